This design comes from an exercise in tuning for small area on the open sky130 flow, not from production work. Where RTL was checked, it was by simulation tests only, not by an equivalence proof against the original. The runs stand in the order in which they began. Some may have run side by side, so a run need not build on the results above it, and the first need not be the original design. The series may have gaps, and a smaller design here may also do less where the tests do not look. No functional check of the RTL was part of runs 6 to 9, 11 and 12. No activity file was given, so power comes from the tool's default toggle rates.

`design.v`:
```
package pwl_pkg;
  localparam int A_W   = 24;  
  localparam int B_W   = 16;  
  localparam int LEN_W = 16;  
  localparam int U_W   = 32;  
  localparam int Y_W   = 16;  
  localparam int T_W   = 32;  
endpackage
`timescale 1ns/100ps
module pwl_sqrt_top (
  input  logic                            clk,
  input  logic                            rst_n,
  input  logic                            in_valid,
  input  logic [pwl_pkg::A_W-1:0]         in_a,
  input  logic signed [pwl_pkg::B_W-1:0]  in_b,
  input  logic [pwl_pkg::LEN_W-1:0]       in_len,
  output logic                            in_credit,
  output logic                            out_valid,
  output logic [pwl_pkg::T_W-1:0]         out_t,
  output logic [pwl_pkg::LEN_W-1:0]       out_len,
  output logic [pwl_pkg::Y_W-1:0]         out_y0,
  output logic [pwl_pkg::Y_W-1:0]         out_y1,
  input  logic                            out_credit
);
  localparam logic [2:0] S_IDLE = 3'd0;
  localparam logic [2:0] S_SQ   = 3'd1;
  localparam logic [2:0] S_FIN  = 3'd2;
  localparam logic [2:0] S_EMIT = 3'd3;
  localparam logic [2:0] S_TADD = 3'd4;
  localparam logic [2:0] S_SCAN = 3'd5;
  localparam logic [2:0] S_LEFT = 3'd6;
  localparam logic [2:0] S_MULT = 3'd7;
  logic [55:0] c2, c1, c0;
  logic        v2, v1, v0;
  logic [2:0]  st;
  logic        mw, m0, m1;
  assign mw = v0 && (st == S_IDLE);
  assign m0 = v1 && (!v0 || mw);
  assign m1 = v2 && (!v1 || m0);
  always_ff @(posedge clk) begin
    if (!rst_n) begin
      v2 <= 1'b0;
      v1 <= 1'b0;
      v0 <= 1'b0;
    end else begin
      v2 <= in_valid || (v2 && !m1);
      v1 <= m1 || (v1 && !m0);
      v0 <= m0 || (v0 && !mw);
    end
  end
  always_ff @(posedge clk) begin
    if (in_valid) c2 <= {in_a, in_b, in_len};
    if (m1)       c1 <= c2;
    if (m0)       c0 <= c1;
  end
  logic [4:0]  ph;
  logic [4:0]  cnt;
  logic [31:0] u;
  logic [15:0] b;
  logic [15:0] lf;
  logic [15:0] y0;
  logic [15:0] q;
  logic [17:0] r;
  logic [31:0] t;
  logic [3:0]  k;
  logic        first, neg, last, s, cy, p0, p1, pj, qd, rd1, rd2, tz;
  logic [1:0]  cred;
  logic pe, sq_it, fi, tact, done;
  assign pe    = (ph == 5'd31);
  assign sq_it = (st == S_SQ) && (cnt != 5'd0);
  assign fi    = (st == S_SQ) && (cnt == 5'd1);
  assign out_valid = (st == S_EMIT) && (ph == 5'd0) && (cred != 2'd0);
  assign tact  = out_valid || (st == S_TADD);
  assign done  = last || (lf == 16'd0);
  logic u_eff;
  assign u_eff = u[0] && !neg;
  logic [3:0] j;
  logic ge, win, aft, atj, pjx, bs, add_m;
  assign j     = cnt[3:0];
  assign ge    = (ph[3:0] >= j);
  assign win   = ph[4] ^ ge;
  assign aft   = ph[4] && ge;
  assign atj   = (ph == {1'b0, j});
  assign pjx   = !last || (atj ? lf[0] : pj);
  assign bs    = win ? b[0] : (aft ? b[15] : 1'b0);
  assign add_m = bs && pjx;
  logic pl;
  assign pl = last ? (!ph[4] && lf[0]) : (ph == {1'b0, k});
  logic rop, top_b;
  assign rop   = (ph == 5'd0) ? p0 : (ph == 5'd1) ? p1 : (fi ? 1'b0 : rd2);
  assign top_b = (ph == 5'd0) ? s : (ph == 5'd1) ? 1'b1 : (q[14] ^ !s);
  logic x_a, x_b, x_ci, x_s, x_co;
  always_comb begin
    case (st)
      S_MULT:  begin x_a = u_eff; x_b = add_m;                   x_ci = (ph == 5'd0) ? 1'b0 : cy; end
      S_LEFT:  begin x_a = lf[0]; x_b = !(ph == {1'b0, k});      x_ci = (ph == 5'd0) ? 1'b1 : cy; end
      S_SQ:    begin x_a = rop;   x_b = top_b;                   x_ci = (ph == 5'd0) ? !s   : cy; end
      default: begin x_a = t[0];  x_b = pl;                      x_ci = (ph == 5'd0) ? 1'b0 : cy; end
    endcase
    x_s  = x_a ^ x_b ^ x_ci;
    x_co = (x_a & x_b) | (x_a & x_ci) | (x_b & x_ci);
  end
  logic u_in, lf_in, q_in, y0_in, t_in, r_en, t_en, b_rot, q_upd;
  assign u_in  = (st == S_MULT) ? x_s : u_eff;
  assign lf_in = ((st == S_LEFT) && !ph[4]) ? x_s :
                 ((st == S_MULT) && last)   ? (lf[0] && (ph[3:0] < k)) : lf[0];
  assign q_upd = (sq_it || (st == S_FIN)) && !ph[4];
  assign q_in  = q_upd ? (fi ? 1'b0 : ((ph == 5'd0) ? !s : qd)) : q[0];
  assign y0_in = ((st == S_FIN) && first && !ph[4]) ? q_in :
                 (tact && !ph[4]) ? q[0] : y0[0];
  assign r_en  = sq_it && (ph < 5'd18);
  assign t_en  = tact || (tz && (st != S_IDLE));
  assign t_in  = tz ? 1'b0 : x_s;
  assign b_rot = (st == S_MULT) && win;
  always_ff @(posedge clk) begin
    ph  <= mw ? 5'd0 : ph + 5'd1;
    cy  <= x_co;
    qd  <= q[0];
    rd1 <= r[0];
    rd2 <= rd1;
    y0  <= {y0_in, y0[15:1]};
    q   <= {q_in, q[15:1]};
    if (r_en) r <= {x_s, r[17:1]};
    if (t_en) t <= {t_in, t[31:1]};
    if (mw) begin
      u  <= {8'd0, c0[55:32]};
      b  <= c0[31:16];
      lf <= c0[15:0];
    end else begin
      u  <= {u_in, u[31:1]};
      lf <= {lf_in, lf[15:1]};
      if (b_rot) b <= {b[0], b[15:1]};
    end
  end
  logic [3:0] kf;
  always_comb begin
    if (ph[4:1] <= 4'd2)       kf = 4'd0;
    else if (ph[4:1] >= 4'd12) kf = 4'd10;
    else                       kf = ph[4:1] - 4'd2;
  end
  always_ff @(posedge clk) begin
    if ((st == S_SCAN) && (u[0] || (ph == 5'd0))) k <= kf;
    if ((st == S_LEFT) && (ph == 5'd15)) last <= !x_co;
    if ((st == S_MULT) && atj) pj <= lf[0];
    if ((st == S_SQ) && (ph[4:1] == ~cnt[3:0])) begin
      if (ph[0]) p1 <= u_eff;
      else       p0 <= u_eff;
    end
    if (sq_it && (ph == 5'd17)) s <= x_s;
    if (mw) neg <= 1'b0;
    else if ((st == S_MULT) && pe) neg <= add_m && !x_co;
    else if ((st == S_SQ) && (cnt == 5'd0) && pe) begin
      neg <= 1'b0;
      s   <= 1'b0;
    end
  end
  always_ff @(posedge clk) begin
    if (!rst_n) begin
      st        <= S_IDLE;
      cred      <= 2'd2;
      in_credit <= 1'b0;
      tz        <= 1'b1;
    end else begin
      in_credit <= (st == S_TADD) && pe && done;
      cred      <= cred + {1'b0, out_credit} - {1'b0, out_valid};
      if (tz && (st != S_IDLE) && pe) tz <= 1'b0;
      case (st)
        S_IDLE: if (mw) begin
          st    <= S_SQ;
          cnt   <= 5'd0;
          first <= 1'b1;
        end
        S_SQ: if (pe) begin
          if (cnt == 5'd16) st <= S_FIN;
          cnt <= cnt + 5'd1;
        end
        S_FIN: if (pe) begin
          st    <= first ? S_SCAN : S_EMIT;
          first <= 1'b0;
        end
        S_EMIT: if (out_valid) st <= S_TADD;
        S_TADD: if (pe) st <= done ? S_IDLE : S_SCAN;
        S_SCAN: if (pe) st <= S_LEFT;
        S_LEFT: if (pe) begin
          st  <= S_MULT;
          cnt <= last ? 5'd0 : {1'b0, k};
        end
        S_MULT: if (pe) begin
          if (cnt[3:0] == k) begin
            st  <= S_SQ;
            cnt <= 5'd0;
          end else begin
            cnt <= cnt + 5'd1;
          end
        end
        default: st <= S_IDLE;
      endcase
    end
  end
  assign out_t   = t;
  assign out_y0  = y0;
  assign out_y1  = q;
  assign out_len = last ? lf : (16'd1 << k);
endmodule
```
`run.sh`:
```
#!/bin/bash
# synth_recipe.tcl (not shown) runs the flow's synth.tcl, then flattens the netlist and writes it again
# the make line also repeats each setting of config.mk as NAME=value (left out here)
make -C /OpenROAD-flow-scripts/flow DESIGN_CONFIG=/design/flow/config.mk WORK_HOME=/design/flow/orfs CLKGATE_MAP_FILE= SYNTH_SCRIPT=/design/flow/synth_recipe.tcl finish
```
`config.mk`:
```
export PLATFORM = sky130hd
export DESIGN_NAME = pwl_sqrt_top
export DESIGN_NICKNAME = pwl_sqrt_top
export VERILOG_FILES = /design/flow/design.v
export SDC_FILE = /design/flow/constraint.sdc
export NUM_CORES = 4
export LEC_CHECK = 0
export CAP_MARGIN = 20
export CORE_MARGIN = 2
export CORE_UTILIZATION = 40
export SLEW_MARGIN = 20
```
`constraint.sdc`:
```
create_clock -name core_clock -period 15.0 [get_ports {clk}]
set_input_delay 3.0000 -clock core_clock [delete_from_list [all_inputs] [get_ports {clk}]]
set_output_delay 3.0000 -clock core_clock [all_outputs]
set_load 0.01 [all_outputs]
```
==> out/results.ini, run 1 <==
[outcome]
status = finished clean

[worst_setup_path]
worstSetupEndpoint = out_valid
startpoint_type = flip-flop
arrival_ns = 2.66
timing.rr.end = lf[15]$_DFF_P_
r2r_start = cnt[2]$_DFFE_PP_
crit_start = ph[3]$_SDFF_PP0_
crit_type = flip-flop to output pin
path_max_fanout = 9
r2r_cells = 14
required_ns = 12.00
endpoint_kind = output pin
r2r_slack_ns = 11.39

[logic_synthesis]
syn_area_per_cell_sq_um = 16.6
synth_fp_nets = 820
synth_area_leaders = edfxtp_1, dfxtp_1, mux2_2
synth.cell_area_sq_um = 12200
synth_top_area_share_pct = 61.1
synth-seq-cells = 349
synth_flop_cell = edfxtp_1
ys_seq_area_share_pct = 77.6
synth_top_area_cell = edfxtp_1
synth_warnings = 1
synthArstFlopShare_pct = 0
synth-edff-count = 248
synthDistinctLibCells = 63
synthCells = 735

[clock_network]
cts_root_buffer = clkbuf_16
htree_num_levels = 2
cts_hold_buf = 0
cts.sink_count = 349
cts_resized = 0
clk_pin_slew_worst_paths_ns = 0.06
cts-buffers-inserted = 37
post-cts-setup-buffers = 0
tritoncts = built
clockBufferDepth = 3
insertion_delay_ns = 0.53

[finish]
stdcell_count = 1316
fill_cells = 2535
regArea_sq_um = 9470
nets = 983
fin_area_sq_um = 15200
num_antenna_cells = 0
final_layout_size_suffix_gt1_share_pct = 13.8
multi_input_area_sq_um = 2510
final_util_pct = 51.1
area_delta_synth_final_pct = 24.9

[drt]
vias_per_cell = 4.86
drtIter0Drc = 418
vias = 6391
drt_wl_total_um = 22000
wl_per_cell_um = 16.7
ant_nets = 0
drc_errors = 0
dr.pass1.iters = 7

[run]
cap_violations = 0

[floorplan]
fp.dieH_um = 179
coreArea_sq_um = 29800
dieArea_sq_um = 31900
fp.dieW_um = 179
rows = 63
boundaryPins = 142
start_util_pct = 40.9

[sta]
finalCritPeriodShare_pct = 37.7
slew_viol_final = 0
fin_crit_ns = 5.66
max_clock_freq_ghz = 0.177
fin_tns_setup_ns = 0
setup_violations = 0
slew_headroom_pct = 45.0
hold_viol = 0
skew_ns = 0.0165
rsz0062_at_grt = no
worst_slew_pin_slew_ns = 0.826

[power_and_ir_drop]
p_leak_nw = 5.30
pwr-share-comb_pct = 10.4
internal-power_mw = 1.78
p_sw_mw = 0.535
power.density_nw_per_um2 = 152
power_frac_seq_pct = 50.9
clockPowerShare_pct = 38.7
p_sw_share_pct = 23.1
ir_drop_v = 0.0000841

[place]
place_hpwl_um = 14300
place_inst = 1249
place_congestion = 0.852
port-buffer-count = 141
dpl_cell_area_sq_um = 14000

[global_routing]
grt_max_degree = 64
grt_pass1_wl_um = 33900
grt_pass1_vias = 6199
grt_antenna_before_repair = 0
track_usage_pct = 13.9
gr-total-overflow = 0

[min_path]
hp-class = flip-flop to flip-flop

cell usage after synthesis (2+ instances only):
cell,instances
mux2_2,56
and3_1,2
buf_2,10
xor2_1,5
a22oi_1,5
o41ai_1,7
and3b_1,2
nor3_1,8
o21a_1,3
buf_1,3
nor4_1,9
a211oi_1,4
edfxtp_1,248
xnor2_1,9
o2111ai_1,2
a21o_1,3
nor2_2,2
nand4_1,2
a21oi_1,16
nand3_1,11
nor2b_1,9
inv_1,22
clkbuf_1,2
o221ai_1,2
buf_4,9
nand2b_1,3
o21ai_0,19
mux2i_1,2
or3_1,5
nor2_1,28
o31a_1,2
and2_1,12
o31ai_1,9
dfxtp_1,101
nand2_1,48
a31oi_1,5
ha_1,24
flip-flops by register name (all words and copies together), names as in the netlist, 2 cells and up:
register  cells
c0           56
c1           56
c2           56
t            32
u            32
r            18
b            16
lf           16
q            16
y0           16
cnt           5
ph            5
k             4
st            3
cred          2
cells by family after synthesis:
kind of cell | after synthesis | share of synthesized area (%)
AO/OA/AOI/OAI | 91 | 5.33
XOR/XNOR | 15 | 1.14
adder cells (fa/ha/maj) | 25 | 2.63
buffers and inverters | 49 | 1.95
flip-flops | 349 | 77.6
multiplexers | 58 | 5.33
AND/OR/NAND/NOR | 148 | 5.98
worst min path at each step:
stage	slack, ns	end	startpoint	cells after the start
floorplan	0.31	rd2$_DFF_P_	rd1$_DFF_P_	0
global placement	0.32	rd2$_DFF_P_	rd1$_DFF_P_	0
detailed placement	0.33	rd2$_DFF_P_	rd1$_DFF_P_	0
CTS	0.34	rd1$_DFF_P_	r[0]$_DFFE_PP_	0
global route	0.35	q[10]$_DFF_P_	q[11]$_DFF_P_	0
finish	0.34	rd1$_DFF_P_	r[0]$_DFFE_PP_	0
through the flow:
stage               power, mW  setup WS (ns)  hold slack, ns
CTS                      2.34           9.33           0.343
finish                   2.31           9.34           0.339
global route             2.41           9.17           0.351
global placement         1.43           9.94           0.320
detailed placement       1.43           9.90           0.326
floorplan                1.33           9.49           0.310
cell type report:
class	instances	share of cell area (%)
clock buffers	55	6.73
clock inverters	12	1.23
inverters	24	0.591
multi-input cells	337	16.5
flip-flops and latches	349	62.1
well taps	390	3.20
repair buffers	149	9.62
layer usage:
layer	global-route usage (%)	wire, um
met5	0	0
met4	5.79	782
met3	3.18	1240
met2	21.6	10100
met1	18.8	9900
power groups by stage:
stage	clock (mW)	sequential (mW)	combinational (mW)
after floorplan	0	1.18	0.150
after global placement	0	1.19	0.240
after detailed placement	0	1.20	0.239
after CTS	0.923	1.18	0.242
after global routing	0.960	1.19	0.264
final	0.894	1.18	0.240
layout by cell type (no fill, tap or decap), types with 3 or more instances in the layout:
master | netlist | routed
buf_4 | 9 | 8
edfxtp_1 | 248 | 248
nor4_1 | 9 | 9
nor3_1 | 8 | 8
mux2_2 | 56 | 56
and2_1 | 12 | 11
clkbuf_1 | 2 | 16
inv_1 | 22 | 22
a211oi_1 | 4 | 4
a22oi_1 | 5 | 5
nand2b_1 | 3 | 3
o41ai_1 | 7 | 7
xnor2_1 | 9 | 9
o21ai_0 | 19 | 19
nand2_1 | 48 | 48
dfxtp_1 | 101 | 101
clkinv_2 | 0 | 3
nor2b_1 | 9 | 8
a21oi_1 | 16 | 16
o31ai_1 | 9 | 9
clkinv_1 | 1 | 3
a31oi_1 | 5 | 5
nor2_1 | 28 | 28
xor2_1 | 5 | 5
nand3_1 | 11 | 11
o21a_1 | 3 | 3
clkdlybuf4s50_1 | 0 | 140
a21o_1 | 3 | 3
or3_1 | 5 | 5
ha_1 | 24 | 24
bufinv_16 | 0 | 3
clkbuf_16 | 0 | 38
worst max-delay path, stage by stage (launching register included):
cell	delay, ns
dfxtp_1	0.39
inv_1	0.24
ha_1	0.24
and3b_1	0.34
o2111ai_1	0.22
inv_1	0.15
clkdlybuf4s50_1	0.55
==> run 2, diff against run 1 <==
==> flow/run.sh (new file) <==
#!/bin/bash
# Standard ORFS layout, with the smallest buffer on the ports and a clock tree of
# smaller buffers without dummy loads.
set -euo pipefail
export BUFFER_PORTS_ARGS="-buffer_cell sky130_fd_sc_hd__buf_1"
export CTS_ARGS="-sink_clustering_enable -repair_clock_nets -buf_list sky130_fd_sc_hd__clkbuf_4 -dont_use_dummy_load"
bash standard.sh finish > orfs_make.log 2>&1
==> standard.sh (new file) <==
#!/bin/bash
# synth_recipe.tcl (not shown) runs the flow's synth.tcl, then flattens the netlist and writes it again
# the make line also repeats each setting of config.mk as NAME=value (left out here)
make -C /OpenROAD-flow-scripts/flow DESIGN_CONFIG=/design/flow/config.mk WORK_HOME=/design/flow/orfs CLKGATE_MAP_FILE= SYNTH_SCRIPT=/design/flow/synth_recipe.tcl "${@:-finish}"
removed: run.sh
==> out/results.ini, run 2 <==
[worst_setup_path]
cp_top_family = buffers and inverters
crit_cells = 6
required_ns = 12.00
path_max_fanout = 9
arrival_ns = 2.50
crit_chain = inv_1 > ha_1 > and3b_1 > o2111ai_1 > inv_1 > buf_1
critPathMostFrequentCell = inv_1
endpoint_kind = output pin
slowest_stage = dfxtp_1
cpPeakStageDelay_ns = 0.40
crit_type = flip-flop to output pin
crit_buf_inv = 3
startpoint_type = flip-flop
r2r_cells = 15

[logic_synthesis]
yosysMostFrequentCell = edfxtp_1
synthDistinctLibCells = 63
ys_seq_area_share_pct = 77.6
synth_flop_cell = edfxtp_1
synthCells = 735
synth.cell_area_sq_um = 12200
synthTopCellsByCount = edfxtp_1, dfxtp_1, mux2_2
synth-edff-count = 248
synth_area_leaders = edfxtp_1, dfxtp_1, mux2_2
synth_top_area_share_pct = 61.1
synth_warnings = 1
synth_fp_nets = 820
synthArstFlopShare_pct = 0
synth_top_area_cell = edfxtp_1
synth-seq-cells = 349
syn_area_per_cell_sq_um = 16.6

[floorplan]
boundaryPins = 142
fp.dieH_um = 179
rows = 63
coreArea_sq_um = 29800
start_util_pct = 40.9
fp.dieW_um = 179
dieArea_sq_um = 31900

[sta]
hold_viol = 0
slew_viol_final = 0
fin_tns_setup_ns = 0
slew_headroom_pct = 44.6
setup_violations = 0
worst_slew_pin_slew_ns = 0.831
finalCritPeriodShare_pct = 36.6
rsz0062_at_grt = no
fin_crit_ns = 5.50
setup_slack_ns = 9.50
skew_ns = 0.0710
max_clock_freq_ghz = 0.182

[clock_network]
cts-buffers-inserted = 91
cts_hold_buf = 0
clk_pin_slew_worst_paths_ns = 0.05
tritoncts = built
cts.sink_count = 349
insertion_delay_ns = 0.71
cts_resized = 0
post-cts-setup-buffers = 0
cts_root_buffer = clkbuf_4
htree_num_levels = 3
clockBufferDepth = 3

[power_and_ir_drop]
power.density_nw_per_um2 = 143
p_leak_nw = 4.78
power_mw = 1.98
ir_drop_v = 0.0000674

[place]
dp_slack_ns = 10.20
place_congestion = 0.830
place_hpwl_um = 13800
port-buffer-count = 141

[global_routing]
grt_antenna_before_repair = 1
grt_max_degree = 64
grt_pass1_wl_um = 34700
gr-total-overflow = 0
track_usage_pct = 14.2
grt_pass1_vias = 6534

[run]
cap_violations = 0

[drt]
vias_per_cell = 4.88
vias = 6548
ant_nets = 0
drt_wl_total_um = 21900
drtIter0Drc = 357
drc_errors = 0
wl_per_cell_um = 16.3
dr.pass1.iters = 6

[outcome]
status = finished clean

[min_path]
hold_path_depth = 0
hp-class = flip-flop to flip-flop

[finish]
regArea_sq_um = 9470
multi_input_area_sq_um = 2510
fill_cells = 2678
final_layout_size_suffix_gt1_share_pct = 17.9
reg_top3 = c0 (56), c1 (56), c2 (56)
area_delta_synth_final_pct = 13.4
final_cell_mix = edfxtp_1, buf_1, dfxtp_1
nets = 1037
layout_commonest_cell = edfxtp_1

[run 2: cell counts after synthesis]
Identical to the previous run, type by type.
[run 2: final timing paths]
check                         from          end  slack (ns)
setup / recovery  ph[3]$_SDFF_PP0_    out_valid        9.50
hold / removal         rd1$_DFF_P_  rd2$_DFF_P_        0.33
setup reg to reg  cnt[2]$_DFFE_PP_    s$_DFF_P_       11.27
hold reg to reg        rd1$_DFF_P_  rd2$_DFF_P_        0.33
[run 2: worst register-to-register path: cells and delay by family, from the launching register on]
family / cells / cell delay [ns]
flops: 1 / 0.60
fa+ha+maj: 3 / 1.36
buf+inv: 1 / 0.09
simple gates: 3 / 0.35
compound gates: 8 / 1.25
[run 2: final cells by class]
cell class | count | area share [%]
flip-flops and latches | 349 | 68.4
multi-input cells | 337 | 18.1
clock buffers | 91 | 4.94
repair buffers | 149 | 4.30
well taps | 390 | 3.53
inverters | 24 | 0.651
diodes | 1 | 0.0181
[run 2: per-stage QoR]
stage / hold slack (ns) / utilization, % / std cells / cell area (sq um)
6_report: 0.329 / 46.4 / 1341 / 13800
5_1_grt: 0.324 / 46.4 / 1341 / 13800
4_1_cts: 0.308 / 46.4 / 1339 / 13800
3_5_place_dp: 0.315 / 44.1 / 1248 / 13100
3_3_place_gp: 0.319 / 44.1 / 1248 / 13100
2_1_floorplan: 0.310 / - / 735 / 12200
[run 2: power by group]
group | switching (mW) | internal, mW | leakage, nW
Combinational | 0.117 | 0.0929 | 1.21
Clock | 0.319 | 0.274 | 0.419
Sequential | 0.0529 | 1.12 | 3.15
[run 2: cell families after synthesis]
| group | share of synthesized area [%] |
|---|---|
| buffers and inverters | 1.95 |
| muxes | 5.33 |
| and+or+nand+nor | 5.98 |
| AOI/OAI and AO/OA | 5.33 |
| adders and majority gates | 2.63 |
| xor gates and xnor gates | 1.14 |
| DFF | 77.6 |
[run 2: layer usage]
metal / wire, um / track usage (%) / part of all wire, % / vias up
met5: 0 / 0 / 0 / -
met4: 811 / 7.96 / 3.7 / 0
met3: 1250 / 4.22 / 5.7 / 67
met2: 10200 / 21.7 / 47 / 194
met1: 9650 / 18.3 / 44 / 3107
li1: - / - / - / 3180
==> run 3, diff against run 2 <==
==> flow/run.sh (replaced) <==
#!/bin/bash
# Standard ORFS layout, with the smallest buffer on the ports.
set -euo pipefail
export BUFFER_PORTS_ARGS="-buffer_cell sky130_fd_sc_hd__buf_1"
bash standard.sh finish > orfs_make.log 2>&1
==> out/results.ini, run 3 <==
[outcome]
status = finished clean

[place]
place_congestion = 0.830
place_hpwl_um = 13800
dpl_cell_area_sq_um = 13100
port-buffer-count = 141

[run]
cap_violations = 0

[drt]
dr.pass1.iters = 5
top_layer = met4
drt-met1-wl_um = 9810
wl_per_cell_um = 16.4
vias_per_cell = 4.84
drtIter0Drc = 366
ant_nets = 0
wl_met2_um = 10000
drc_errors = 0
vias = 6375
route.met3.wl_um = 1100
drt_wl_total_um = 21500

[floorplan]
fp.dieW_um = 179
dieArea_sq_um = 31900
start_util_pct = 40.9
boundaryPins = 142
fp.dieH_um = 179
rows = 63
coreArea_sq_um = 29800

[clock_network]
cts_hold_buf = 0
cts-buffers-inserted = 37
insertion_delay_ns = 0.53
htree_num_levels = 2
cts_root_buffer = clkbuf_16
tritoncts = built
clockBufferDepth = 3
cts_resized = 0
post-cts-setup-buffers = 0
cts.sink_count = 349
clk_pin_slew_worst_paths_ns = 0.06

[finish]
final_cell_mix = edfxtp_1, buf_1, dfxtp_1
layout_commonest_cell = edfxtp_1
num_antenna_cells = 0
reg_top3 = c0 (56), c1 (56), c2 (56)
fill_cells = 2614
final_layout_size_suffix_gt1_share_pct = 14.7
area_delta_synth_final_pct = 17.4
nets = 983
fin_area_sq_um = 14300

[power_and_ir_drop]
power_frac_seq_pct = 52.4
pwr-share-comb_pct = 9.4
ir_drop_v = 0.0000891
internal-power_mw = 1.70
clockPowerShare_pct = 38.2
power.density_nw_per_um2 = 157
p_sw_mw = 0.540
p_sw_share_pct = 24.0
p_leak_nw = 4.94

[worst_setup_path]
r2r_slack_ns = 11.25
crit_type = flip-flop to output pin
r2r_start = cnt[2]$_DFFE_PP_
path_max_fanout = 9
timing.rr.end = s$_DFF_P_
arrival_ns = 2.37
endpoint_kind = output pin
r2r_cells = 15
required_ns = 12.00
crit_start = ph[3]$_SDFF_PP0_
startpoint_type = flip-flop

[logic_synthesis]
synth_compound_gate_area_share_pct = 5.33
synth_top_area_cell = edfxtp_1
synth_flop_cell = edfxtp_1
synth_top_area_share_pct = 61.1
synthAdderAreaFrac_pct = 2.63
synthTopCellsByCount = edfxtp_1, dfxtp_1, mux2_2
synthSimpleGateAreaFrac_pct = 5.98
synth.cell_area_sq_um = 12200
synth_area_leaders = edfxtp_1, dfxtp_1, mux2_2
synth-edff-count = 248
yosysMostFrequentCell = edfxtp_1
synthCells = 735
synth-seq-cells = 349
muxShareOfSynthArea_pct = 5.33
synth_fp_nets = 820
syn_area_per_cell_sq_um = 16.6
synth_comb_area_leader = simple AND/OR/NAND/NOR gates
synth_warnings = 1
synthArstFlopShare_pct = 0
ys_seq_area_share_pct = 77.6
synthDistinctLibCells = 63
synth_xor_area_share_pct = 1.14

[min_path]
hp-class = flip-flop to flip-flop
hold_path_depth = 0
worstHoldStart = rd1$_DFF_P_
hold_end = rd2$_DFF_P_

[global_routing]
track_usage_pct = 13.6
grt_max_degree = 64
grt_antenna_before_repair = 0
grt_pass1_wl_um = 33800
gr-total-overflow = 0
grt_pass1_vias = 6117

[sta]
fin_tns_setup_ns = 0
rsz0062_at_grt = no
slew_viol_final = 0
hold_viol = 0
worst_slew_pin_slew_ns = 0.835
slew_headroom_pct = 44.3
fin_crit_ns = 5.37
finalCritPeriodShare_pct = 35.8
skew_ns = 0.0109
setup_violations = 0
max_clock_freq_ghz = 0.186

-- run 3: changes by cell type in the layout (fill, tap and decap cells not counted), sizes merged --
cell,previous run,this run
inv,23,25
clkbuf,92,44
diode,1,0
clkinv,1,23
bufinv,0,1
-- run 3: worst max-delay path by stage --
stage / to / slack [ns] / depth (start not counted)
2_1_floorplan: c1[0]$_DFFE_PP_ / 9.49 / 4
3_3_place_gp: out_valid / 10.22 / 6
3_5_place_dp: out_valid / 10.20 / 6
4_1_cts: out_valid / 9.64 / 6
5_1_grt: out_valid / 9.44 / 6
6_report: out_valid / 9.63 / 6
-- run 3: worst max-delay path, stage by stage, from the launching register on --
cell and delay (ns):
dfxtp_1 0.41, inv_1 0.25, ha_1 0.26, and3b_1 0.36, o2111ai_1 0.27, inv_1 0.15
buf_1 0.16
-- run 3: routing by layer --
metal  vias up  global-route usage [%]
li1       3082                       -
met5         -                       0
met3        48                    2.83
met2       170                    21.3
met4         0                    5.28
met1      3075                    18.7
-- run 3: power by group through the flow --
| stage | clock [mW] | combinational [mW] | sequential [mW] |
|---|---|---|---|
| after global routing | 0.922 | 0.237 | 1.19 |
| after floorplan | 0 | 0.150 | 1.18 |
| final | 0.857 | 0.211 | 1.18 |
| after CTS | 0.884 | 0.213 | 1.18 |
| after detailed placement | 0 | 0.210 | 1.20 |
| after global placement | 0 | 0.213 | 1.20 |
-- run 3: logic make-up (layout without fill, tap and decap cells) --
logic type,Yosys count,after routing
mux,58,58
fa+ha+maj,25,25
flops,349,349
compound gates,91,91
xor+xnor,15,15
buf+inv,49,241
simple gates,148,148
-- run 3: area by class of cell --
class,count,area [sq um],share of cell area [%]
Multi-Input combinational cell,337,2510,17.5
Inverter,24,90.1,0.629
Sequential cell,349,9470,66.1
Tap cell,390,488,3.41
Clock buffer,43,968,6.76
Timing Repair Buffer,149,594,4.15
Clock inverter,25,204,1.42
-- run 3: metrics by stage --
step | utilization [%] | total power, mW | hold WS [ns] | setup slack (ns) | instances
after floorplan | - | 1.33 | 0.310 | 9.49 | 735
after global placement | 44.1 | 1.41 | 0.319 | 10.22 | 1248
after detailed placement | 44.1 | 1.41 | 0.315 | 10.20 | 1248
after CTS | 48.0 | 2.27 | 0.333 | 9.64 | 1316
after global routing | 48.1 | 2.35 | 0.335 | 9.44 | 1317
final | 48.1 | 2.24 | 0.331 | 9.63 | 1317
==> run 4, diff against run 3 <==
--- a/design.v
+++ b/design.v
@@ -63,6 +63,7 @@
   logic [17:0] r;
   logic [31:0] t;
   logic [3:0]  k;
+  logic        bsg;
   logic        first, neg, last, s, cy, p0, p1, pj, qd, rd1, rd2, tz;
   logic [1:0]  cred;
   logic pe, sq_it, fi, tact, done;
@@ -73,16 +74,31 @@
   assign tact  = out_valid || (st == S_TADD);
   assign done  = last || (lf == 16'd0);
   logic u_eff;
-  assign u_eff = u[0] && !neg;
+  assign u_eff = u[0] && !neg && !(first && (st == S_SQ) && (cnt == 5'd0) && ph[4] && ph[3]);
   logic [3:0] j;
-  logic ge, win, aft, atj, pjx, bs, add_m;
+  logic ge, win, aft, atj, pjx, bs, add_m, btap;
   assign j     = cnt[3:0];
   assign ge    = (ph[3:0] >= j);
   assign win   = ph[4] ^ ge;
   assign aft   = ph[4] && ge;
   assign atj   = (ph == {1'b0, j});
   assign pjx   = !last || (atj ? lf[0] : pj);
-  assign bs    = win ? b[0] : (aft ? b[15] : 1'b0);
+  always_comb begin
+    case (j)
+      4'd0:    btap = b[0];
+      4'd1:    btap = b[15];
+      4'd2:    btap = b[14];
+      4'd3:    btap = b[13];
+      4'd4:    btap = b[12];
+      4'd5:    btap = b[11];
+      4'd6:    btap = b[10];
+      4'd7:    btap = b[9];
+      4'd8:    btap = b[8];
+      4'd9:    btap = b[7];
+      default: btap = b[6];
+    endcase
+  end
+  assign bs    = win ? btap : (aft ? bsg : 1'b0);
   assign add_m = bs && pjx;
   logic pl;
   assign pl = last ? (!ph[4] && lf[0]) : (ph == {1'b0, k});
@@ -100,7 +116,7 @@
     x_s  = x_a ^ x_b ^ x_ci;
     x_co = (x_a & x_b) | (x_a & x_ci) | (x_b & x_ci);
   end
-  logic u_in, lf_in, q_in, y0_in, t_in, r_en, t_en, b_rot, q_upd;
+  logic u_in, lf_in, q_in, y0_in, t_in, r_en, t_en, q_upd;
   assign u_in  = (st == S_MULT) ? x_s : u_eff;
   assign lf_in = ((st == S_LEFT) && !ph[4]) ? x_s :
                  ((st == S_MULT) && last)   ? (lf[0] && (ph[3:0] < k)) : lf[0];
@@ -111,7 +127,6 @@
   assign r_en  = sq_it && (ph < 5'd18);
   assign t_en  = tact || (tz && (st != S_IDLE));
   assign t_in  = tz ? 1'b0 : x_s;
-  assign b_rot = (st == S_MULT) && win;
   always_ff @(posedge clk) begin
     ph  <= mw ? 5'd0 : ph + 5'd1;
     cy  <= x_co;
@@ -123,13 +138,14 @@
     if (r_en) r <= {x_s, r[17:1]};
     if (t_en) t <= {t_in, t[31:1]};
     if (mw) begin
-      u  <= {8'd0, c0[55:32]};
+      u  <= {u_in, u[31:25], c0[55:32]};
       b  <= c0[31:16];
+      bsg <= c0[31];
       lf <= c0[15:0];
     end else begin
       u  <= {u_in, u[31:1]};
       lf <= {lf_in, lf[15:1]};
-      if (b_rot) b <= {b[0], b[15:1]};
+      b  <= {b[0], b[15:1]};
     end
   end
   logic [3:0] kf;
==> flow/run.sh (replaced) <==
#!/bin/bash
# Standard ORFS layout with two changes: the smallest buffer on the ports, and a
# clock tree of small buffers in small clusters, without dummy loads.
set -euo pipefail
export BUFFER_PORTS_ARGS="-buffer_cell sky130_fd_sc_hd__buf_1"
export CTS_ARGS="-sink_clustering_enable -repair_clock_nets -dont_use_dummy_load -buf_list sky130_fd_sc_hd__clkbuf_4 -sink_clustering_size 8 -sink_clustering_max_diameter 50"
bash standard.sh finish > orfs_make.log 2>&1
--- a/config.mk
+++ b/config.mk
@@ -5,6 +5,7 @@
 export SDC_FILE = /design/flow/constraint.sdc
 export NUM_CORES = 4
 export LEC_CHECK = 0
+export ABC_AREA = 1
 export CAP_MARGIN = 20
 export CORE_MARGIN = 2
 export CORE_UTILIZATION = 40
==> out/results.ini, run 4 <==
[min_path]
hold_path_depth = 0
worstHoldStart = q[7]$_DFF_P_
hp-class = flip-flop to flip-flop
hold_end = q[6]$_DFF_P_

[logic_synthesis]
synth_top_area_cell = edfxtp_1
synth-edff-count = 233
synth_area_leaders = edfxtp_1, dfxtp_1, nand2_1
syn_area_per_cell_sq_um = 13.6
synthTopCellsByCount = edfxtp_1, nand2_1, dfxtp_1
synth_flop_cell = edfxtp_1
synthCells = 878
synth-seq-cells = 350
ys_seq_area_share_pct = 78.4
synth.cell_area_sq_um = 11900
synthArstFlopShare_pct = 0
synth_fp_nets = 963
yosysMostFrequentCell = edfxtp_1
synth_top_area_share_pct = 58.7
synth_warnings = 1
synthDistinctLibCells = 36

[floorplan]
dieArea_sq_um = 31200
rows = 63
coreArea_sq_um = 29500
start_util_pct = 40.4
boundaryPins = 142
fp.dieH_um = 177
fp.dieW_um = 177

[drt]
route.met3.wl_um = 1330
dr.pass1.iters = 5
top_layer = met4
vias = 6707
wl_met2_um = 9210
ant_nets = 0
wl_per_cell_um = 14.1
drt_wl_total_um = 20400
vias_per_cell = 4.63
drc_errors = 0
drtIter0Drc = 376
drt-met1-wl_um = 9400

[clock_network]
cts_resized = 0
cts_hold_buf = 0
clockBufferDepth = 3
post-cts-setup-buffers = 0
insertion_delay_ns = 0.71
htree_num_levels = 2
cts.sink_count = 350
cts-buffers-inserted = 52
cts_root_buffer = clkbuf_4
clk_pin_slew_worst_paths_ns = 0.09
tritoncts = built

[sta]
hold_viol = 0
hold-worst-slack_ns = 0.311
max_clock_freq_ghz = 0.185
worst_slew_pin_slew_ns = 0.819
setup_slack_ns = 9.60
rsz0062_at_grt = no
fin_tns_setup_ns = 0
setup_violations = 0
slew_viol_final = 0
slew_headroom_pct = 44.9
finalCritPeriodShare_pct = 36.0
skew_ns = 0.128
fin_crit_ns = 5.40

[global_routing]
grt_pass1_wl_um = 32800
grt_max_degree = 75
track_usage_pct = 13.3
grt_pass1_vias = 6460
gr-total-overflow = 0
grt_antenna_before_repair = 1

[worst_setup_path]
startpoint_type = flip-flop
timing.rr.end = lf[15]$_DFF_P_
r2r_cells = 14
required_ns = 12.00
arrival_ns = 2.40
r2r_slack_ns = 11.42
endpoint_kind = output pin
crit_type = flip-flop to output pin
path_max_fanout = 14
r2r_start = cnt[2]$_DFFE_PP_
crit_start = ph[4]$_SDFF_PP0_

[place]
place_inst = 1396
dpl_cell_area_sq_um = 12900
place_congestion = 0.841
place_hpwl_um = 13500
port-buffer-count = 141
dp_slack_ns = 10.32

[power_and_ir_drop]
power_mw = 2.31
ir_drop_v = 0.0000678
power.density_nw_per_um2 = 174
p_leak_nw = 4.97

[outcome]
status = finished clean

[finish]
stdcell_count = 1449
area_delta_synth_final_pct = 11.5
final_layout_size_suffix_gt1_share_pct = 7.47
final_util_pct = 45.1
final_cell_mix = edfxtp_1, nand2_1, buf_1
layout_commonest_cell = edfxtp_1
nets = 1145
reg_top3 = c0 (56), c1 (56), c2 (56)
fin_area_sq_um = 13300

[run]
cap_violations = 0

[run 4: changes by cell type after synthesis, sizes merged, moves of 8 or more]
cell	previous run	this run
a21oi	16	25
and2	13	0
dfxtp	101	117
edfxtp	248	233
inv	23	75
mux2	56	0
nand2	48	209
nand3	11	34
nor2	30	47
nor2b	9	0
o21ai	20	32
o22ai	1	22
o31ai	9	1
[run 4: worst max-delay path by stage]
| stage | endpoint |
|---|---|
| after floorplan | out_valid |
| after global placement | out_valid |
| after detailed placement | out_valid |
| after CTS | out_valid |
| after global routing | out_valid |
| final | out_valid |
[run 4: layout make-up]
cell class | count | area, sq um
Tap cell | 390 | 488
Clock buffer | 52 | 390
Antenna cell | 1 | 2.50
Timing Repair Buffer | 147 | 576
Inverter | 75 | 282
Sequential cell | 350 | 9340
Multi-Input combinational cell | 434 | 2210
Fill cell | 2724 | 16200
[run 4: power by group]
group          switching (mW)  internal (mW)
combinational           0.324          0.159
sequential              0.106           1.28
clock                   0.279          0.159
total                   0.709           1.60
[run 4: critical path: stages (launching register included)]
cell and delay, ns:
dfxtp_1 0.44, inv_1 0.38, nand3_1 0.27, inv_1 0.22, nand3_1 0.12, inv_1 0.12
buf_1 0.16
[run 4: layer usage]
layer | up-vias | track usage [%]
met5 | - | 0
met1 | 3072 | 18.1
met4 | 0 | 4.99
met2 | 221 | 20.8
met3 | 43 | 3.01
li1 | 3371 | -
[run 4: kinds of logic after synthesis]
group	synth area share (%)
simple gates	10.7
compound gates	4.26
fa+ha+maj	2.69
flops	78.4
xor+xnor	0.735
buf+inv	3.20
==> run 5, diff against run 4 <==
==> flow/run.sh (replaced) <==
#!/bin/bash
# Standard ORFS layout with two changes: the smallest buffer on the ports, and a
# clock tree of small buffers in small clusters, without dummy loads.
set -euo pipefail
export BUFFER_PORTS_ARGS="-buffer_cell sky130_fd_sc_hd__buf_1"
export CTS_ARGS="-sink_clustering_enable -repair_clock_nets -dont_use_dummy_load -buf_list sky130_fd_sc_hd__clkbuf_4 -sink_clustering_size 10 -sink_clustering_max_diameter 60"
bash standard.sh finish > orfs_make.log 2>&1
==> out/results.ini, run 5 <==
[outcome]
status = finished clean

[power_and_ir_drop]
p_sw_mw = 0.705
internal-power_mw = 1.57
pwr-share-comb_pct = 21.2
clockPowerShare_pct = 17.8
p_leak_nw = 4.93
power.density_nw_per_um2 = 172
power_frac_seq_pct = 61.0
ir_drop_v = 0.0000756
p_sw_share_pct = 31.0

[finish]
final_layout_size_suffix_gt1_share_pct = 6.58
final_cell_mix = edfxtp_1, nand2_1, buf_1
nets = 1135
layout_commonest_cell = edfxtp_1
fill_cells = 2715
area_delta_synth_final_pct = 10.9
fin_area_sq_um = 13200
regArea_sq_um = 9340
multi_input_area_sq_um = 2210
stdcell_count = 1439
reg_top3 = c0 (56), c1 (56), c2 (56)

[worst_setup_path]
startpoint_type = flip-flop
endpoint_kind = output pin
arrival_ns = 2.37
crit_type = flip-flop to output pin
path_max_fanout = 10
required_ns = 12.00

[logic_synthesis]
yosysMostFrequentCell = edfxtp_1
synth-edff-count = 233
synth-seq-cells = 350
synth_top_area_cell = edfxtp_1
ys_seq_area_share_pct = 78.4
synthCells = 878
syn_area_per_cell_sq_um = 13.6
synth.cell_area_sq_um = 11900
synth_top_area_share_pct = 58.7
synthArstFlopShare_pct = 0
synth_warnings = 1
synth_flop_cell = edfxtp_1
synth_area_leaders = edfxtp_1, dfxtp_1, nand2_1
synthTopCellsByCount = edfxtp_1, nand2_1, dfxtp_1
synthDistinctLibCells = 36
synth_fp_nets = 963

[sta]
setup_slack_ns = 9.63
skew_ns = 0.132
hold_viol = 0
max_clock_freq_ghz = 0.186
setup_violations = 0
fin_crit_ns = 5.37
fin_tns_setup_ns = 0
rsz0062_at_grt = no
hold-worst-slack_ns = 0.288
slew_viol_final = 0
slew_headroom_pct = 42.3
worst_slew_pin_slew_ns = 0.858
finalCritPeriodShare_pct = 35.8

[floorplan]
dieArea_sq_um = 31200
rows = 63
fp.dieW_um = 177
boundaryPins = 142
fp.dieH_um = 177
start_util_pct = 40.4
coreArea_sq_um = 29500

[clock_network]
tritoncts = built
cts_root_buffer = clkbuf_4
cts.sink_count = 350
clockBufferDepth = 3
post-cts-setup-buffers = 0
insertion_delay_ns = 0.68
cts-buffers-inserted = 42
cts_resized = 0
htree_num_levels = 2
clk_pin_slew_worst_paths_ns = 0.10
cts_hold_buf = 0

[global_routing]
grt_antenna_before_repair = 1
grt_pass1_wl_um = 32800
gr-total-overflow = 0
track_usage_pct = 13.3
grt_max_degree = 75
grt_pass1_vias = 6404

[place]
place_inst = 1396
port-buffer-count = 141
dpl_cell_area_sq_um = 12900
place_congestion = 0.841
dp_slack_ns = 10.32
place_hpwl_um = 13500

[drt]
wl_met2_um = 9150
vias_per_cell = 4.62
drt_wl_total_um = 20300
drtIter0Drc = 406
top_layer = met4
vias = 6642
route.met3.wl_um = 1290
dr.pass1.iters = 5
wl_per_cell_um = 14.1
ant_nets = 0
drt-met1-wl_um = 9340
drc_errors = 0

[run]
cap_violations = 0

[min_path]
hp-class = flip-flop to flip-flop

## run 5: area by class of cell
type | count | area share (%)
clock buffer | 42 | 2.39
sequential | 350 | 70.7
timing repair buffer | 147 | 4.36
tap | 390 | 3.69
antenna | 1 | 0.0189
multi-input combinational | 434 | 16.7
inverter | 75 | 2.13
## run 5: critical path, cell delays in order (launching register included)
cell     delay, ns
dfxtp_1       0.59
inv_1         0.13
ha_1          0.26
nand3_1       0.21
inv_1         0.15
nand3_1       0.13
inv_1         0.08
buf_1         0.13
## run 5: power by group through the flow
stage	logic, mW	registers [mW]	clock network, mW
6_report	0.482	1.39	0.405
2_1_floorplan	0.292	1.41	0
3_3_place_gp	0.484	1.40	0
5_1_grt	0.551	1.41	0.467
4_1_cts	0.487	1.39	0.429
3_5_place_dp	0.486	1.41	0
## run 5: final timing paths
check                   startpoint        endpoint  slack (ns)  cells past startpoint
setup / recovery  ph[2]$_SDFF_PP0_       out_valid        9.63                      7
setup reg to reg  cnt[3]$_DFFE_PP_  lf[15]$_DFF_P_       11.44                     14
hold reg to reg       q[7]$_DFF_P_    q[6]$_DFF_P_        0.29                      0
hold / removal        q[7]$_DFF_P_    q[6]$_DFF_P_        0.29                      0
## run 5: per-layer routing
| metal | vias up | GRT usage, % |
|---|---|---|
| met3 | 47 | 2.91 |
| met4 | 0 | 5.30 |
| met5 | - | 0 |
| li1 | 3345 | - |
| met1 | 3039 | 18.2 |
| met2 | 211 | 20.7 |
## run 5: kinds of logic (layout without fill, tap and decap cells)
group           Yosys count  after routing  synth area share, %
simple gates            309            309                 10.7
compound gates           90             90                 4.26
fa+ha+maj                25             25                 2.69
flops                   350            350                 78.4
buf+inv                  94            264                 3.20
xor+xnor                 10             10                0.735
other cells               0              1                    0
## run 5: stage by stage
stage	util (%)	total power, mW
final	44.8	2.27
after global routing	44.8	2.43
after CTS	44.8	2.31
after detailed placement	43.7	1.89
after global placement	43.7	1.89
after floorplan	-	1.70
==> run 6, diff against run 5 <==
--- a/design.v
+++ b/design.v
@@ -63,8 +63,7 @@
   logic [17:0] r;
   logic [31:0] t;
   logic [3:0]  k;
-  logic        bsg;
-  logic        first, neg, last, s, cy, p0, p1, pj, qd, rd1, rd2, tz;
+  logic        first, neg, last, s, cy, p0, p1, qd, rd1, rd2, tz;
   logic [1:0]  cred;
   logic pe, sq_it, fi, tact, done;
   assign pe    = (ph == 5'd31);
@@ -73,6 +72,7 @@
   assign out_valid = (st == S_EMIT) && (ph == 5'd0) && (cred != 2'd0);
   assign tact  = out_valid || (st == S_TADD);
   assign done  = last || (lf == 16'd0);
+  assign in_credit = (st == S_TADD) && pe && done;
   logic u_eff;
   assign u_eff = u[0] && !neg && !(first && (st == S_SQ) && (cnt == 5'd0) && ph[4] && ph[3]);
   logic [3:0] j;
@@ -82,7 +82,7 @@
   assign win   = ph[4] ^ ge;
   assign aft   = ph[4] && ge;
   assign atj   = (ph == {1'b0, j});
-  assign pjx   = !last || (atj ? lf[0] : pj);
+  assign pjx   = !last || (atj ? lf[0] : p1);
   always_comb begin
     case (j)
       4'd0:    btap = b[0];
@@ -98,7 +98,7 @@
       default: btap = b[6];
     endcase
   end
-  assign bs    = win ? btap : (aft ? bsg : 1'b0);
+  assign bs    = win ? btap : (aft ? p0 : 1'b0);
   assign add_m = bs && pjx;
   logic pl;
   assign pl = last ? (!ph[4] && lf[0]) : (ph == {1'b0, k});
@@ -140,7 +140,6 @@
     if (mw) begin
       u  <= {u_in, u[31:25], c0[55:32]};
       b  <= c0[31:16];
-      bsg <= c0[31];
       lf <= c0[15:0];
     end else begin
       u  <= {u_in, u[31:1]};
@@ -157,7 +156,8 @@
   always_ff @(posedge clk) begin
     if ((st == S_SCAN) && (u[0] || (ph == 5'd0))) k <= kf;
     if ((st == S_LEFT) && (ph == 5'd15)) last <= !x_co;
-    if ((st == S_MULT) && atj) pj <= lf[0];
+    if ((st == S_MULT) && win) p0 <= btap;
+    if ((st == S_MULT) && atj) p1 <= lf[0];
     if ((st == S_SQ) && (ph[4:1] == ~cnt[3:0])) begin
       if (ph[0]) p1 <= u_eff;
       else       p0 <= u_eff;
@@ -174,10 +174,8 @@
     if (!rst_n) begin
       st        <= S_IDLE;
       cred      <= 2'd2;
-      in_credit <= 1'b0;
       tz        <= 1'b1;
     end else begin
-      in_credit <= (st == S_TADD) && pe && done;
       cred      <= cred + {1'b0, out_credit} - {1'b0, out_valid};
       if (tz && (st != S_IDLE) && pe) tz <= 1'b0;
       case (st)
@@ -216,5 +214,5 @@
   assign out_t   = t;
   assign out_y0  = y0;
   assign out_y1  = q;
-  assign out_len = last ? lf : (16'd1 << k);
+  assign out_len = last ? {6'd0, lf[9:0]} : (16'd1 << k);
 endmodule
==> out/results.ini, run 6 <==
[outcome]
status = finished clean

[logic_synthesis]
synth.cell_area_sq_um = 12000
synth_warnings = 1
synth_top_area_share_pct = 57.2
synthArstFlopShare_pct = 0
ys_seq_area_share_pct = 76.9
synth_area_leaders = edfxtp_1, dfxtp_1, nand2_1
synth_top_area_cell = edfxtp_1
synthCells = 912
synth_fp_nets = 1001
synth_flop_cell = edfxtp_1
yosysMostFrequentCell = edfxtp_1
synth-seq-cells = 347
syn_area_per_cell_sq_um = 13.2
synthDistinctLibCells = 35
synth-edff-count = 229
synthTopCellsByCount = edfxtp_1, nand2_1, dfxtp_1

[worst_setup_path]
crit_chain = ha_1 > nand2_1 > inv_1 > ha_1 > inv_1 > nor3_1 > buf_1
r2r_start = cnt[2]$_DFFE_PP_
r2r_slack_ns = 11.62
crit_type = flip-flop to output pin
r2r_cells = 14
endpoint_kind = output pin
startpoint_type = flip-flop
timing.rr.end = u[31]$_DFF_P_
cpPeakStageDelay_ns = 0.63
worstSetupEndpoint = in_credit
path_max_fanout = 10
required_ns = 12.00
slowest_stage = dfxtp_1
crit_start = ph[2]$_SDFF_PP0_
arrival_ns = 2.39

[global_routing]
track_usage_pct = 13.3
grt_pass1_wl_um = 33000
gr-total-overflow = 0
grt_pass1_vias = 6466
grt_antenna_before_repair = 1
grt_max_degree = 77

[power_and_ir_drop]
p_leak_nw = 5.08
power.density_nw_per_um2 = 175
ir_drop_v = 0.0000686

[drt]
vias = 6834
vias_per_cell = 4.64
drt_wl_total_um = 20600
ant_nets = 0
drc_errors = 0
wl_per_cell_um = 14.0
dr.pass1.iters = 5
drtIter0Drc = 466

[finish]
final_layout_size_suffix_gt1_share_pct = 7.12
layout_commonest_cell = edfxtp_1
final_util_pct = 44.9
reg_top3 = c0 (56), c1 (56), c2 (56)
nets = 1173
final_cell_mix = edfxtp_1, nand2_1, buf_1
stdcell_count = 1473
area_delta_synth_final_pct = 10.7

[clock_network]
tritoncts = built
insertion_delay_ns = 0.65
cts.sink_count = 347
clockBufferDepth = 3
cts_hold_buf = 0
cts_root_buffer = clkbuf_4
htree_num_levels = 2
cts-buffers-inserted = 41
post-cts-setup-buffers = 0
clk_pin_slew_worst_paths_ns = 0.10
cts_resized = 0

[floorplan]
rows = 63
start_util_pct = 40.5
fp.dieH_um = 177
fp.dieW_um = 177
dieArea_sq_um = 31400
boundaryPins = 142
coreArea_sq_um = 29600

[sta]
setup_violations = 0
slew_headroom_pct = 47.6
skew_ns = 0.0741
worst_slew_pin_slew_ns = 0.786
max_clock_freq_ghz = 0.186
slew_viol_final = 0
hold_viol = 0
fin_tns_setup_ns = 0
rsz0062_at_grt = no
finalCritPeriodShare_pct = 35.9
fin_crit_ns = 5.39
setup_slack_ns = 9.61

[place]
place_inst = 1431
place_hpwl_um = 13800
port-buffer-count = 141
place_congestion = 0.860
dp_slack_ns = 10.30

[min_path]
hp-class = flip-flop to flip-flop

[run]
cap_violations = 0

run 6: changes by cell type after synthesis, sizes merged, moves of 4 or more:
cell / change
nand2: +20
nor2: +13
o22ai: -11
o21ai: +7
buf: -6
inv: +6
clkbuf: +4
edfxtp: -4
ha: +4
run 6: cells by family (layout without fill, tap and decap cells):
kind of cell / after synthesis / count (layout) / share of synthesized area [%]
AOI/OAI and AO/OA: 89 / 89 / 4.15
xor gates and xnor gates: 9 / 9 / 0.656
adders and majority gates: 29 / 29 / 3.08
buffers and inverters: 98 / 268 / 3.44
DFF: 347 / 347 / 76.9
other: 0 / 1 / 0
and+or+nand+nor: 340 / 340 / 11.8
run 6: area by class of cell:
| type | instances | area [sq um] |
|---|---|---|
| flip-flops and latches | 347 | 9240 |
| inverters | 81 | 312 |
| clock buffers | 41 | 308 |
| multi-input cells | 467 | 2390 |
| fillers | 2757 | 16300 |
| repair buffers | 146 | 568 |
| diodes | 1 | 2.50 |
| well taps | 390 | 488 |
run 6: routing by layer:
layer | share of wire [%] | global-route usage, % | up-vias
met5 | 0 | 0 | -
met4 | 3.1 | 5.40 | 0
met3 | 6.6 | 3.04 | 56
met2 | 45 | 20.8 | 225
met1 | 46 | 17.9 | 3118
li1 | - | - | 3435
run 6: worst min-delay path by stage:
stage | startpoint | cells after the start | slack [ns] | to
2_1_floorplan | rd1$_DFF_P_ | 0 | 0.31 | rd2$_DFF_P_
5_1_grt | rd1$_DFF_P_ | 0 | 0.30 | rd2$_DFF_P_
4_1_cts | rd1$_DFF_P_ | 0 | 0.29 | rd2$_DFF_P_
3_5_place_dp | u[29]$_DFF_P_ | 0 | 0.31 | u[28]$_DFF_P_
3_3_place_gp | u[31]$_DFF_P_ | 0 | 0.32 | u[30]$_DFF_P_
6_report | rd1$_DFF_P_ | 0 | 0.29 | rd2$_DFF_P_
run 6: stage by stage:
step	hold WS [ns]	cell area, sq um	total power, mW
2_1_floorplan	0.310	12000	1.75
3_3_place_gp	0.320	13000	1.95
3_5_place_dp	0.313	13000	1.96
4_1_cts	0.291	13300	2.36
5_1_grt	0.300	13300	2.50
6_report	0.293	13300	2.32
run 6: power breakdown:
group	internal, mW	switching, mW
registers	1.28	0.109
logic	0.173	0.363
clock network	0.126	0.270
total	1.58	0.743
run 6: worst max-delay path, delay by kind of cell (launching register included):
kind | cells | cell delay, ns
DFF | 1 | 0.63
adders and majority gates | 2 | 0.41
buffers and inverters | 3 | 0.40
and+or+nand+nor | 2 | 0.29
==> run 7, diff against run 6 <==
--- a/design.v
+++ b/design.v
@@ -24,7 +24,7 @@
 );
   localparam logic [2:0] S_IDLE = 3'd0;
   localparam logic [2:0] S_SQ   = 3'd1;
-  localparam logic [2:0] S_FIN  = 3'd2;
+  localparam logic [2:0] S_REC  = 3'd2;
   localparam logic [2:0] S_EMIT = 3'd3;
   localparam logic [2:0] S_TADD = 3'd4;
   localparam logic [2:0] S_SCAN = 3'd5;
@@ -60,15 +60,13 @@
   logic [15:0] lf;
   logic [15:0] y0;
   logic [15:0] q;
-  logic [17:0] r;
   logic [31:0] t;
   logic [3:0]  k;
-  logic        first, neg, last, s, cy, p0, p1, qd, rd1, rd2, tz;
+  logic        first, neg, last, s, cy, p0, p1, qd, tz;
   logic [1:0]  cred;
-  logic pe, sq_it, fi, tact, done;
+  logic pe, fin, tact, done;
   assign pe    = (ph == 5'd31);
-  assign sq_it = (st == S_SQ) && (cnt != 5'd0);
-  assign fi    = (st == S_SQ) && (cnt == 5'd1);
+  assign fin   = (cnt == 5'd16);   
   assign out_valid = (st == S_EMIT) && (ph == 5'd0) && (cred != 2'd0);
   assign tact  = out_valid || (st == S_TADD);
   assign done  = last || (lf == 16'd0);
@@ -76,7 +74,7 @@
   logic u_eff;
   assign u_eff = u[0] && !neg && !(first && (st == S_SQ) && (cnt == 5'd0) && ph[4] && ph[3]);
   logic [3:0] j;
-  logic ge, win, aft, atj, pjx, bs, add_m, btap;
+  logic ge, win, aft, atj, pjx, bs, add_m, btap, qtap, add_r, mb;
   assign j     = cnt[3:0];
   assign ge    = (ph[3:0] >= j);
   assign win   = ph[4] ^ ge;
@@ -98,44 +96,54 @@
       default: btap = b[6];
     endcase
   end
+  assign qtap  = q[4'd0 - j];
   assign bs    = win ? btap : (aft ? p0 : 1'b0);
   assign add_m = bs && pjx;
+  assign mb    = atj ? ((j == 4'd0) || q[0]) : p1;
+  assign add_r = win && (atj || qtap) && mb;
+  logic [5:0] dsum;
+  logic [4:0] d;
+  logic       aft_sh, at_sh, sq_b, sq_t;
+  assign dsum   = {1'b0, ph} + {1'b0, cnt[3:0], 1'b0} + 6'd2;
+  assign aft_sh = dsum[5];                  
+  assign d      = dsum[4:0];                
+  assign at_sh  = aft_sh && (d == 5'd0);
+  assign sq_t   = (d == 5'd0) ? s :
+                  (d == 5'd1) ? 1'b1 :
+                  (d[4] && (d[3:1] != 3'd0)) ? !s :
+                  (q[{cnt[2:0], 1'b0}] ^ !s);
+  assign sq_b   = aft_sh && sq_t;
   logic pl;
   assign pl = last ? (!ph[4] && lf[0]) : (ph == {1'b0, k});
-  logic rop, top_b;
-  assign rop   = (ph == 5'd0) ? p0 : (ph == 5'd1) ? p1 : (fi ? 1'b0 : rd2);
-  assign top_b = (ph == 5'd0) ? s : (ph == 5'd1) ? 1'b1 : (q[14] ^ !s);
   logic x_a, x_b, x_ci, x_s, x_co;
   always_comb begin
     case (st)
-      S_MULT:  begin x_a = u_eff; x_b = add_m;                   x_ci = (ph == 5'd0) ? 1'b0 : cy; end
-      S_LEFT:  begin x_a = lf[0]; x_b = !(ph == {1'b0, k});      x_ci = (ph == 5'd0) ? 1'b1 : cy; end
-      S_SQ:    begin x_a = rop;   x_b = top_b;                   x_ci = (ph == 5'd0) ? !s   : cy; end
-      default: begin x_a = t[0];  x_b = pl;                      x_ci = (ph == 5'd0) ? 1'b0 : cy; end
+      S_MULT:  begin x_a = u_eff; x_b = add_m;              x_ci = (ph == 5'd0) ? 1'b0 : cy; end
+      S_REC:   begin x_a = u_eff; x_b = add_r;              x_ci = (ph == 5'd0) ? 1'b0 : cy; end
+      S_LEFT:  begin x_a = lf[0]; x_b = !(ph == {1'b0, k}); x_ci = (ph == 5'd0) ? 1'b1 : cy; end
+      S_SQ:    begin x_a = u_eff; x_b = sq_b && !fin;       x_ci = (at_sh && !fin) ? !s : ((ph == 5'd0) ? 1'b0 : cy); end
+      default: begin x_a = t[0];  x_b = pl;                 x_ci = (ph == 5'd0) ? 1'b0 : cy; end
     endcase
     x_s  = x_a ^ x_b ^ x_ci;
     x_co = (x_a & x_b) | (x_a & x_ci) | (x_b & x_ci);
   end
-  logic u_in, lf_in, q_in, y0_in, t_in, r_en, t_en, q_upd;
-  assign u_in  = (st == S_MULT) ? x_s : u_eff;
+  logic u_in, lf_in, q_in, y0_in, t_in, t_en, q_upd;
+  assign u_in  = ((st == S_MULT) || (st == S_REC) || (st == S_SQ)) ? x_s : u_eff;
   assign lf_in = ((st == S_LEFT) && !ph[4]) ? x_s :
                  ((st == S_MULT) && last)   ? (lf[0] && (ph[3:0] < k)) : lf[0];
-  assign q_upd = (sq_it || (st == S_FIN)) && !ph[4];
-  assign q_in  = q_upd ? (fi ? 1'b0 : ((ph == 5'd0) ? !s : qd)) : q[0];
-  assign y0_in = ((st == S_FIN) && first && !ph[4]) ? q_in :
+  assign q_upd = (st == S_SQ) && !ph[4];
+  assign q_in  = q_upd ? ((cnt == 5'd0) ? 1'b0 : ((ph == 5'd0) ? !s : qd)) : q[0];
+  assign y0_in = ((st == S_SQ) && fin && first && !ph[4]) ? q_in :
                  (tact && !ph[4]) ? q[0] : y0[0];
-  assign r_en  = sq_it && (ph < 5'd18);
   assign t_en  = tact || (tz && (st != S_IDLE));
   assign t_in  = tz ? 1'b0 : x_s;
   always_ff @(posedge clk) begin
     ph  <= mw ? 5'd0 : ph + 5'd1;
     cy  <= x_co;
     qd  <= q[0];
-    rd1 <= r[0];
-    rd2 <= rd1;
     y0  <= {y0_in, y0[15:1]};
     q   <= {q_in, q[15:1]};
-    if (r_en) r <= {x_s, r[17:1]};
+    b   <= {b[0], b[15:1]};
     if (t_en) t <= {t_in, t[31:1]};
     if (mw) begin
       u  <= {u_in, u[31:25], c0[55:32]};
@@ -144,7 +152,6 @@
     end else begin
       u  <= {u_in, u[31:1]};
       lf <= {lf_in, lf[15:1]};
-      b  <= {b[0], b[15:1]};
     end
   end
   logic [3:0] kf;
@@ -158,17 +165,12 @@
     if ((st == S_LEFT) && (ph == 5'd15)) last <= !x_co;
     if ((st == S_MULT) && win) p0 <= btap;
     if ((st == S_MULT) && atj) p1 <= lf[0];
-    if ((st == S_SQ) && (ph[4:1] == ~cnt[3:0])) begin
-      if (ph[0]) p1 <= u_eff;
-      else       p0 <= u_eff;
-    end
-    if (sq_it && (ph == 5'd17)) s <= x_s;
+    if ((st == S_REC) && atj)  p1 <= mb;
+    if (mw || ((st == S_MULT) && pe)) s <= 1'b0;
+    else if ((st == S_SQ) && !fin && pe) s <= !x_co;
     if (mw) neg <= 1'b0;
     else if ((st == S_MULT) && pe) neg <= add_m && !x_co;
-    else if ((st == S_SQ) && (cnt == 5'd0) && pe) begin
-      neg <= 1'b0;
-      s   <= 1'b0;
-    end
+    else if ((st == S_SQ) && (cnt == 5'd0) && pe) neg <= 1'b0;
   end
   always_ff @(posedge clk) begin
     if (!rst_n) begin
@@ -185,12 +187,19 @@
           first <= 1'b1;
         end
         S_SQ: if (pe) begin
-          if (cnt == 5'd16) st <= S_FIN;
+          if (fin) begin
+            st  <= S_REC;
+            cnt <= 5'd0;
+          end else begin
+            cnt <= cnt + 5'd1;
+          end
+        end
+        S_REC: if (pe) begin
+          if (cnt[3:0] == 4'd15) begin
+            st    <= first ? S_SCAN : S_EMIT;
+            first <= 1'b0;
+          end
           cnt <= cnt + 5'd1;
-        end
-        S_FIN: if (pe) begin
-          st    <= first ? S_SCAN : S_EMIT;
-          first <= 1'b0;
         end
         S_EMIT: if (out_valid) st <= S_TADD;
         S_TADD: if (pe) st <= done ? S_IDLE : S_SCAN;
--- a/config.mk
+++ b/config.mk
@@ -5,7 +5,6 @@
 export SDC_FILE = /design/flow/constraint.sdc
 export NUM_CORES = 4
 export LEC_CHECK = 0
-export ABC_AREA = 1
 export CAP_MARGIN = 20
 export CORE_MARGIN = 2
 export CORE_UTILIZATION = 40
==> out/results.ini, run 7 <==
[logic_synthesis]
synthDistinctLibCells = 62
synth_flop_cell = edfxtp_1
synth.cell_area_sq_um = 11700
synth_fp_nets = 955
synth_top_area_cell = edfxtp_1
syn_area_per_cell_sq_um = 13.7
synth_area_leaders = edfxtp_1, dfxtp_1, nand2_1
synthCells = 858
synthTopCellsByCount = edfxtp_1, nand2_1, dfxtp_1
yosysMostFrequentCell = edfxtp_1
synth-edff-count = 213
synth-seq-cells = 327
synth_warnings = 1
synthArstFlopShare_pct = 0
ys_seq_area_share_pct = 73.9
synth_top_area_share_pct = 54.5

[drt]
ant_nets = 0
wl_per_cell_um = 15.3
vias = 6757
vias_per_cell = 4.84
drt_wl_total_um = 21400
drtIter0Drc = 442
drc_errors = 0
dr.pass1.iters = 5

[finish]
multi_input_area_sq_um = 2860
fill_cells = 2648
final_util_pct = 45.1
fin_area_sq_um = 13000
final_layout_size_suffix_gt1_share_pct = 6.33
regArea_sq_um = 8680
layout_commonest_cell = edfxtp_1
nets = 1110
reg_top3 = c0 (56), c1 (56), c2 (56)
area_delta_synth_final_pct = 10.6
final_cell_mix = edfxtp_1, nand2_1, buf_1

[power_and_ir_drop]
ir_drop_v = 0.0000669
power_frac_seq_pct = 58.2
p_sw_mw = 0.717
p_sw_share_pct = 32.1
power_mw = 2.23
pwr-share-comb_pct = 24.4
internal-power_mw = 1.52
p_leak_nw = 4.81
clockPowerShare_pct = 17.4
power.density_nw_per_um2 = 172

[sta]
hold-worst-slack_ns = 0.276
slew_headroom_pct = 31.5
fin_crit_ns = 5.40
setup_violations = 0
skew_ns = 0.117
worst_slew_pin_slew_ns = 1.02
fin_tns_setup_ns = 0
slew_viol_final = 0
rsz0062_at_grt = no
max_clock_freq_ghz = 0.185
hold_viol = 0
finalCritPeriodShare_pct = 36.0

[floorplan]
start_util_pct = 40.8
rows = 62
fp.dieH_um = 175
boundaryPins = 142
dieArea_sq_um = 30700
fp.dieW_um = 175
coreArea_sq_um = 28800

[min_path]
hold_path_depth = 0
worstHoldStart = u[27]$_DFF_P_
hp-class = flip-flop to flip-flop
hold_end = u[26]$_DFF_P_

[global_routing]
grt_pass1_vias = 6509
grt_max_degree = 61
gr-total-overflow = 0
grt_pass1_wl_um = 34500
grt_antenna_before_repair = 1
track_usage_pct = 14.1

[worst_setup_path]
r2r_slack_ns = 10.72
crit_type = flip-flop to output pin
required_ns = 12.00
endpoint_kind = output pin
timing.rr.end = lf[15]$_DFF_P_
r2r_start = cnt[0]$_DFFE_PP_
r2r_cells = 13
arrival_ns = 2.40
path_max_fanout = 30
crit_start = last$_DFFE_PP_
startpoint_type = flip-flop

[clock_network]
cts-buffers-inserted = 40
insertion_delay_ns = 0.69
clk_pin_slew_worst_paths_ns = 0.11
tritoncts = built
cts_root_buffer = clkbuf_4
cts_resized = 0
cts.sink_count = 327
clockBufferDepth = 3
cts_hold_buf = 0
htree_num_levels = 2
post-cts-setup-buffers = 0

[place]
place_congestion = 0.863
place_hpwl_um = 14000
dpl_cell_area_sq_um = 12700
port-buffer-count = 141

[outcome]
status = finished clean

[run]
cap_violations = 0

==> run 7: how the worst max path moves through the flow <==
stage	cells past startpoint	endpoint
after floorplan	4	c0[0]$_DFFE_PP_
after global placement	2	out_len[1]
after detailed placement	3	cnt[3]$_DFFE_PP_
after CTS	5	out_valid
after global routing	5	out_valid
final	2	out_len[3]
==> run 7: metrics by stage <==
| step | cells | worst slack [ns] |
|---|---|---|
| 2_1_floorplan | 858 | 9.55 |
| 3_3_place_gp | 1355 | 10.33 |
| 3_5_place_dp | 1355 | 10.29 |
| 4_1_cts | 1395 | 9.55 |
| 5_1_grt | 1396 | 9.39 |
| 6_report | 1396 | 9.60 |
==> run 7: area by class of cell <==
type	instances	area share, %
well taps	384	3.70
inverters	25	0.723
diodes	1	0.0193
clock buffers	40	2.31
multi-input cells	474	22.0
flip-flops and latches	327	66.9
repair buffers	145	4.32
==> run 7: routing by layer <==
layer | part of all wire (%) | up-vias | routed length, um | GRT usage [%]
li1 | - | 3332 | - | -
met1 | 47 | 3171 | 10100 | 19.7
met2 | 44 | 205 | 9500 | 21.8
met3 | 5.8 | 49 | 1240 | 2.92
met4 | 2.9 | 0 | 623 | 5.52
met5 | 0 | - | 0 | 0
==> run 7: cell families after synthesis <==
family                   count (synthesis)  synth area share [%]
buffers and inverters                   57                  1.97
AO/OA/AOI/OAI                           84                  4.80
flip-flops                             327                  73.9
XOR/XNOR                                16                  1.26
multiplexers                            16                  1.84
AND/OR/NAND/NOR                        321                  12.1
adder cells (fa/ha/maj)                 37                  4.07
==> run 7: power groups by stage <==
stage | clock network [mW] | logic (mW) | registers (mW)
CTS | 0.411 | 0.553 | 1.30
finish | 0.389 | 0.546 | 1.30
detailed placement | 0 | 0.546 | 1.32
floorplan | 0 | 0.384 | 1.30
global route | 0.443 | 0.620 | 1.32
global placement | 0 | 0.542 | 1.31
==> run 7: worst max-delay path: stages (launching register included) <==
cell,delay (ns)
edfxtp_1,0.76
o41ai_1,0.78
buf_1,0.22
==> run 8, diff against run 7 <==
==> design.v: back to that of run 6 <==
==> out/results.ini, run 8 <==
[outcome]
status = finished clean

[worst_setup_path]
crit_chain = ha_1 > and2_1 > ha_1 > inv_1 > nor3b_1 > buf_1
arrival_ns = 2.51
timing.rr.end = lf[15]$_DFF_P_
required_ns = 12.00
endpoint_kind = output pin
crit_type = flip-flop to output pin
slowest_stage = dfxtp_1
path_max_fanout = 10
r2r_start = cnt[2]$_DFFE_PP_
startpoint_type = flip-flop
critPathMostFrequentCell = ha_1
cpPeakStageDelay_ns = 0.59
r2r_cells = 13
r2r_slack_ns = 11.14

[place]
place_congestion = 0.893
dpl_cell_area_sq_um = 12900
place_hpwl_um = 13500
port-buffer-count = 141
place_inst = 1340

[logic_synthesis]
synthArstFlopShare_pct = 0
synth-seq-cells = 347
synthCells = 832
synth.cell_area_sq_um = 11900
synthDistinctLibCells = 64
syn_area_per_cell_sq_um = 14.4
synth_top_area_cell = edfxtp_1
synth-edff-count = 229
yosysMostFrequentCell = edfxtp_1
synth_warnings = 1
synth_fp_nets = 921
synthAdderAreaFrac_pct = 3.10
synth_area_leaders = edfxtp_1, dfxtp_1, nand2_1
synthTopCellsByCount = edfxtp_1, nand2_1, dfxtp_1
synth_top_area_share_pct = 57.6
muxShareOfSynthArea_pct = 0.964
synth_compound_gate_area_share_pct = 5.14
synthSimpleGateAreaFrac_pct = 10.3
synth_comb_area_leader = simple AND/OR/NAND/NOR gates
synth_xor_area_share_pct = 1.10
ys_seq_area_share_pct = 77.4
synth_flop_cell = edfxtp_1

[sta]
skew_ns = 0.0792
fin_crit_ns = 5.51
slew_viol_final = 0
rsz0062_at_grt = no
finalCritPeriodShare_pct = 36.7
setup_violations = 0
slew_headroom_pct = 35.7
worst_slew_pin_slew_ns = 0.961
hold_viol = 0
max_clock_freq_ghz = 0.181
fin_tns_setup_ns = 0

[global_routing]
gr-total-overflow = 0
grt_pass1_wl_um = 33900
grt_antenna_before_repair = 2
grt_max_degree = 62
track_usage_pct = 13.8
grt_pass1_vias = 6485

[finish]
reg_top3 = c0 (56), c1 (56), c2 (56)
fin_area_sq_um = 13200
final_layout_size_suffix_gt1_share_pct = 6.65
fill_cells = 2727
stdcell_count = 1385
nets = 1084
area_delta_synth_final_pct = 10.8
final_cell_mix = edfxtp_1, nand2_1, buf_1
layout_commonest_cell = edfxtp_1
final_util_pct = 44.9

[power_and_ir_drop]
ir_drop_v = 0.0000661
power_mw = 2.20
power.density_nw_per_um2 = 166
p_leak_nw = 4.86

[clock_network]
cts_resized = 0
cts-buffers-inserted = 43
tritoncts = built
clk_pin_slew_worst_paths_ns = 0.11
insertion_delay_ns = 0.66
clockBufferDepth = 3
cts_root_buffer = clkbuf_4
cts.sink_count = 347
post-cts-setup-buffers = 0
htree_num_levels = 2
cts_hold_buf = 0

[drt]
dr.pass1.iters = 5
wl_per_cell_um = 15.1
drc_errors = 0
vias = 6618
ant_nets = 0
vias_per_cell = 4.78
drt_wl_total_um = 20900
drtIter0Drc = 462

[floorplan]
fp.dieW_um = 177
coreArea_sq_um = 29500
fp.dieH_um = 177
rows = 63
start_util_pct = 40.5
boundaryPins = 142
dieArea_sq_um = 31300

[min_path]
hold_end = u[26]$_DFF_P_
worstHoldStart = u[27]$_DFF_P_
hold_path_depth = 0
hp-class = flip-flop to flip-flop

[run]
cap_violations = 0

run 8: cell type report:
cell class | instances | area, sq um | area share, %
Clock buffer | 43 | 323 | 2.44
Inverter | 26 | 97.6 | 0.738
Multi-Input combinational cell | 429 | 2490 | 18.9
Tap cell | 390 | 488 | 3.69
Timing Repair Buffer | 148 | 583 | 4.41
Antenna cell | 2 | 5.00 | 0.0378
Sequential cell | 347 | 9240 | 69.8
run 8: worst max path at each step:
stage	to	slack [ns]	startpoint
detailed placement	in_credit	10.17	ph[2]$_SDFF_PP0_
global route	in_credit	9.21	ph[2]$_SDFF_PP0_
finish	in_credit	9.49	ph[2]$_SDFF_PP0_
global placement	in_credit	10.20	ph[2]$_SDFF_PP0_
floorplan	c1[0]$_DFFE_PP_	9.44	st[0]$_SDFFE_PN0P_
CTS	in_credit	9.37	ph[2]$_SDFF_PP0_
run 8: power by group:
part / switching (mW) / internal, mW
Sequential: 0.108 / 1.25
Clock: 0.271 / 0.132
Combinational: 0.279 / 0.159
run 8: logic make-up after synthesis:
group | count (synthesis)
AO/OA/AOI/OAI | 90
adder cells (fa/ha/maj) | 29
AND/OR/NAND/NOR | 284
buffers and inverters | 56
multiplexers | 11
flip-flops | 347
XOR/XNOR | 15
run 8: per-stage QoR:
stage | hold WS [ns] | setup slack, ns
floorplan | 0.310 | 9.44
global placement | 0.313 | 10.20
detailed placement | 0.315 | 10.17
CTS | 0.305 | 9.37
global route | 0.310 | 9.21
finish | 0.303 | 9.49
run 8: worst max-delay path, delay by kind of cell, from the launching register on:
| family | cells | cell delay [ns] |
|---|---|---|
| DFF | 1 | 0.59 |
| adders and majority gates | 2 | 0.50 |
| and+or+nand+nor | 2 | 0.45 |
| buffers and inverters | 2 | 0.31 |
run 8: layer usage:
metal / wire length, um / up-vias / global-route usage [%] / part of all wire [%]
met2: 9710 / 198 / 22.1 / 46
met3: 1130 / 51 / 3.05 / 5.4
met5: 0 / - / 0 / 0
met4: 614 / 0 / 5.34 / 2.9
li1: - / 3268 / - / -
met1: 9430 / 3101 / 18.3 / 45
==> run 9, diff against run 8 <==
==> design.v: back to that of run 7 <==
--- a/config.mk
+++ b/config.mk
@@ -5,6 +5,7 @@
 export SDC_FILE = /design/flow/constraint.sdc
 export NUM_CORES = 4
 export LEC_CHECK = 0
+export ABC_AREA = 1
 export CAP_MARGIN = 20
 export CORE_MARGIN = 2
 export CORE_UTILIZATION = 40
==> out/results.ini, run 9 <==
[finish]
regArea_sq_um = 8680
reg_top3 = c0 (56), c1 (56), c2 (56)
multi_input_area_sq_um = 2830
nets = 1227
final_util_pct = 44.7
fill_cells = 2788
area_delta_synth_final_pct = 10.2
layout_commonest_cell = nand2_1
final_cell_mix = nand2_1, edfxtp_1, buf_1
stdcell_count = 1521
final_layout_size_suffix_gt1_share_pct = 7.89

[worst_setup_path]
required_ns = 12.00
startpoint_type = flip-flop
r2r_slack_ns = 11.11
path_max_fanout = 9
r2r_start = cnt[0]$_DFFE_PP_
r2r_cells = 19
crit_type = flip-flop to output pin
arrival_ns = 2.49
endpoint_kind = output pin
timing.rr.end = lf[15]$_DFF_P_

[logic_synthesis]
syn_area_per_cell_sq_um = 12.4
yosysMostFrequentCell = nand2_1
synth_warnings = 1
synth_top_area_share_pct = 53.3
synth_fp_nets = 1063
synth-edff-count = 213
synthTopCellsByCount = nand2_1, edfxtp_1, dfxtp_1
synth-seq-cells = 327
synth_area_leaders = edfxtp_1, dfxtp_1, nand2_1
synthDistinctLibCells = 46
synth_top_area_cell = edfxtp_1
ys_seq_area_share_pct = 72.4
synthArstFlopShare_pct = 0
synth_flop_cell = edfxtp_1
synth.cell_area_sq_um = 12000
synthCells = 966

[floorplan]
boundaryPins = 142
rows = 63
dieArea_sq_um = 31400
start_util_pct = 40.6
fp.dieH_um = 177
fp.dieW_um = 177
coreArea_sq_um = 29600

[global_routing]
track_usage_pct = 14.3
grt_use_met1_pct = 20.1
grt_pass1_vias = 6559
grtUsageMet2_pct = 21.8
gr-total-overflow = 0
grt_max_degree = 63
met3_usage_pct = 2.86
grt_antenna_before_repair = 1
grt_pass1_wl_um = 34900
grt_busiest_layer = met2

[clock_network]
clockBufferDepth = 3
cts_resized = 0
tritoncts = built
cts.sink_count = 327
clk_pin_slew_worst_paths_ns = 0.12
htree_num_levels = 2
cts_hold_buf = 0
post-cts-setup-buffers = 0
insertion_delay_ns = 0.66
cts_root_buffer = clkbuf_4
cts-buffers-inserted = 39

[outcome]
status = finished clean

[power_and_ir_drop]
ir_drop_v = 0.0000712
power.density_nw_per_um2 = 182
power_mw = 2.41
p_leak_nw = 5.22

[place]
place_congestion = 0.845
port-buffer-count = 141
place_hpwl_um = 15000
place_inst = 1479

[sta]
max_clock_freq_ghz = 0.182
rsz0062_at_grt = no
skew_ns = 0.0658
fin_crit_ns = 5.49
worst_slew_pin_slew_ns = 1.02
hold_viol = 0
finalCritPeriodShare_pct = 36.6
slew_viol_final = 0
hold-worst-slack_ns = 0.342
slew_headroom_pct = 31.8
fin_tns_setup_ns = 0
setup_violations = 0

[drt]
drc_errors = 0
vias_per_cell = 4.59
drtIter0Drc = 412
vias = 6987
ant_nets = 0
wl_per_cell_um = 14.4
dr.pass1.iters = 5
drt_wl_total_um = 22000

[min_path]
hold_path_depth = 0
hold_end = u[28]$_DFF_P_
hp-class = flip-flop to flip-flop
worstHoldStart = u[29]$_DFF_P_

[run]
cap_violations = 0

## run 9: area by class of cell
class / count / area share (%)
flip-flops and latches: 327 / 65.6
multi-input cells: 524 / 21.4
repair buffers: 145 / 4.24
well taps: 390 / 3.69
inverters: 93 / 2.74
clock buffers: 39 / 2.21
diodes: 3 / 0.0568
## run 9: cells by family (layout without fill, tap and decap cells)
kind of cell	Yosys count	in the layout	share of synthesized area (%)
buffers and inverters	115	277	4.17
adder cells (fa/ha/maj)	37	37	3.98
AND/OR/NAND/NOR	387	387	14.4
XOR/XNOR	9	9	0.657
other	0	3	0
flip-flops	327	327	72.4
AO/OA/AOI/OAI	91	91	4.45
## run 9: through the flow
step	setup WS [ns]	area (sq um)
global placement	10.18	12900
finish	9.51	13200
detailed placement	10.12	12900
CTS	9.40	13200
floorplan	10.58	12000
global route	9.30	13200
## run 9: routing by layer
metal / share of wire [%] / vias to the layer above
li1: - / 3586
met1: 48 / 3126
met2: 44 / 223
met3: 5.9 / 52
met4: 2.9 / 0
met5: 0 / -
## run 9: worst max path at each step
stage                      from         to  slack, ns  cells past startpoint
2_1_floorplan  ph[2]$_SDFF_PP0_  in_credit      10.58                      6
3_3_place_gp   ph[4]$_SDFF_PP0_  in_credit      10.18                      4
3_5_place_dp   ph[2]$_SDFF_PP0_  in_credit      10.12                      7
4_1_cts        ph[2]$_SDFF_PP0_  in_credit       9.40                      7
5_1_grt        ph[2]$_SDFF_PP0_  in_credit       9.30                      7
6_report       ph[2]$_SDFF_PP0_  in_credit       9.51                      7
## run 9: report_power, final
part | internal [mW] | leakage [nW] | switching [mW] | total (mW)
registers | 1.21 | 2.95 | 0.114 | 1.32
clock network | 0.120 | 0.179 | 0.258 | 0.378
logic | 0.239 | 2.08 | 0.465 | 0.703
## run 9: critical path: stages (launching register included)
cell	delay (ns)
dfxtp_1	0.60
ha_1	0.22
nand2_1	0.05
inv_1	0.07
ha_1	0.28
inv_1	0.17
nor3_1	0.30
buf_1	0.19
==> run 10, diff against run 9 <==
--- a/design.v
+++ b/design.v
@@ -74,7 +74,7 @@
   logic u_eff;
   assign u_eff = u[0] && !neg && !(first && (st == S_SQ) && (cnt == 5'd0) && ph[4] && ph[3]);
   logic [3:0] j;
-  logic ge, win, aft, atj, pjx, bs, add_m, btap, qtap, add_r, mb;
+  logic ge, win, aft, atj, pjx, bs, add_m, btap, add_r;
   assign j     = cnt[3:0];
   assign ge    = (ph[3:0] >= j);
   assign win   = ph[4] ^ ge;
@@ -96,22 +96,16 @@
       default: btap = b[6];
     endcase
   end
-  assign qtap  = q[4'd0 - j];
   assign bs    = win ? btap : (aft ? p0 : 1'b0);
   assign add_m = bs && pjx;
-  assign mb    = atj ? ((j == 4'd0) || q[0]) : p1;
-  assign add_r = win && (atj || qtap) && mb;
-  logic [5:0] dsum;
-  logic [4:0] d;
-  logic       aft_sh, at_sh, sq_b, sq_t;
-  assign dsum   = {1'b0, ph} + {1'b0, cnt[3:0], 1'b0} + 6'd2;
-  assign aft_sh = dsum[5];                  
-  assign d      = dsum[4:0];                
-  assign at_sh  = aft_sh && (d == 5'd0);
-  assign sq_t   = (d == 5'd0) ? s :
-                  (d == 5'd1) ? 1'b1 :
-                  (d[4] && (d[3:1] != 3'd0)) ? !s :
-                  (q[{cnt[2:0], 1'b0}] ^ !s);
+  assign add_r = win && (atj || q[0]) && p1;
+  logic aft_sh, eq_sh, at_sh, q_cut, sq_b, sq_t;
+  assign aft_sh = (ph[4:1] >= ~cnt[3:0]);
+  assign eq_sh  = (ph[4:1] == ~cnt[3:0]);
+  assign at_sh  = eq_sh && !ph[0];
+  assign q_cut  = ph[4] && cnt[3] && (ph[3:1] > ~cnt[2:0]);
+  assign sq_t   = eq_sh ? (ph[0] || s) :
+                  ((q[{cnt[2:0], 1'b0}] && !q_cut) ^ !s);
   assign sq_b   = aft_sh && sq_t;
   logic pl;
   assign pl = last ? (!ph[4] && lf[0]) : (ph == {1'b0, k});
@@ -132,7 +126,8 @@
   assign lf_in = ((st == S_LEFT) && !ph[4]) ? x_s :
                  ((st == S_MULT) && last)   ? (lf[0] && (ph[3:0] < k)) : lf[0];
   assign q_upd = (st == S_SQ) && !ph[4];
-  assign q_in  = q_upd ? ((cnt == 5'd0) ? 1'b0 : ((ph == 5'd0) ? !s : qd)) : q[0];
+  assign q_in  = q_upd ? ((cnt == 5'd0) ? 1'b0 : ((ph == 5'd0) ? !s : qd)) :
+                 ((st == S_REC) && ph[4]) ? qd : q[0];
   assign y0_in = ((st == S_SQ) && fin && first && !ph[4]) ? q_in :
                  (tact && !ph[4]) ? q[0] : y0[0];
   assign t_en  = tact || (tz && (st != S_IDLE));
@@ -165,7 +160,9 @@
     if ((st == S_LEFT) && (ph == 5'd15)) last <= !x_co;
     if ((st == S_MULT) && win) p0 <= btap;
     if ((st == S_MULT) && atj) p1 <= lf[0];
-    if ((st == S_REC) && atj)  p1 <= mb;
+    if ((st == S_REC) && (ph == {1'b0, cnt[2:0], 1'b1})) p0 <= q[0];
+    if ((st == S_SQ) && fin && pe) p1 <= 1'b1;
+    else if ((st == S_REC) && pe)  p1 <= p0;
     if (mw || ((st == S_MULT) && pe)) s <= 1'b0;
     else if ((st == S_SQ) && !fin && pe) s <= !x_co;
     if (mw) neg <= 1'b0;
--- a/config.mk
+++ b/config.mk
@@ -5,7 +5,6 @@
 export SDC_FILE = /design/flow/constraint.sdc
 export NUM_CORES = 4
 export LEC_CHECK = 0
-export ABC_AREA = 1
 export CAP_MARGIN = 20
 export CORE_MARGIN = 2
 export CORE_UTILIZATION = 40
==> out/results.ini, run 10 <==
[sta]
skew_ns = 0.0823
hold_viol = 0
worst_slew_pin_slew_ns = 0.932
fin_crit_ns = 5.41
slew_viol_final = 0
hold-worst-slack_ns = 0.303
fin_tns_setup_ns = 0
max_clock_freq_ghz = 0.185
slew_headroom_pct = 37.9
setup_slack_ns = 9.59
finalCritPeriodShare_pct = 36.0
setup_violations = 0
rsz0062_at_grt = no

[power_and_ir_drop]
power_frac_seq_pct = 58.9
p_sw_share_pct = 32.3
internal-power_mw = 1.54
ir_drop_v = 0.0000737
clockPowerShare_pct = 16.4
p_leak_nw = 4.74
pwr-share-comb_pct = 24.8
p_sw_mw = 0.736
power.density_nw_per_um2 = 179

[clock_network]
htree_num_levels = 2
cts_resized = 0
clockBufferDepth = 3
cts-buffers-inserted = 39
cts_root_buffer = clkbuf_4
tritoncts = built
clk_pin_slew_worst_paths_ns = 0.11
post-cts-setup-buffers = 0
cts_hold_buf = 0
cts.sink_count = 327
insertion_delay_ns = 0.66

[logic_synthesis]
synth_fp_nets = 925
yosysMostFrequentCell = edfxtp_1
synth-edff-count = 212
synthTopCellsByCount = edfxtp_1, nand2_1, dfxtp_1
synth_top_area_cell = edfxtp_1
syn_area_per_cell_sq_um = 13.8
synth.cell_area_sq_um = 11500
ys_seq_area_share_pct = 75.5
synth_warnings = 1
synthDistinctLibCells = 56
synth_area_leaders = edfxtp_1, dfxtp_1, nand2_1
synthCells = 833
synth_top_area_share_pct = 55.5
synth-seq-cells = 327
synthArstFlopShare_pct = 0
synth_flop_cell = edfxtp_1

[worst_setup_path]
crit_type = flip-flop to output pin
endpoint_kind = output pin
cpPeakStageDelay_ns = 0.50
crit_buf_inv = 2
required_ns = 12.00
cp_top_family = simple AND/OR/NAND/NOR gates
slowest_stage = nor3_1
crit_chain = inv_1 > ha_1 > nand3b_1 > nor3_1 > buf_1
startpoint_type = flip-flop
path_max_fanout = 9
arrival_ns = 2.41

[finish]
final_util_pct = 44.7
reg_top3 = c0 (56), c1 (56), c2 (56)
final_layout_size_suffix_gt1_share_pct = 6.87
area_delta_synth_final_pct = 11.0
final_cell_mix = edfxtp_1, nand2_1, buf_1
nets = 1084
layout_commonest_cell = edfxtp_1

[drt]
wl_per_cell_um = 14.7
ant_nets = 0
dr.pass1.iters = 5
drt_wl_total_um = 20200
vias = 6440
vias_per_cell = 4.68
drc_errors = 0
drtIter0Drc = 415

[floorplan]
start_util_pct = 40.3
dieArea_sq_um = 30100
fp.dieW_um = 173
boundaryPins = 142
coreArea_sq_um = 28500
fp.dieH_um = 173
rows = 62

[global_routing]
grt_antenna_before_repair = 1
grt_pass1_vias = 6322
gr-total-overflow = 0
grt_max_degree = 62
grt_pass1_wl_um = 32900
track_usage_pct = 13.7

[outcome]
status = finished clean

[place]
place_hpwl_um = 13200
dp_slack_ns = 10.25
place_congestion = 0.858
port-buffer-count = 141

[min_path]
hp-class = flip-flop to flip-flop

[run]
cap_violations = 0

## run 10: changes by cell type in the layout (fill, tap and decap cells not counted), sizes merged, moves of 9 or more
cell    previous run  this run
inv               93        25
nand2            268       208
nand2b             0         9
nand3             43        12
nand4             13         4
nor2              56        29
nor2b              0        13
o21ai             39        17
o22ai             12         1
## run 10: final cells by class
cell class / count / area, sq um
fillers: 2603 / 15700
flip-flops and latches: 327 / 8670
multi-input cells: 453 / 2630
repair buffers: 146 / 568
well taps: 384 / 480
clock buffers: 39 / 293
inverters: 25 / 93.8
diodes: 1 / 2.50
## run 10: routing by layer
| metal | GRT usage (%) | vias up | routed length (um) |
|---|---|---|---|
| li1 | - | 3247 | - |
| met1 | 18.7 | 2943 | 9400 |
| met2 | 21.3 | 198 | 8990 |
| met3 | 3.09 | 52 | 1130 |
| met4 | 5.44 | 0 | 634 |
| met5 | 0 | - | 0 |
## run 10: per-stage QoR
| stage | instances | total power, mW | cell area [sq um] |
|---|---|---|---|
| CTS | 1374 | 2.31 | 12700 |
| finish | 1375 | 2.28 | 12700 |
| global placement | 1335 | 1.93 | 12400 |
| global route | 1375 | 2.45 | 12700 |
| floorplan | 833 | 1.72 | 11500 |
| detailed placement | 1335 | 1.93 | 12400 |
## run 10: cells by family after synthesis
group	share of synthesized area, %
flops	75.5
fa+ha+maj	3.55
xor+xnor	0.839
mux	1.50
compound gates	4.98
buf+inv	1.81
simple gates	11.8
## run 10: worst reg2reg max path: stages, from the launching register on
cell and delay (ns):
edfxtp_1 0.69, ha_1 0.35, nand2b_1 0.15, a21oi_1 0.13, nor2b_1 0.05, o21ai_0 0.18
nand2b_1 0.10, ha_1 0.34, a21o_1 0.10, nand2_1 0.04, a221o_1 0.28, and3_1 0.16
a22oi_2 0.20, fa_1 0.48, mux2_2 0.33
## run 10: worst paths after layout
path	end	start	slack, ns	cells after the start
hold / removal	u[25]$_DFF_P_	u[26]$_DFF_P_	0.30	0
setup / recovery	out_valid	ph[3]$_SDFF_PP0_	9.59	5
setup reg to reg	u[31]$_DFF_P_	cnt[0]$_DFFE_PP_	11.26	14
hold reg to reg	u[25]$_DFF_P_	u[26]$_DFF_P_	0.30	0
## run 10: power groups by stage
stage	Sequential (mW)	Combinational (mW)	Clock, mW
2_1_floorplan	1.35	0.367	0
6_report	1.34	0.564	0.373
4_1_cts	1.34	0.569	0.398
3_3_place_gp	1.36	0.569	0
5_1_grt	1.37	0.641	0.436
3_5_place_dp	1.36	0.568	0
==> run 11, diff against run 10 <==
--- a/design.v
+++ b/design.v
@@ -74,29 +74,14 @@
   logic u_eff;
   assign u_eff = u[0] && !neg && !(first && (st == S_SQ) && (cnt == 5'd0) && ph[4] && ph[3]);
   logic [3:0] j;
-  logic ge, win, aft, atj, pjx, bs, add_m, btap, add_r;
+  logic ge, win, aft, atj, pjx, bs, add_m, add_r, bd;
   assign j     = cnt[3:0];
   assign ge    = (ph[3:0] >= j);
   assign win   = ph[4] ^ ge;
   assign aft   = ph[4] && ge;
   assign atj   = (ph == {1'b0, j});
-  assign pjx   = !last || (atj ? lf[0] : p1);
-  always_comb begin
-    case (j)
-      4'd0:    btap = b[0];
-      4'd1:    btap = b[15];
-      4'd2:    btap = b[14];
-      4'd3:    btap = b[13];
-      4'd4:    btap = b[12];
-      4'd5:    btap = b[11];
-      4'd6:    btap = b[10];
-      4'd7:    btap = b[9];
-      4'd8:    btap = b[8];
-      4'd9:    btap = b[7];
-      default: btap = b[6];
-    endcase
-  end
-  assign bs    = win ? btap : (aft ? p0 : 1'b0);
+  assign pjx   = last ? (atj ? lf[0] : p1) : (j == k);
+  assign bs    = win ? b[0] : (aft ? p0 : 1'b0);
   assign add_m = bs && pjx;
   assign add_r = win && (atj || q[0]) && p1;
   logic aft_sh, eq_sh, at_sh, q_cut, sq_b, sq_t;
@@ -138,7 +123,8 @@
     qd  <= q[0];
     y0  <= {y0_in, y0[15:1]};
     q   <= {q_in, q[15:1]};
-    b   <= {b[0], b[15:1]};
+    bd  <= b[0];
+    b   <= {((st == S_MULT) && ph[4]) ? bd : b[0], b[15:1]};
     if (t_en) t <= {t_in, t[31:1]};
     if (mw) begin
       u  <= {u_in, u[31:25], c0[55:32]};
@@ -158,7 +144,7 @@
   always_ff @(posedge clk) begin
     if ((st == S_SCAN) && (u[0] || (ph == 5'd0))) k <= kf;
     if ((st == S_LEFT) && (ph == 5'd15)) last <= !x_co;
-    if ((st == S_MULT) && win) p0 <= btap;
+    if ((st == S_MULT) && win) p0 <= b[0];
     if ((st == S_MULT) && atj) p1 <= lf[0];
     if ((st == S_REC) && (ph == {1'b0, cnt[2:0], 1'b1})) p0 <= q[0];
     if ((st == S_SQ) && fin && pe) p1 <= 1'b1;
@@ -203,10 +189,10 @@
         S_SCAN: if (pe) st <= S_LEFT;
         S_LEFT: if (pe) begin
           st  <= S_MULT;
-          cnt <= last ? 5'd0 : {1'b0, k};
+          cnt <= 5'd0;
         end
         S_MULT: if (pe) begin
-          if (cnt[3:0] == k) begin
+          if (cnt[3:0] == 4'd15) begin
             st  <= S_SQ;
             cnt <= 5'd0;
           end else begin
==> out/results.ini, run 11 <==
[floorplan]
boundaryPins = 142
rows = 61
start_util_pct = 40.8
dieArea_sq_um = 29800
fp.dieW_um = 173
coreArea_sq_um = 27900
fp.dieH_um = 173

[logic_synthesis]
synth_xor_area_share_pct = 0.771
synth_compound_gate_area_share_pct = 4.66
synthCells = 819
synth_fp_nets = 910
synth-edff-count = 212
synthAdderAreaFrac_pct = 3.48
syn_area_per_cell_sq_um = 13.9
synth_warnings = 1
synth-seq-cells = 328
yosysMostFrequentCell = edfxtp_1
synth_comb_area_leader = simple AND/OR/NAND/NOR gates
synthSimpleGateAreaFrac_pct = 11.7
synth_top_area_share_pct = 56.0
synth_top_area_cell = edfxtp_1
synthTopCellsByCount = edfxtp_1, nand2_1, dfxtp_1
ys_seq_area_share_pct = 76.5
muxShareOfSynthArea_pct = 1.13
synthDistinctLibCells = 55
synth_flop_cell = edfxtp_1
synth_area_leaders = edfxtp_1, dfxtp_1, nand2_1
synthArstFlopShare_pct = 0
synth.cell_area_sq_um = 11400

[finish]
final_layout_size_suffix_gt1_share_pct = 6.15
layout_commonest_cell = edfxtp_1
nets = 1069
area_delta_synth_final_pct = 11.1
fill_cells = 2520
multi_input_area_sq_um = 2510
reg_top3 = c0 (56), c1 (56), c2 (56)
regArea_sq_um = 8690
final_cell_mix = edfxtp_1, nand2_1, buf_1

[clock_network]
clockBufferDepth = 3
cts_resized = 0
insertion_delay_ns = 0.69
clk_pin_slew_worst_paths_ns = 0.11
cts_hold_buf = 0
cts-buffers-inserted = 41
cts.sink_count = 328
cts_root_buffer = clkbuf_4
post-cts-setup-buffers = 0
tritoncts = built
htree_num_levels = 2

[sta]
slew_viol_final = 0
rsz0062_at_grt = no
skew_ns = 0.109
slew_headroom_pct = 32.8
fin_crit_ns = 5.35
finalCritPeriodShare_pct = 35.7
max_clock_freq_ghz = 0.187
fin_tns_setup_ns = 0
worst_slew_pin_slew_ns = 1.00
setup_violations = 0
hold_viol = 0

[place]
place_congestion = 0.849
place_hpwl_um = 13000
port-buffer-count = 141

[global_routing]
grt_pass1_vias = 6170
gr-total-overflow = 0
grt_pass1_wl_um = 32500
track_usage_pct = 13.6
grt_antenna_before_repair = 1
grt_max_degree = 58

[outcome]
status = finished clean

[worst_setup_path]
startpoint_type = flip-flop
endpoint_kind = output pin
crit_start = ph[3]$_SDFF_PP0_
required_ns = 12.00
path_max_fanout = 9
arrival_ns = 2.35
r2r_start = cnt[0]$_DFFE_PP_
timing.rr.end = lf[15]$_DFF_P_
worstSetupEndpoint = out_valid
r2r_cells = 15
r2r_slack_ns = 11.14
crit_type = flip-flop to output pin

[run]
cap_violations = 0

[power_and_ir_drop]
p_leak_nw = 4.70
power.density_nw_per_um2 = 171
ir_drop_v = 0.0000640
power_mw = 2.16

[drt]
drc_errors = 0
drt_wl_total_um = 20000
wl_per_cell_um = 14.8
vias_per_cell = 4.70
ant_nets = 0
vias = 6363
dr.pass1.iters = 5
drtIter0Drc = 394

[min_path]
hp-class = flip-flop to flip-flop

[run 11: changes by cell type after synthesis, sizes merged, moves of 3 or more]
cell / before / now
o21ai: 17 / 13
nand2: 208 / 204
nor3b: 0 / 4
xor2: 6 / 1
nand3: 12 / 7
nor2b: 13 / 9
inv: 25 / 21
nor2: 29 / 44
nand2b: 9 / 13
xnor2: 5 / 9
nor3: 10 / 5
mux2: 6 / 3
[run 11: logic make-up after synthesis]
logic type                 count (synthesis)
AOI/OAI and AO/OA                         77
xor gates and xnor gates                  10
adders and majority gates                 31
buffers and inverters                     50
DFF                                      328
muxes                                     10
and+or+nand+nor                          313
[run 11: worst min path at each step]
stage                    end  depth (start not counted)          start
6_report       u[29]$_DFF_P_                          0  u[30]$_DFF_P_
2_1_floorplan  u[24]$_DFF_P_                          0  u[25]$_DFF_P_
5_1_grt        u[29]$_DFF_P_                          0  u[30]$_DFF_P_
4_1_cts        u[29]$_DFF_P_                          0  u[30]$_DFF_P_
3_3_place_gp   u[27]$_DFF_P_                          0  u[28]$_DFF_P_
3_5_place_dp   u[26]$_DFF_P_                          0  u[27]$_DFF_P_
[run 11: area by class of cell]
class                           instances  share of cell area, %
Clock buffer                           41                   2.44
Multi-Input combinational cell        441                   19.9
Antenna cell                            1                 0.0198
Tap cell                              378                   3.75
Timing Repair Buffer                  145                   4.44
Inverter                               21                  0.624
Sequential cell                       328                   68.8
[run 11: critical path: stages, from the launching register on]
cell and delay [ns]:
dfxtp_1 0.43, inv_1 0.24, ha_1 0.21, nand3b_1 0.18
nor3_1 0.50, buf_1 0.20
[run 11: routing by layer]
| metal | wire length, um | vias up | share of wire [%] | track usage (%) |
|---|---|---|---|---|
| met5 | 0 | - | 0 | 0 |
| li1 | - | 3190 | - | - |
| met3 | 1010 | 53 | 5.1 | 2.81 |
| met2 | 9250 | 192 | 46 | 21.8 |
| met4 | 657 | 0 | 3.3 | 5.95 |
| met1 | 9090 | 2928 | 45 | 18.0 |
[run 11: where the power goes]
group | switching, mW | internal (mW)
logic | 0.291 | 0.178
registers | 0.113 | 1.19
clock network | 0.264 | 0.126
total | 0.668 | 1.49
[run 11: per-stage QoR]
step,hold slack (ns),instance area [sq um],instances,setup slack (ns),utilization (%)
global placement,0.311,12300,1313,10.26,44.2
global route,0.272,12600,1355,9.49,45.3
finish,0.277,12600,1355,9.65,45.3
detailed placement,0.319,12300,1313,10.23,44.2
CTS,0.245,12600,1354,9.56,45.3
floorplan,0.310,11400,819,10.72,-
==> run 12, diff against run 11 <==
--- a/config.mk
+++ b/config.mk
@@ -7,5 +7,5 @@
 export LEC_CHECK = 0
 export CAP_MARGIN = 20
 export CORE_MARGIN = 2
-export CORE_UTILIZATION = 40
+export CORE_UTILIZATION = 65
 export SLEW_MARGIN = 20
==> out/results.ini, run 12 <==
[drt]
vias_per_cell = 5.42
dr.pass1.iters = 5
drtIter0Drc = 423
drt-met1-wl_um = 8500
drt_wl_total_um = 19700
route.met3.wl_um = 1150
drc_errors = 0
top_layer = met4
ant_nets = 0
wl_per_cell_um = 16.4
vias = 6500
wl_met2_um = 9670

[sta]
slew_headroom_pct = 40.5
slew_viol_final = 0
worst_slew_pin_slew_ns = 0.887
hold_viol = 0
setup_slack_ns = 9.65
fin_crit_ns = 5.35
finalCritPeriodShare_pct = 35.7
rsz0062_at_grt = no
hold-worst-slack_ns = 0.335
fin_tns_setup_ns = 0
skew_ns = 0.0313
setup_violations = 0
max_clock_freq_ghz = 0.187

[worst_setup_path]
startpoint_type = flip-flop
critPathMostFrequentCell = ha_1
worstSetupEndpoint = in_credit
crit_start = ph[3]$_SDFF_PP0_
cpPeakStageDelay_ns = 0.57
slowest_stage = dfxtp_1
r2r_slack_ns = 11.12
timing.rr.end = u[31]$_DFF_P_
r2r_start = cnt[0]$_DFFE_PP_
r2r_cells = 14
path_max_fanout = 9
endpoint_kind = output pin
crit_chain = ha_1 > and2_1 > ha_1 > nand3_1 > nor2_1 > buf_1
arrival_ns = 2.35
required_ns = 12.00
crit_type = flip-flop to output pin

[clock_network]
clockBufferDepth = 3
htree_num_levels = 2
post-cts-setup-buffers = 0
insertion_delay_ns = 0.62
cts_hold_buf = 0
clk_pin_slew_worst_paths_ns = 0.12
cts_resized = 0
tritoncts = built
cts-buffers-inserted = 38
cts.sink_count = 328
cts_root_buffer = clkbuf_4

[finish]
fill_cells = 1179
final_util_pct = 72.2
stdcell_count = 1200
final_layout_size_suffix_gt1_share_pct = 5.86
final_cell_mix = edfxtp_1, nand2_1, buf_1
layout_commonest_cell = edfxtp_1
area_delta_synth_final_pct = 9.21
reg_top3 = c0 (56), c1 (56), c2 (56)
fin_area_sq_um = 12400
nets = 1066

[min_path]
hp-class = flip-flop to flip-flop
hold_path_depth = 0

[logic_synthesis]
synth_fp_nets = 910
synthArstFlopShare_pct = 0
synth_flop_cell = edfxtp_1
synth_top_area_share_pct = 56.0
synthDistinctLibCells = 55
muxShareOfSynthArea_pct = 1.13
synth.cell_area_sq_um = 11400
synthCells = 819
syn_area_per_cell_sq_um = 13.9
synth_compound_gate_area_share_pct = 4.66
synth-seq-cells = 328
synth-edff-count = 212
synthAdderAreaFrac_pct = 3.48
ys_seq_area_share_pct = 76.5
synth_warnings = 1
synth_comb_area_leader = simple AND/OR/NAND/NOR gates
synthTopCellsByCount = edfxtp_1, nand2_1, dfxtp_1
synth_xor_area_share_pct = 0.771
synthSimpleGateAreaFrac_pct = 11.7
synth_area_leaders = edfxtp_1, dfxtp_1, nand2_1
synth_top_area_cell = edfxtp_1
yosysMostFrequentCell = edfxtp_1

[floorplan]
boundaryPins = 142
rows = 48
start_util_pct = 66.1
fp.dieH_um = 136
dieArea_sq_um = 18600
coreArea_sq_um = 17200
fp.dieW_um = 136

[power_and_ir_drop]
power.density_nw_per_um2 = 174
ir_drop_v = 0.000114
p_leak_nw = 4.69
power_mw = 2.16

[global_routing]
grt_antenna_before_repair = 1
grt_pass1_vias = 6311
grt_max_degree = 63
gr-total-overflow = 0
grt_pass1_wl_um = 31200
track_usage_pct = 21.8

[place]
place_congestion = 0.905
place_inst = 1160
dpl_cell_area_sq_um = 12100
place_hpwl_um = 13400
port-buffer-count = 141
dp_slack_ns = 10.32

[outcome]
status = finished clean

[run]
cap_violations = 0

run 12: power by group:
group,switching (mW),total (mW),internal [mW]
clock network,0.247,0.365,0.118
logic,0.299,0.479,0.180
registers,0.122,1.31,1.19
total,0.668,2.16,1.49
run 12: cells by family after synthesis:
kind of cell / after synthesis
xor+xnor: 10
buf+inv: 50
flops: 328
simple gates: 313
compound gates: 77
fa+ha+maj: 31
mux: 10
run 12: worst max-delay path: cells and delay by family (launching register included):
kind	cells	cell delay, ns
buffers and inverters	1	0.18
and+or+nand+nor	3	0.49
adders and majority gates	2	0.49
DFF	1	0.57
run 12: final cells by class:
class / count / area, sq um / area share [%]
multi-input cells: 441 / 2510 / 20.2
inverters: 21 / 78.8 / 0.635
well taps: 225 / 282 / 2.27
clock buffers: 38 / 285 / 2.30
repair buffers: 145 / 561 / 4.52
diodes: 2 / 5.00 / 0.0403
flip-flops and latches: 328 / 8690 / 70.0
run 12: worst min path at each step:
stage | startpoint | end | slack [ns]
3_3_place_gp | u[30]$_DFF_P_ | u[29]$_DFF_P_ | 0.31
6_report | u[29]$_DFF_P_ | u[28]$_DFF_P_ | 0.34
5_1_grt | u[29]$_DFF_P_ | u[28]$_DFF_P_ | 0.34
2_1_floorplan | u[25]$_DFF_P_ | u[24]$_DFF_P_ | 0.31
3_5_place_dp | u[30]$_DFF_P_ | u[29]$_DFF_P_ | 0.31
4_1_cts | u[30]$_DFF_P_ | u[29]$_DFF_P_ | 0.34
run 12: metal layers:
| layer | global-route usage, % | vias to the layer above |
|---|---|---|
| met5 | 0 | - |
| met4 | 6.66 | 0 |
| met3 | 4.29 | 30 |
| met2 | 36.3 | 223 |
| met1 | 29.5 | 3074 |
| li1 | - | 3173 |
==> run 13, diff against run 12 <==
--- a/design.v
+++ b/design.v
@@ -54,7 +54,7 @@
     if (m0)       c0 <= c1;
   end
   logic [4:0]  ph;
-  logic [4:0]  cnt;
+  logic [3:0]  cnt;
   logic [31:0] u;
   logic [15:0] b;
   logic [15:0] lf;
@@ -64,18 +64,18 @@
   logic [3:0]  k;
   logic        first, neg, last, s, cy, p0, p1, qd, tz;
   logic [1:0]  cred;
-  logic pe, fin, tact, done;
+  logic pe, rec0, tact, done;
   assign pe    = (ph == 5'd31);
-  assign fin   = (cnt == 5'd16);   
+  assign rec0  = (st == S_REC) && (cnt == 4'd0);   
   assign out_valid = (st == S_EMIT) && (ph == 5'd0) && (cred != 2'd0);
   assign tact  = out_valid || (st == S_TADD);
   assign done  = last || (lf == 16'd0);
   assign in_credit = (st == S_TADD) && pe && done;
   logic u_eff;
-  assign u_eff = u[0] && !neg && !(first && (st == S_SQ) && (cnt == 5'd0) && ph[4] && ph[3]);
+  assign u_eff = u[0] && !neg && !(first && (st == S_SQ) && (cnt == 4'd0) && ph[4] && ph[3]);
   logic [3:0] j;
   logic ge, win, aft, atj, pjx, bs, add_m, add_r, bd;
-  assign j     = cnt[3:0];
+  assign j     = cnt;
   assign ge    = (ph[3:0] >= j);
   assign win   = ph[4] ^ ge;
   assign aft   = ph[4] && ge;
@@ -83,10 +83,10 @@
   assign pjx   = last ? (atj ? lf[0] : p1) : (j == k);
   assign bs    = win ? b[0] : (aft ? p0 : 1'b0);
   assign add_m = bs && pjx;
-  assign add_r = win && (atj || q[0]) && p1;
+  assign add_r = win && (atj || (ph[4] ? q[0] : q_in)) && p1;
   logic aft_sh, eq_sh, at_sh, q_cut, sq_b, sq_t;
-  assign aft_sh = (ph[4:1] >= ~cnt[3:0]);
-  assign eq_sh  = (ph[4:1] == ~cnt[3:0]);
+  assign aft_sh = (ph[4:1] >= ~cnt);
+  assign eq_sh  = (ph[4:1] == ~cnt);
   assign at_sh  = eq_sh && !ph[0];
   assign q_cut  = ph[4] && cnt[3] && (ph[3:1] > ~cnt[2:0]);
   assign sq_t   = eq_sh ? (ph[0] || s) :
@@ -100,7 +100,7 @@
       S_MULT:  begin x_a = u_eff; x_b = add_m;              x_ci = (ph == 5'd0) ? 1'b0 : cy; end
       S_REC:   begin x_a = u_eff; x_b = add_r;              x_ci = (ph == 5'd0) ? 1'b0 : cy; end
       S_LEFT:  begin x_a = lf[0]; x_b = !(ph == {1'b0, k}); x_ci = (ph == 5'd0) ? 1'b1 : cy; end
-      S_SQ:    begin x_a = u_eff; x_b = sq_b && !fin;       x_ci = (at_sh && !fin) ? !s : ((ph == 5'd0) ? 1'b0 : cy); end
+      S_SQ:    begin x_a = u_eff; x_b = sq_b;               x_ci = at_sh ? !s : ((ph == 5'd0) ? 1'b0 : cy); end
       default: begin x_a = t[0];  x_b = pl;                 x_ci = (ph == 5'd0) ? 1'b0 : cy; end
     endcase
     x_s  = x_a ^ x_b ^ x_ci;
@@ -110,10 +110,10 @@
   assign u_in  = ((st == S_MULT) || (st == S_REC) || (st == S_SQ)) ? x_s : u_eff;
   assign lf_in = ((st == S_LEFT) && !ph[4]) ? x_s :
                  ((st == S_MULT) && last)   ? (lf[0] && (ph[3:0] < k)) : lf[0];
-  assign q_upd = (st == S_SQ) && !ph[4];
-  assign q_in  = q_upd ? ((cnt == 5'd0) ? 1'b0 : ((ph == 5'd0) ? !s : qd)) :
-                 ((st == S_REC) && ph[4]) ? qd : q[0];
-  assign y0_in = ((st == S_SQ) && fin && first && !ph[4]) ? q_in :
+  assign q_upd = ((st == S_SQ) || rec0) && !ph[4];
+  assign q_in  = q_upd ? (((st == S_SQ) && (cnt == 4'd0)) ? 1'b0 : ((ph == 5'd0) ? !s : qd)) :
+                 ((st == S_REC) && ph[4]) ? ((rec0 && (ph[3:0] == 4'd0)) ? q[15] : qd) : q[0];
+  assign y0_in = (rec0 && first && !ph[4]) ? q_in :
                  (tact && !ph[4]) ? q[0] : y0[0];
   assign t_en  = tact || (tz && (st != S_IDLE));
   assign t_in  = tz ? 1'b0 : x_s;
@@ -146,14 +146,14 @@
     if ((st == S_LEFT) && (ph == 5'd15)) last <= !x_co;
     if ((st == S_MULT) && win) p0 <= b[0];
     if ((st == S_MULT) && atj) p1 <= lf[0];
-    if ((st == S_REC) && (ph == {1'b0, cnt[2:0], 1'b1})) p0 <= q[0];
-    if ((st == S_SQ) && fin && pe) p1 <= 1'b1;
+    if ((st == S_REC) && (ph == {1'b0, cnt[2:0], 1'b1})) p0 <= q_in;
+    if ((st == S_SQ) && pe && (cnt == 4'd15)) p1 <= 1'b1;
     else if ((st == S_REC) && pe)  p1 <= p0;
     if (mw || ((st == S_MULT) && pe)) s <= 1'b0;
-    else if ((st == S_SQ) && !fin && pe) s <= !x_co;
+    else if ((st == S_SQ) && pe) s <= !x_co;
     if (mw) neg <= 1'b0;
     else if ((st == S_MULT) && pe) neg <= add_m && !x_co;
-    else if ((st == S_SQ) && (cnt == 5'd0) && pe) neg <= 1'b0;
+    else if ((st == S_SQ) && (cnt == 4'd0) && pe) neg <= 1'b0;
   end
   always_ff @(posedge clk) begin
     if (!rst_n) begin
@@ -170,33 +170,29 @@
           first <= 1'b1;
         end
         S_SQ: if (pe) begin
-          if (fin) begin
-            st  <= S_REC;
-            cnt <= 5'd0;
-          end else begin
-            cnt <= cnt + 5'd1;
-          end
+          if (cnt == 4'd15) st <= S_REC;
+          cnt <= cnt + 4'd1;
         end
         S_REC: if (pe) begin
-          if (cnt[3:0] == 4'd15) begin
+          if (cnt == 4'd15) begin
             st    <= first ? S_SCAN : S_EMIT;
             first <= 1'b0;
           end
-          cnt <= cnt + 5'd1;
+          cnt <= cnt + 4'd1;
         end
         S_EMIT: if (out_valid) st <= S_TADD;
         S_TADD: if (pe) st <= done ? S_IDLE : S_SCAN;
         S_SCAN: if (pe) st <= S_LEFT;
         S_LEFT: if (pe) begin
           st  <= S_MULT;
-          cnt <= 5'd0;
+          cnt <= 4'd0;
         end
         S_MULT: if (pe) begin
-          if (cnt[3:0] == 4'd15) begin
+          if (cnt == 4'd15) begin
             st  <= S_SQ;
-            cnt <= 5'd0;
+            cnt <= 4'd0;
           end else begin
-            cnt <= cnt + 5'd1;
+            cnt <= cnt + 4'd1;
           end
         end
         default: st <= S_IDLE;
--- a/config.mk
+++ b/config.mk
@@ -7,5 +7,5 @@
 export LEC_CHECK = 0
 export CAP_MARGIN = 20
 export CORE_MARGIN = 2
-export CORE_UTILIZATION = 65
+export CORE_UTILIZATION = 40
 export SLEW_MARGIN = 20
==> out/results.ini, run 13 <==
[clock_network]
cts-buffers-inserted = 39
post-cts-setup-buffers = 0
cts_resized = 0
htree_num_levels = 2
clk_pin_slew_worst_paths_ns = 0.10
tritoncts = built
insertion_delay_ns = 0.65
cts.sink_count = 327
cts_root_buffer = clkbuf_4
cts_hold_buf = 0
clockBufferDepth = 3

[finish]
nets = 1069
layout_commonest_cell = edfxtp_1
area_delta_synth_final_pct = 11.1
final_cell_mix = edfxtp_1, nand2_1, buf_1
final_layout_size_suffix_gt1_share_pct = 6.24
reg_top3 = c0 (56), c1 (56), c2 (56)

[worst_setup_path]
startpoint_type = flip-flop
crit_buf_inv = 2
r2r_slack_ns = 10.67
cp_top_family = simple AND/OR/NAND/NOR gates
cpPeakStageDelay_ns = 0.66
slowest_stage = nor4b_1
path_max_fanout = 8
endpoint_kind = output pin
arrival_ns = 2.46
crit_type = flip-flop to output pin
required_ns = 12.00
crit_chain = inv_1 > ha_1 > nand2_1 > nor4b_1 > buf_1

[power_and_ir_drop]
power.density_nw_per_um2 = 175
internal-power_mw = 1.51
pwr-share-comb_pct = 22.9
ir_drop_v = 0.0000737
p_sw_mw = 0.689
clockPowerShare_pct = 17.0
power_frac_seq_pct = 60.1
p_leak_nw = 4.66
p_sw_share_pct = 31.3

[global_routing]
grt_pass1_vias = 6052
track_usage_pct = 13.6
grt_pass1_wl_um = 31500
gr-total-overflow = 0
grt_max_degree = 63
grt_antenna_before_repair = 1

[sta]
hold_viol = 0
skew_ns = 0.0632
setup_slack_ns = 9.54
fin_crit_ns = 5.46
rsz0062_at_grt = no
slew_viol_final = 0
finalCritPeriodShare_pct = 36.4
worst_slew_pin_slew_ns = 0.804
max_clock_freq_ghz = 0.183
slew_headroom_pct = 46.4
fin_tns_setup_ns = 0
setup_violations = 0

[place]
port-buffer-count = 141
dp_slack_ns = 10.09
place_hpwl_um = 13200
place_congestion = 0.826

[logic_synthesis]
synth_warnings = 1
ys_seq_area_share_pct = 76.5
synthArstFlopShare_pct = 0
synthCells = 819
synth.cell_area_sq_um = 11300
synth_top_area_share_pct = 56.0
synth_top_area_cell = edfxtp_1
synthDistinctLibCells = 54
syn_area_per_cell_sq_um = 13.8
synth-edff-count = 211
synthTopCellsByCount = edfxtp_1, nand2_1, dfxtp_1
yosysMostFrequentCell = edfxtp_1
synth_fp_nets = 909
synth-seq-cells = 327
synth_area_leaders = edfxtp_1, dfxtp_1, nand2_1
synth_flop_cell = edfxtp_1

[drt]
vias = 6316
drtIter0Drc = 363
vias_per_cell = 4.66
ant_nets = 0
drt_wl_total_um = 20000
dr.pass1.iters = 4
drc_errors = 0
wl_per_cell_um = 14.7

[floorplan]
coreArea_sq_um = 27900
dieArea_sq_um = 29700
boundaryPins = 142
fp.dieH_um = 172
fp.dieW_um = 172
rows = 61
start_util_pct = 40.6

[min_path]
hp-class = flip-flop to flip-flop

[run]
cap_violations = 0

[outcome]
status = finished clean

## run 13: power by group through the flow
stage               Clock, mW  Combinational (mW)  Sequential, mW
floorplan                   0               0.311            1.35
global placement            0               0.506            1.34
detailed placement          0               0.509            1.35
CTS                     0.398               0.512            1.33
global route            0.430               0.579            1.35
finish                  0.374               0.504            1.32
## run 13: layout make-up
class	instances	area (sq um)
Clock buffer	39	293
Inverter	26	97.6
Fill cell	2574	15300
Timing Repair Buffer	148	583
Sequential cell	327	8660
Antenna cell	1	2.50
Multi-Input combinational cell	437	2470
Tap cell	378	473
## run 13: worst paths after layout
kind	end	from	depth (start not counted)
setup / recovery	out_valid	ph[3]$_SDFF_PP0_	5
hold reg to reg	u[29]$_DFF_P_	u[30]$_DFF_P_	0
hold / removal	u[29]$_DFF_P_	u[30]$_DFF_P_	0
setup reg to reg	lf[15]$_DFF_P_	cnt[0]$_DFFE_PP_	17
## run 13: cell families (layout without fill, tap and decap cells)
group,after synthesis,count (layout),synth area share [%]
flip-flops,327,327,76.5
AND/OR/NAND/NOR,299,299,11.2
AO/OA/AOI/OAI,87,87,4.96
buffers and inverters,55,213,1.95
adder cells (fa/ha/maj),30,30,3.38
multiplexers,11,11,1.22
XOR/XNOR,10,10,0.774
other,0,1,0
## run 13: layer usage
layer	up-vias	routed length [um]	global-route usage [%]	share of wire, %
met3	37	1000	3.00	5.0
li1	3190	-	-	-
met5	-	0	0	0
met2	152	9300	22.2	47
met1	2937	9240	18.4	46
met4	0	410	4.17	2.1
## run 13: stage by stage
| step | hold WS [ns] | utilization, % | instance area, sq um | cells | power (mW) |
|---|---|---|---|---|---|
| CTS | 0.308 | 45.1 | 12600 | 1355 | 2.24 |
| detailed placement | 0.314 | 44.1 | 12300 | 1316 | 1.85 |
| global route | 0.332 | 45.2 | 12600 | 1356 | 2.36 |
| global placement | 0.316 | 44.1 | 12300 | 1316 | 1.84 |
| floorplan | 0.310 | - | 11300 | 819 | 1.66 |
| finish | 0.309 | 45.2 | 12600 | 1356 | 2.20 |
==> run 14, diff against run 13 <==
--- a/config.mk
+++ b/config.mk
@@ -5,6 +5,7 @@
 export SDC_FILE = /design/flow/constraint.sdc
 export NUM_CORES = 4
 export LEC_CHECK = 0
+export ABC_AREA = 1
 export CAP_MARGIN = 20
 export CORE_MARGIN = 2
 export CORE_UTILIZATION = 40
==> out/results.ini, run 14 <==
[outcome]
status = finished clean

[worst_setup_path]
crit_chain = ha_1 > nand2_1 > inv_1 > ha_1 > inv_1 > nor3_1 > buf_1
slowest_stage = dfxtp_1
startpoint_type = flip-flop
arrival_ns = 2.50
cpPeakStageDelay_ns = 0.56
path_max_fanout = 9
r2r_cells = 18
required_ns = 12.00
crit_type = flip-flop to output pin
endpoint_kind = output pin

[clock_network]
cts_root_buffer = clkbuf_4
cts.sink_count = 327
insertion_delay_ns = 0.66
cts_resized = 0
tritoncts = built
cts-buffers-inserted = 40
clk_pin_slew_worst_paths_ns = 0.11
post-cts-setup-buffers = 0
clockBufferDepth = 3
cts_hold_buf = 0
htree_num_levels = 2

[logic_synthesis]
synthArstFlopShare_pct = 0
syn_area_per_cell_sq_um = 13.0
synthCells = 875
synthDistinctLibCells = 41
synth_area_leaders = edfxtp_1, dfxtp_1, nand2_1
synthTopCellsByCount = edfxtp_1, nand2_1, dfxtp_1
synth_flop_cell = edfxtp_1
synth_top_area_cell = edfxtp_1
synth.cell_area_sq_um = 11300
synth_warnings = 1
synth_fp_nets = 965
synth-edff-count = 211
yosysMostFrequentCell = edfxtp_1
ys_seq_area_share_pct = 76.3
synth_top_area_share_pct = 55.8
synth-seq-cells = 327

[finish]
nets = 1136
layout_commonest_cell = edfxtp_1
area_delta_synth_final_pct = 11.3
final_cell_mix = edfxtp_1, nand2_1, buf_1
final_layout_size_suffix_gt1_share_pct = 7.18
reg_top3 = c0 (56), c1 (56), c2 (56)

[place]
dp_slack_ns = 10.13
port-buffer-count = 141
place_hpwl_um = 12800
place_congestion = 0.839

[power_and_ir_drop]
ir_drop_v = 0.0000590
power.density_nw_per_um2 = 170
pwr-share-comb_pct = 22.3
p_leak_nw = 4.79
p_sw_share_pct = 31.4
internal-power_mw = 1.48
p_sw_mw = 0.676
power_frac_seq_pct = 59.9
clockPowerShare_pct = 17.9
power_mw = 2.15

[sta]
skew_ns = 0.0693
rsz0062_at_grt = no
setup_violations = 0
slew_viol_final = 0
finalCritPeriodShare_pct = 36.6
setup_slack_ns = 9.50
hold_viol = 0
worst_slew_pin_slew_ns = 0.799
max_clock_freq_ghz = 0.182
slew_headroom_pct = 46.7
fin_crit_ns = 5.50
fin_tns_setup_ns = 0

[global_routing]
track_usage_pct = 13.5
gr-total-overflow = 0
grt_max_degree = 74
grt_pass1_vias = 6241
grt_antenna_before_repair = 1
grt_pass1_wl_um = 31300

[drt]
ant_nets = 0
dr.pass1.iters = 5
vias_per_cell = 4.58
drt_wl_total_um = 19700
drtIter0Drc = 408
vias = 6517
drc_errors = 0
wl_per_cell_um = 13.8

[floorplan]
boundaryPins = 142
fp.dieW_um = 172
dieArea_sq_um = 29700
fp.dieH_um = 172
coreArea_sq_um = 27900
rows = 61
start_util_pct = 40.7

[min_path]
hp-class = flip-flop to flip-flop
hold_path_depth = 0

[run]
cap_violations = 0

run 14: through the flow:
| step | utilization (%) | instances | hold WS (ns) | area, sq um |
|---|---|---|---|---|
| after floorplan | - | 875 | 0.310 | 11300 |
| after global placement | 44.2 | 1382 | 0.314 | 12300 |
| after detailed placement | 44.2 | 1382 | 0.314 | 12300 |
| after CTS | 45.3 | 1422 | 0.288 | 12600 |
| after global routing | 45.3 | 1423 | 0.283 | 12600 |
| final | 45.3 | 1423 | 0.285 | 12600 |
run 14: path summary, 6_finish.rpt:
path                        end  slack (ns)        startpoint
setup / recovery      in_credit        9.50  ph[2]$_SDFF_PP0_
hold / removal    u[30]$_DFF_P_        0.28     u[31]$_DFF_P_
setup reg to reg  u[31]$_DFF_P_       11.37  cnt[1]$_DFFE_PP_
hold reg to reg   u[30]$_DFF_P_        0.28     u[31]$_DFF_P_
run 14: cell families (layout without fill, tap and decap cells):
| family | Yosys count | count (layout) | synth area share (%) |
|---|---|---|---|
| simple gates | 327 | 327 | 12.1 |
| other cells | 0 | 1 | 0 |
| buf+inv | 99 | 268 | 3.51 |
| fa+ha+maj | 30 | 30 | 3.37 |
| flops | 327 | 327 | 76.3 |
| xor+xnor | 5 | 5 | 0.386 |
| compound gates | 87 | 87 | 4.34 |
run 14: power groups by stage:
stage	logic, mW	clock network (mW)	registers (mW)
floorplan	0.302	0	1.31
global placement	0.477	0	1.31
detailed placement	0.482	0	1.31
CTS	0.484	0.409	1.29
global route	0.556	0.445	1.31
finish	0.479	0.385	1.29
run 14: worst max-delay path, delay by kind of cell (launching register included):
family                   cells  cell delay [ns]
flip-flops                   1             0.56
adder cells (fa/ha/maj)      2             0.48
buffers and inverters        3             0.42
AND/OR/NAND/NOR              2             0.41
run 14: per-layer routing:
layer / GRT usage, % / routed length (um)
met4: 5.41 / 544
met5: 0 / 0
met3: 2.72 / 1130
met2: 22.0 / 8990
met1: 17.8 / 9020
run 14: area by class of cell:
type / instances / area [sq um]
Fill cell: 2608 / 15200
Sequential cell: 327 / 8660
Multi-Input combinational cell: 449 / 2310
Timing Repair Buffer: 146 / 568
Tap cell: 378 / 473
Inverter: 82 / 313
Clock buffer: 40 / 300
Antenna cell: 1 / 2.50

[re-timing with driven ports]
The results above use ideal ports. As a check the final layouts listed here were re-extracted and re-timed, cells and wires unchanged.
Step 1 sets driving cells, clkbuf_16 on the clock port and buf_2 on the other inputs (assumed; they add their load-dependent delay and slew).
Step 2, shift: input delay + t, output delay - t, t = (earliest + latest rising clock arrival at the registers) / 2. This alone moves slack from input paths to output paths.
Slacks: ideal / step 1 / step 2; pairs: ideal / step 1.
run | shift t [ns] | setup slack, ns | clock arrival spread, ns
run 1 | 0.569 | 9.342 / 9.295 / 9.864 | 0.020 / 0.021
run 2 | 0.715 | 9.503 / 9.460 / 10.175 | 0.075 / 0.075
run 3 | 0.568 | 9.629 / 9.582 / 10.150 | 0.012 / 0.012
run 4 | 0.684 | 9.600 / 9.559 / 10.243 | 0.128 / 0.128
run 5 | 0.637 | 9.632 / 9.590 / 10.227 | 0.162 / 0.162
run 6 | 0.639 | 9.611 / 9.570 / 10.209 | 0.105 / 0.105
run 7 | 0.660 | 9.605 / 9.562 / 10.222 | 0.145 / 0.146
run 8 | 0.659 | 9.489 / 9.448 / 10.107 | 0.079 / 0.080
run 9 | 0.668 | 9.514 / 9.473 / 10.141 | 0.072 / 0.072
run 10 | 0.656 | 9.593 / 9.553 / 10.209 | 0.082 / 0.082
run 11 | 0.660 | 9.651 / 9.610 / 10.270 | 0.150 / 0.150
run 12 | 0.640 | 9.651 / 9.615 / 10.255 | 0.036 / 0.036
run 13 | 0.647 | 9.544 / 9.502 / 10.150 | 0.085 / 0.085
run 14 | 0.662 | 9.504 / 9.465 / 10.127 | 0.070 / 0.070
After both steps setup and hold are still met in every run listed.
